This is an optimization exercise on Yosys and OpenROAD, whose aim is a short achievable clock period and few clock cycles, not a production implementation. Only simulation tests tie the RTL to the original design; equivalence was not proved. Runs are listed by start time; runs that overlapped did not see each other's results, and the first one shown may already differ from the original design. Some runs may be left out. An edit can pass the tests and still lose a function that they never use. No activity file was given, so power comes from the tool's default toggle rates.

**flow/run.sh**
```bash
#!/bin/bash
# synth_recipe.tcl (not shown) runs the flow's synth.tcl, then flattens the netlist and writes it again
# the make line also repeats each setting of config.mk as NAME=value (left out here)
make -C /OpenROAD-flow-scripts/flow DESIGN_CONFIG=/design/flow/config.mk WORK_HOME=/design/flow/orfs CLKGATE_MAP_FILE= SYNTH_SCRIPT=/design/flow/synth_recipe.tcl finish
```
**flow/config.mk**
```make
export PLATFORM = sky130hd
export DESIGN_NAME = cpu_top
export DESIGN_NICKNAME = cpu_top
export VERILOG_FILES = /design/flow/design.v
export SDC_FILE = /design/flow/constraint.sdc
export NUM_CORES = 4
export LEC_CHECK = 0
export CAP_MARGIN = 20
export CORE_MARGIN = 2
export CORE_UTILIZATION = 40
export SETUP_SLACK_MARGIN = 0.2
export SLEW_MARGIN = 20
```
**flow/constraint.sdc**
```tcl
create_clock -name core_clock -period 9.0 [get_ports {clk}]
set_input_delay 1.8000 -clock core_clock [delete_from_list [all_inputs] [get_ports {clk}]]
set_output_delay 1.8000 -clock core_clock [all_outputs]
set_load 0.01 [all_outputs]
```
**flow/design.v**
```verilog
package cpu_pkg;
    localparam int DATA_W    = 8;   
    localparam int ADDR_W    = 8;   
    localparam int PC_W      = 8;   
    localparam int INSTR_W   = 9;   
    localparam int REG_IDX_W = 2;   
    typedef logic [DATA_W-1:0]    data_t;      
    typedef logic [ADDR_W-1:0]    addr_t;      
    typedef logic [PC_W-1:0]      pc_t;        
    typedef logic [INSTR_W-1:0]   instr_t;     
    typedef logic [REG_IDX_W-1:0] reg_idx_t;   
    typedef enum logic [2:0] {
        OP_ADD = 3'd0,   
        OP_SUB = 3'd1,   
        OP_AND = 3'd2,   
        OP_OR  = 3'd3,   
        OP_LI  = 3'd4,   
        OP_LD  = 3'd5,   
        OP_ST  = 3'd6,   
        OP_SYS = 3'd7    
    } opcode_e;
    typedef enum logic [2:0] {
        ALU_ADD,
        ALU_SUB,
        ALU_AND,
        ALU_OR,
        ALU_PASS_B       
    } alu_op_e;
    typedef enum logic [1:0] {
        ST_IDLE,         
        ST_RUN,          
        ST_HALTED        
    } run_state_e;
    typedef struct packed {
        alu_op_e  alu_op;        
        logic     use_imm;       
        logic     branch_test;   
        logic     reg_we;        
        reg_idx_t wsel;          
        logic     mem_we;        
        logic     mem_to_reg;    
        logic     branch;        
        logic     halt;          
        reg_idx_t r_a;           
        reg_idx_t r_b;           
        data_t    imm;           
        pc_t      br_off;        
    } ctrl_t;
endpackage
module instruction_memory #(
    parameter int IMEM_DEPTH = 256
) (
    input  logic            clk,
    input  logic            we,            
    input  cpu_pkg::pc_t    waddr,         
    input  cpu_pkg::instr_t wdata,         
    input  cpu_pkg::pc_t    pc,            
    output cpu_pkg::instr_t instruction    
);
    localparam int AW = $clog2(IMEM_DEPTH);   
    cpu_pkg::instr_t mem [0:IMEM_DEPTH-1];   
    always_ff @(posedge clk) begin
        if (we) begin
            mem[waddr[AW-1:0]] <= wdata;   
        end
    end
    assign instruction = mem[pc[AW-1:0]];   
endmodule
module control_decoder (
    input  cpu_pkg::instr_t instruction,   
    input  logic            running,       
    output cpu_pkg::ctrl_t  ctrl           
);
    cpu_pkg::opcode_e opcode;    
    logic    sys_bit;   
    assign opcode  = cpu_pkg::opcode_e'(instruction[8:6]);
    assign sys_bit = instruction[5];
    always_comb begin
        ctrl.r_a         = instruction[5:4];
        ctrl.r_b         = instruction[3:2];
        ctrl.imm         = {{2{instruction[5]}}, instruction[5:0]};   
        ctrl.br_off      = {{3{instruction[4]}}, instruction[4:0]};   
        ctrl.alu_op      = cpu_pkg::ALU_ADD;
        ctrl.use_imm     = 1'b0;
        ctrl.branch_test = 1'b0;
        ctrl.reg_we      = 1'b0;
        ctrl.wsel        = instruction[5:4];   
        ctrl.mem_we      = 1'b0;
        ctrl.mem_to_reg  = 1'b0;
        ctrl.branch      = 1'b0;
        ctrl.halt        = 1'b0;
        case (opcode)
            cpu_pkg::OP_ADD: begin
                ctrl.alu_op = cpu_pkg::ALU_ADD;
                ctrl.reg_we = 1'b1;   
            end
            cpu_pkg::OP_SUB: begin
                ctrl.alu_op = cpu_pkg::ALU_SUB;
                ctrl.reg_we = 1'b1;
            end
            cpu_pkg::OP_AND: begin
                ctrl.alu_op = cpu_pkg::ALU_AND;
                ctrl.reg_we = 1'b1;
            end
            cpu_pkg::OP_OR: begin
                ctrl.alu_op = cpu_pkg::ALU_OR;
                ctrl.reg_we = 1'b1;
            end
            cpu_pkg::OP_LI: begin
                ctrl.alu_op  = cpu_pkg::ALU_PASS_B;   
                ctrl.use_imm = 1'b1;
                ctrl.reg_we  = 1'b1;
                ctrl.wsel    = 2'd1;         
            end
            cpu_pkg::OP_LD: begin
                ctrl.reg_we     = 1'b1;
                ctrl.wsel       = instruction[3:2];   
                ctrl.mem_to_reg = 1'b1;
            end
            cpu_pkg::OP_ST: begin
                ctrl.mem_we = 1'b1;   
            end
            cpu_pkg::OP_SYS: begin
                if (sys_bit) begin
                    ctrl.halt = 1'b1;
                end else begin
                    ctrl.alu_op      = cpu_pkg::ALU_PASS_B;   
                    ctrl.branch_test = 1'b1;
                    ctrl.branch      = 1'b1;
                end
            end
            default: ctrl.alu_op = cpu_pkg::ALU_ADD;
        endcase
        ctrl.reg_we = ctrl.reg_we & running;
        ctrl.mem_we = ctrl.mem_we & running;
        ctrl.branch = ctrl.branch & running;
        ctrl.halt   = ctrl.halt & running;
    end
endmodule
module register_file (
    input  logic              clk,
    input  logic              rst_n,
    input  logic              clear,     
    input  cpu_pkg::reg_idx_t ra,        
    input  cpu_pkg::reg_idx_t rb,        
    input  logic              we,        
    input  cpu_pkg::reg_idx_t wsel,      
    input  cpu_pkg::data_t    wdata,     
    output cpu_pkg::data_t    data_a,    
    output cpu_pkg::data_t    data_b,    
    output cpu_pkg::data_t    data_r1    
);
    cpu_pkg::data_t regs [0:3];   
    always_ff @(posedge clk) begin
        if (!rst_n || clear) begin
            for (int i = 0; i < 4; i++) begin
                regs[i] <= '0;   
            end
        end else if (we) begin
            regs[wsel] <= wdata;   
        end
    end
    assign data_a  = regs[ra];
    assign data_b  = regs[rb];
    assign data_r1 = regs[1];
endmodule
module alu (
    input  cpu_pkg::data_t   a,        
    input  cpu_pkg::data_t   b,        
    input  cpu_pkg::alu_op_e op,       
    output cpu_pkg::data_t   result,   
    output logic             zero      
);
    always_comb begin
        case (op)
            cpu_pkg::ALU_ADD:    result = a + b;   
            cpu_pkg::ALU_SUB:    result = a - b;   
            cpu_pkg::ALU_AND:    result = a & b;
            cpu_pkg::ALU_OR:     result = a | b;
            cpu_pkg::ALU_PASS_B: result = b;       
            default:    result = '0;
        endcase
    end
    assign zero = (result == '0);
endmodule
module data_memory #(
    parameter int DMEM_DEPTH = 256
) (
    input  logic           clk,
    input  logic           we,           
    input  cpu_pkg::addr_t addr,         
    input  cpu_pkg::data_t wdata,        
    output cpu_pkg::data_t rdata,        
    input  cpu_pkg::addr_t host_addr,    
    output cpu_pkg::data_t host_rdata    
);
    localparam int AW = $clog2(DMEM_DEPTH);   
    cpu_pkg::data_t mem [0:DMEM_DEPTH-1];   
    always_ff @(posedge clk) begin
        if (we) begin
            mem[addr[AW-1:0]] <= wdata;   
        end
    end
    assign rdata      = mem[addr[AW-1:0]];        
    assign host_rdata = mem[host_addr[AW-1:0]];   
endmodule
module run_control (
    input  logic         clk,
    input  logic         rst_n,
    input  logic         start,      
    input  logic         halt,       
    input  logic         branch,     
    input  logic         zero,       
    input  cpu_pkg::pc_t br_off,     
    output cpu_pkg::pc_t pc,         
    output logic         running,    
    output logic         clear,      
    output logic         load_ok,    
    output logic         done        
);
    cpu_pkg::run_state_e state;         
    cpu_pkg::pc_t        pc_plus1;      
    cpu_pkg::pc_t        next_pc;       
    logic       take_branch;   
    logic       start_ok;      
    assign load_ok  = (state != cpu_pkg::ST_RUN);    
    assign start_ok = start & load_ok;      
    assign clear    = start_ok;             
    assign running  = (state == cpu_pkg::ST_RUN);
    assign done     = (state == cpu_pkg::ST_HALTED);
    assign take_branch = branch & zero;
    assign pc_plus1    = pc + cpu_pkg::pc_t'(1);
    assign next_pc     = take_branch ? pc_plus1 + br_off : pc_plus1;   
    always_ff @(posedge clk) begin
        if (!rst_n) begin
            state <= cpu_pkg::ST_IDLE;
            pc    <= '0;
        end else begin
            case (state)
                cpu_pkg::ST_IDLE, cpu_pkg::ST_HALTED: begin
                    if (start_ok) begin
                        state <= cpu_pkg::ST_RUN;   
                        pc    <= '0;       
                    end
                end
                cpu_pkg::ST_RUN: begin
                    if (halt) begin
                        state <= cpu_pkg::ST_HALTED;   
                    end else begin
                        pc <= next_pc;        
                    end
                end
                default: begin
                    state <= cpu_pkg::ST_IDLE;   
                end
            endcase
        end
    end
endmodule
module cpu_top #(
    parameter int IMEM_DEPTH = 256,
    parameter int DMEM_DEPTH = 256
) (
    input  logic            clk,
    input  logic            rst_n,
    input  logic            start,        
    input  logic            prog_we,      
    input  cpu_pkg::pc_t    prog_addr,    
    input  cpu_pkg::instr_t prog_data,    
    input  cpu_pkg::addr_t  host_addr,    
    output logic            done,         
    output cpu_pkg::data_t  host_rdata    
);
    cpu_pkg::pc_t    pc;            
    cpu_pkg::instr_t instruction;   
    cpu_pkg::ctrl_t  ctrl;          
    logic   running;       
    logic   clear;         
    logic   load_ok;       
    logic   zero;          
    cpu_pkg::data_t  data_a;        
    cpu_pkg::data_t  data_b;        
    cpu_pkg::data_t  data_r1;       
    cpu_pkg::data_t  alu_b;         
    cpu_pkg::data_t  alu_result;    
    cpu_pkg::data_t  mem_rdata;     
    cpu_pkg::data_t  wb_data;       
    run_control i_run_control (
        .clk     (clk),
        .rst_n   (rst_n),
        .start   (start),
        .halt    (ctrl.halt),
        .branch  (ctrl.branch),
        .zero    (zero),
        .br_off  (ctrl.br_off),
        .pc      (pc),
        .running (running),
        .clear   (clear),
        .load_ok (load_ok),
        .done    (done)
    );
    instruction_memory #(.IMEM_DEPTH(IMEM_DEPTH)) i_instruction_memory (
        .clk         (clk),
        .we          (prog_we & load_ok),   
        .waddr       (prog_addr),
        .wdata       (prog_data),
        .pc          (pc),
        .instruction (instruction)
    );
    control_decoder i_control_decoder (
        .instruction (instruction),
        .running     (running),
        .ctrl        (ctrl)
    );
    register_file i_register_file (
        .clk     (clk),
        .rst_n   (rst_n),
        .clear   (clear),
        .ra      (ctrl.r_a),
        .rb      (ctrl.r_b),
        .we      (ctrl.reg_we),
        .wsel    (ctrl.wsel),
        .wdata   (wb_data),
        .data_a  (data_a),
        .data_b  (data_b),
        .data_r1 (data_r1)
    );
    assign alu_b = ctrl.use_imm ? ctrl.imm : (ctrl.branch_test ? data_r1 : data_b);
    alu i_alu (
        .a      (data_a),
        .b      (alu_b),
        .op     (ctrl.alu_op),
        .result (alu_result),
        .zero   (zero)
    );
    data_memory #(.DMEM_DEPTH(DMEM_DEPTH)) i_data_memory (
        .clk        (clk),
        .we         (ctrl.mem_we),
        .addr       (data_a),        
        .wdata      (data_b),        
        .rdata      (mem_rdata),
        .host_addr  (host_addr),
        .host_rdata (host_rdata)
    );
    assign wb_data = ctrl.mem_to_reg ? mem_rdata : alu_result;   
endmodule
```
==> results.rst, run 1 <==
.. list-table::
   :header-rows: 1

   * - Metric
     - Value
   * - Number of vias in the routed layout
     - 115000
   * - Top sig layer
     - met5
   * - Number of antenna violations at the first check in global routing
     - 36
   * - Final nets
     - approximately 12000
   * - Fraction of power spent switching nets
     - between 20% and 30%
   * - Remaining number of nets flagged by the antenna check after routing
     - 0
   * - Top FF cell, synth
     - sky130_fd_sc_hd__edfxtp_1
   * - Number of H-tree levels
     - 5
   * - Die outline height
     - between 600 and 700 um
   * - Clock tree skew after final layout
     - roughly 0.15 ns
   * - Util after Layout
     - a little under half
   * - Non-filler instance count after layout
     - between 15000 and 20000
   * - Max cap viols
     - 0
   * - Total count of max-transition violations in the final report
     - 0
   * - Site row count
     - 254
   * - Worst vdd rail ir drop
     - 190 uV
   * - Number of DRC markers after the initial detailed-route iteration
     - ~18000
   * - Post-synth top area share
     - 68.6%
   * - Number of synthesis warnings
     - 6
   * - Instance area at placement
     - approximately 200000 um2
   * - Crit path max-delay family
     - compound AO/OA/AOI/OAI gates
   * - Post-DR vias/cell
     - about 6.3
   * - Die outline width
     - slightly below 700 um
   * - TritonCTS clock tree
     - done
   * - Number of instances in the synthesized netlist
     - about 11000
   * - CP Capture Point
     - i_register_file.regs[0][3]
   * - Unrepaired setup endpoints after global routing
     - no
   * - Power per cell area
     - 216 nW/um2
   * - Min Clock Period, post-route
     - 8.79 ns
   * - Leakage
     - approximately 70 nW
   * - Worst-case hold slack
     - around 0.47 ns
   * - Critical path, cell by cell
     - buf_12, buf_4, mux4_2, nor3_1, a21oi_1, a41o_1, o22ai_1, or4_1, inv_2, mux2i_1, mux2_8, buf_16, nand3_1, buf_4, o22ai_1, a211oi_1, and3_1, a211oi_4, o2111ai_1, o32a_1, nor3_1
   * - I/O pin total
     - 38
   * - Residual DRC
     - 0
   * - Number of distinct library cells after synthesis
     - 94
   * - Number of instances in the placed design
     - 17500
   * - Area of the placeable core
     - 478000 um2
   * - Cell type of the slowest stage on the worst timing path
     - sky130_fd_sc_hd__dfxtp_4
   * - Total count of hold-check failures in the final report
     - 0
   * - # port buffers
     - 37
   * - Clock latency at the later pin of the worst-skew pair
     - around 1.1 ns
   * - Largest area contributor in the netlist
     - sky130_fd_sc_hd__edfxtp_1
   * - Wire length of the first global-routing pass
     - 881000 um
   * - Global placement routability congestion
     - around 0.94
   * - Final setup violation count
     - 0
   * - Total congestion overflow
     - 0
   * - Setup TNS
     - 0 ns
   * - Pin count of the biggest net entering global routing
     - 209
   * - Synth area leaders
     - sky130_fd_sc_hd__edfxtp_1, sky130_fd_sc_hd__mux4_2, sky130_fd_sc_hd__mux2i_1
   * - Wire length on met1
     - between 200000 and 250000 um
   * - Combinational Power Share
     - roughly 11%
   * - CTS root buf
     - sky130_fd_sc_hd__clkbuf_16
   * - Startpoint type of the worst setup path
     - flop
   * - Clock Power Share
     - between 40% and 50%
   * - Routed wire length
     - between 600000 and 700000 um
   * - Area Overhead vs Synth
     - 13.0%
   * - Number of storage elements in the synthesis netlist
     - 4402
   * - Buffers from clock root to sink, at most
     - 4
   * - Number of cells traversed by the worst register-to-register path
     - 21
   * - Status
     - finished clean
   * - Flop2flop setup slack
     - 0.21 ns
   * - Final WS setup
     - a little over 0.2 ns
   * - Synthesized area divided by synthesized cell count
     - 16.9 um2
   * - Postcts setup bufs
     - 0
   * - CP Capture Type
     - flop
   * - Ratio of cells with drive above 1 in the final layout
     - between 20 and 25%
   * - Share of flip-flops with an asynchronous set or reset after synthesis
     - 0%
   * - Number of cells on the critical path
     - 21
   * - WL met2
     - around 290000 um
   * - Fmax
     - between 100 and 150 MHz
   * - Total Power
     - about 47 mW
   * - First drt pass iteration count
     - 6
   * - Setup slack after placement
     - -0.0783 ns
   * - CTS sink count
     - roughly 4400
   * - Measured slew at the worst slew-check pin
     - roughly 1.3 ns
   * - Final cell area excluding filler cells
     - around 220000 um2
   * - Num CTS Buffers
     - around 450
   * - Syn nets
     - 11400
   * - Number of instances on the worst hold path
     - 1
   * - Sequential cell fraction of total power
     - between 40% and 50%
   * - Net switching power
     - ~12 mW
   * - Relative max-transition margin
     - approximately 16%
   * - Post-detailed-route wirelength per cell
     - around 34 um
   * - Overall fraction of global-route tracks in use
     - 25.5%
   * - Via count of the first global-routing pass
     - ~110k
   * - Required time at the worst-slack endpoint
     - around 9.8 ns
   * - Netlist Area Pre-Place
     - between 150000 and 200000 um2
   * - Routed met3 length
     - 71400 um
   * - Floorplan die area
     - between 400000 and 500000 um2
   * - Largest fanout on the critical path
     - 118
   * - Worst endpoint data arrival time
     - between 9 and 10 ns
   * - Worst hold-check path type
     - flop to flop
   * - Share of the yosys chip area belonging to registers
     - 68.8%
   * - CTS clock-pin slew for the worst setup and hold paths
     - approximately 0.060 ns
   * - Critical path class
     - flop to flop
   * - Final Cycle Share
     - between 90 and 100%
   * - Detail Placement HPWL
     - 408000 um
   * - Internal power summed over all cells
     - 35.1 mW
   * - Number of enable-type register cells in the synthesized netlist
     - 4384
   * - Largest stage delay on the critical path
     - a little over 0.7 ns
   * - Reg-to-Reg End
     - i_register_file.regs[0][3]
   * - Initial cell density of the core
     - between 40% and 50%
   * - Worst Path Buf+Inv
     - 5
[Yosys cell counts, types with 13 or more instances]
| cell | number |
|---|---|
| sky130_fd_sc_hd__edfxtp_1 | 4384 |
| sky130_fd_sc_hd__nand4_1 | 42 |
| sky130_fd_sc_hd__nor2_1 | 615 |
| sky130_fd_sc_hd__and3_1 | 33 |
| sky130_fd_sc_hd__buf_6 | 65 |
| sky130_fd_sc_hd__dfxtp_1 | 18 |
| sky130_fd_sc_hd__mux2_2 | 54 |
| sky130_fd_sc_hd__nor3_1 | 33 |
| sky130_fd_sc_hd__nand3_1 | 429 |
| sky130_fd_sc_hd__and2_1 | 24 |
| sky130_fd_sc_hd__a21oi_1 | 508 |
| sky130_fd_sc_hd__mux4_2 | 1270 |
| sky130_fd_sc_hd__o21ai_0 | 158 |
| sky130_fd_sc_hd__inv_1 | 21 |
| sky130_fd_sc_hd__xnor2_1 | 15 |
| sky130_fd_sc_hd__a311oi_1 | 23 |
| sky130_fd_sc_hd__a31oi_1 | 84 |
| sky130_fd_sc_hd__or3_1 | 18 |
| sky130_fd_sc_hd__o311ai_0 | 14 |
| sky130_fd_sc_hd__o31ai_1 | 13 |
| sky130_fd_sc_hd__o22ai_1 | 37 |
| sky130_fd_sc_hd__buf_2 | 277 |
| sky130_fd_sc_hd__mux2i_1 | 626 |
| sky130_fd_sc_hd__a211oi_1 | 20 |
| sky130_fd_sc_hd__nand2_1 | 1586 |
| sky130_fd_sc_hd__clkbuf_1 | 273 |
| sky130_fd_sc_hd__nor4_1 | 38 |
| sky130_fd_sc_hd__nor2b_1 | 33 |
| sky130_fd_sc_hd__buf_1 | 95 |
| sky130_fd_sc_hd__buf_4 | 87 |
| sky130_fd_sc_hd__a22oi_1 | 150 |
| sky130_fd_sc_hd__a32oi_1 | 20 |
| sky130_fd_sc_hd__ha_1 | 18 |
| sky130_fd_sc_hd__o211ai_1 | 37 |
[state kept, by name, indices dropped and copies added (netlist names), named ones only]
name / flops
i_run_control.pc: 8
i_instruction_memory.mem: 2304
i_data_memory.mem: 2048
i_run_control.state: 2
i_register_file.regs: 32
[cell usage in the layout (no fill, tap or decap), drive strengths merged, types with 38 or more instances in the layout]
cell type     n
nor4         38
nor2        616
o21ai       166
mux2i       626
mux2         55
mux4       1270
clkinv      201
inv          43
buf         562
clkbuf      563
a31oi        84
a22oi       151
nand3       429
edfxtp     4384
bufinv       48
nand4        42
a21oi       509
nand2      1588
[logic make-up (layout without fill, tap and decap cells)]
| kind of cell | Yosys count | after routing | share of synthesized area, % |
|---|---|---|---|
| DFF | 4402 | 4402 | 68.8 |
| and+or+nand+nor | 2906 | 2906 | 6.36 |
| muxes | 1951 | 1951 | 18.5 |
| AOI/OAI and AO/OA | 1180 | 1180 | 3.78 |
| buffers and inverters | 834 | 1452 | 2.28 |
| xor gates and xnor gates | 24 | 24 | 0.110 |
| adders and majority gates | 23 | 23 | 0.154 |
| other | 0 | 19 | 0 |
[metal layers]
metal  GRT usage [%]  vias up
met4            13.4       10
met5               0        -
li1                -    45800
met1            34.0    60000
met2            39.2     7697
met3            5.74     1451
[repair_timing]
action,CTS,global route
resized for setup,2,5
hold buffers,0,0
setup endpoints to repair,7,22
pin swaps,0,0
[worst min-delay path by stage]
stage                          end                 from
2_1_floorplan                 flop  i_run_control.pc[7]
3_3_place_gp                  flop  i_run_control.pc[7]
3_5_place_dp   i_run_control.pc[7]  i_run_control.pc[7]
4_1_cts        i_run_control.pc[7]  i_run_control.pc[7]
5_1_grt        i_run_control.pc[7]  i_run_control.pc[7]
6_report       i_run_control.pc[7]  i_run_control.pc[7]
[layout make-up]
class	instances	area, um2
sequential	4402	132000
fill	40800	261000
timing repair buffer	593	5770
clock buffer	555	11800
multi-input combinational	6084	56100
inverter	31	155
clock inverter	273	2820
antenna	19	47.5
tap	6400	8010
[power groups by stage]
| stage | clock, mW | sequential [mW] | combinational (mW) |
|---|---|---|---|
| CTS | 19.0 | 22.9 | 4.96 |
| floorplan | 0 | 23.4 | 2.74 |
| detailed placement | 0 | 23.3 | 4.94 |
| finish | 18.8 | 22.9 | 5.10 |
| global route | 19.7 | 22.9 | 5.22 |
| global placement | 0 | 23.3 | 4.87 |
Testbench counts, summed over its fixed seeds: cycles 64,717.
==> inputs of run 2 (changes only) <==
==> flow/design.v (replaced) <==
package cpu_pkg;
    localparam int DATA_W    = 8;   
    localparam int PC_W      = 8;   
    localparam int INSTR_W   = 9;   
endpackage
module instruction_memory #(
    parameter int K  = 4,    
    parameter int NP = 3     
) (
    input  logic                clk,
    input  logic                we,       
    input  logic [7:0]          waddr,
    input  logic [8:0]          wdata,
    input  logic [NP*8-1:0]     raddr,    
    output logic [NP*K*9-1:0]   rdata     
);
    localparam int LK = $clog2(K);
    localparam int NR = 256 / K;           
    logic [NP*K*9-1:0] bo;                 
    for (genvar m = 0; m < K; m++) begin : g_bank
        logic [8:0] mem [0:NR-1];
        always_ff @(posedge clk) begin
            if (we && waddr[LK-1:0] == LK'(m)) mem[waddr[7:LK]] <= wdata;
        end
        for (genvar p = 0; p < NP; p++) begin : g_rd
            logic [7-LK:0] row;
            assign row = raddr[p*8+LK +: 8-LK] + ((LK'(m) < raddr[p*8 +: LK]) ? 1'b1 : 1'b0);
            assign bo[(p*K+m)*9 +: 9] = mem[row];
        end
    end
    for (genvar p = 0; p < NP; p++) begin : g_port
        for (genvar i = 0; i < K; i++) begin : g_slot
            logic [LK-1:0] bs;
            assign bs = raddr[p*8 +: LK] + LK'(i);
            always_comb begin
                rdata[(p*K+i)*9 +: 9] = '0;
                for (int m = 0; m < K; m++) begin
                    if (bs == LK'(m)) rdata[(p*K+i)*9 +: 9] = bo[(p*K+m)*9 +: 9];
                end
            end
        end
    end
endmodule
module data_memory (
    input  logic        clk,
    input  logic        we0,
    input  logic [7:0]  waddr0,
    input  logic [7:0]  wdata0,
    input  logic        we1,        
    input  logic [7:0]  waddr1,
    input  logic [7:0]  wdata1,
    input  logic [31:0] raddr,      
    output logic [31:0] rdata,
    input  logic [7:0]  host_addr,
    output logic [7:0]  host_rdata
);
    logic [7:0] mem [0:255];
    always_ff @(posedge clk) begin
        if (we0) mem[waddr0] <= wdata0;
        if (we1) mem[waddr1] <= wdata1;
    end
    function automatic logic [7:0] fwd(input logic [7:0] ad, input logic [7:0] m,
                                       input logic v0, input logic [7:0] a0, input logic [7:0] d0,
                                       input logic v1, input logic [7:0] a1, input logic [7:0] d1);
        if (v1 && a1 == ad)      fwd = d1;
        else if (v0 && a0 == ad) fwd = d0;
        else                     fwd = m;
    endfunction
    for (genvar p = 0; p < 4; p++) begin : g_rd
        logic [7:0] ad;
        assign ad = raddr[p*8 +: 8];
        assign rdata[p*8 +: 8] = fwd(ad, mem[ad], we0, waddr0, wdata0, we1, waddr1, wdata1);
    end
    assign host_rdata = fwd(host_addr, mem[host_addr], we0, waddr0, wdata0, we1, waddr1, wdata1);
endmodule
module cpu_top (
    input  logic       clk,
    input  logic       rst_n,
    input  logic       start,        
    input  logic       prog_we,      
    input  logic [7:0] prog_addr,    
    input  logic [8:0] prog_data,    
    input  logic [7:0] host_addr,    
    output logic       done,         
    output logic [7:0] host_rdata    
);
    localparam int K   = 8;               
    localparam int D   = 1;               
    localparam int LDL = 1;               
    localparam int BZL = 1;               
    localparam int CW  = $clog2(K) + 1;   
    logic           running;
    logic           done_q;
    logic [7:0]     pc;                  
    logic [K*9-1:0] F;                   
    logic [31:0]    R;                   
    logic           idle_ok;             
    logic           xe;                  
    logic           go;                  
    logic [31:0]    Rv;                  
    assign done = done_q;
    assign xe = running | idle_ok;
    assign go = running | start;
    assign Rv = running ? R : 32'd0;
    function automatic logic [7:0] sel4(input logic [31:0] v, input logic [1:0] s);
        case (s)
            2'd0:    sel4 = v[7:0];
            2'd1:    sel4 = v[15:8];
            2'd2:    sel4 = v[23:16];
            default: sel4 = v[31:24];
        endcase
    endfunction
    function automatic logic [K-1:0] selk4(input logic [4*K-1:0] v, input logic [1:0] s);
        case (s)
            2'd0:    selk4 = v[0*K +: K];
            2'd1:    selk4 = v[1*K +: K];
            2'd2:    selk4 = v[2*K +: K];
            default: selk4 = v[3*K +: K];
        endcase
    endfunction
    function automatic logic [7:0] pick(input logic [K-1:0] sel, input logic [K*8-1:0] vals);
        logic [7:0] v;
        v = '0;
        for (int i = 0; i < K; i++) v = v | ({8{sel[i]}} & vals[i*8 +: 8]);
        pick = v;
    endfunction
    function automatic logic [7:0] add8(input logic [7:0] x, input logic [7:0] y,
                                        input logic ci);
        logic [8:0] g, p;
        g[0] = ci;
        p[0] = 1'b0;
        g[8:1] = x & y;
        p[8:1] = x ^ y;
        for (int d = 1; d < 9; d = d * 2) begin
            for (int k = 8; k >= d; k--) begin
                g[k] = g[k] | (p[k] & g[k-d]);
                p[k] = p[k] & p[k-d];
            end
        end
        add8 = (x ^ y) ^ g[7:0];
    endfunction
    logic [K*3-1:0] op;
    logic [K*2-1:0] fa, fb, dst;
    logic [K*8-1:0] cval, boff;
    logic [K-1:0]   is_alu, is_const, is_ld, is_st, is_bz, is_halt, wen;
    logic [K-1:0]   c0;                  
    logic [K-1:0]   cp_op;               
    for (genvar j = 0; j < K; j++) begin : g_dec
        logic [8:0] w;
        logic       li, zr;
        assign w              = F[j*9 +: 9];
        assign op[j*3 +: 3]   = w[8:6];
        assign fa[j*2 +: 2]   = w[5:4];
        assign fb[j*2 +: 2]   = w[3:2];
        assign boff[j*8 +: 8] = {{3{w[4]}}, w[4:0]};
        assign li             = (w[8:6] == 3'd4);
        assign zr             = (w[8:6] == 3'd1) && (w[5:4] == w[3:2]);    
        assign is_const[j]    = li || zr;
        assign c0[j]          = zr || (li && w[5:0] == 6'd0);
        assign cp_op[j]       = !w[8] && (w[7:6] != 2'd2);
        assign cval[j*8 +: 8] = li ? {{2{w[5]}}, w[5:0]} : 8'd0;
        assign is_alu[j]      = !w[8] && !zr;
        assign is_ld[j]       = (w[8:6] == 3'd5);
        assign is_st[j]       = (w[8:6] == 3'd6);
        assign is_bz[j]       = (w[8:6] == 3'd7) && !w[5];
        assign is_halt[j]     = (w[8:6] == 3'd7) &&  w[5];
        assign wen[j]         = !w[8] || li || is_ld[j];
        assign dst[j*2 +: 2]  = li ? 2'd1 : (is_ld[j] ? w[3:2] : w[5:4]);
    end
    logic [4*K-1:0] wx;
    for (genvar i = 0; i < K; i++) begin : g_wx
        for (genvar x = 0; x < 4; x++) begin : g_x
            assign wx[x*K + i] = wen[i] && (dst[i*2 +: 2] == 2'(x));
        end
    end
    logic [K*K-1:0] pa, pb, p1;
    for (genvar j = 0; j < K; j++) begin : g_prod
        logic [4*K-1:0] lw;    
        for (genvar x = 0; x < 4; x++) begin : g_x
            always_comb begin
                logic found;
                found = 1'b0;
                lw[x*K +: K] = '0;
                for (int i = K - 1; i >= 0; i--) begin
                    if (i < j) begin
                        if (wx[x*K + i] && !found) lw[x*K + i] = 1'b1;
                        if (wx[x*K + i]) found = 1'b1;
                    end
                end
            end
        end
        assign pa[j*K +: K] = selk4(lw, fa[j*2 +: 2]);
        assign pb[j*K +: K] = selk4(lw, fb[j*2 +: 2]);
        assign p1[j*K +: K] = lw[1*K +: K];
    end
    logic [K-1:0]   pcopy, is_copy;
    logic [K*K-1:0] ps;                  
    logic [K*2-1:0] fs;                  
    for (genvar j = 0; j < K; j++) begin : g_copy
        logic a0, b0, cb, ca;
        assign a0 = |(pa[j*K +: K] & c0);
        assign b0 = |(pb[j*K +: K] & c0);
        assign pcopy[j] = is_alu[j] && cp_op[j] && (a0 || b0);
        assign cb = is_alu[j] && cp_op[j] && b0 && !(|(pa[j*K +: K] & pcopy));
        assign ca = is_alu[j] && cp_op[j] && (op[j*3 +: 3] != 3'd1) && a0
                    && !(|(pb[j*K +: K] & pcopy)) && !cb;
        assign is_copy[j]   = cb || ca;
        assign ps[j*K +: K] = cb ? pa[j*K +: K] : pb[j*K +: K];
        assign fs[j*2 +: 2] = cb ? fa[j*2 +: 2] : fb[j*2 +: 2];
    end
    logic [(D+2)*K-1:0] lev, levn;
    assign lev[0 +: K]  = '1;
    assign levn[0 +: K] = '1;
    for (genvar n = 1; n <= D + 1; n++) begin : g_lev
        for (genvar j = 0; j < K; j++) begin : g_j
            if (n == 1) begin : g_1
                assign levn[n*K + j] = (is_alu[j] && !is_copy[j]) || is_ld[j];
            end else begin : g_n
                assign levn[n*K + j] = (is_alu[j] && !is_copy[j]
                                        && |((pa[j*K +: K] | pb[j*K +: K]) & lev[(n-1)*K +: K]))
                                     || (is_ld[j] && (LDL >= n));
            end
            assign lev[n*K + j] = is_copy[j] ? |(ps[j*K +: K] & levn[n*K +: K]) : levn[n*K + j];
        end
    end
    logic [K-1:0] stop, issue;
    logic [K-1:0] bz1, bz2, st1, st2;    
    logic [K-1:0] aft1, aft2;            
    for (genvar j = 0; j < K; j++) begin : g_iss
        logic s1, s2, b1, b2, hb;        
        always_comb begin
            s1 = 1'b0; s2 = 1'b0; b1 = 1'b0; b2 = 1'b0; hb = 1'b0;
            for (int i = 0; i < j; i++) begin
                s2 = s2 | (s1 & is_st[i]);
                s1 = s1 | is_st[i];
                b2 = b2 | (b1 & is_bz[i]);
                b1 = b1 | is_bz[i];
                hb = hb | is_halt[i];
            end
        end
        assign bz1[j]  = is_bz[j] && !b1;
        assign bz2[j]  = is_bz[j] && b1 && !b2;
        assign st1[j]  = is_st[j] && !s1;
        assign st2[j]  = is_st[j] && s1 && !s2;
        assign aft1[j] = b1;
        assign aft2[j] = b2;
        assign stop[j] = (j > 0 && hb)
                       | (is_ld[j] & (|pa[j*K +: K] | s1))
                       | (is_st[j] & s2)
                       | (is_bz[j] & (b2 | |(p1[j*K +: K] & lev[(BZL+1)*K +: K])))
                       | lev[(D+1)*K + j]
                       | (!running & is_halt[j]);    
    end
    always_comb begin
        logic ok;
        ok = xe;
        for (int j = 0; j < K; j++) begin
            ok = ok & !stop[j];
            issue[j] = ok;
        end
    end
    logic [CW-1:0] cnt;
    always_comb begin
        cnt = '0;
        for (int j = 0; j < K; j++) cnt = cnt + CW'(issue[j]);
    end
    logic [31:0]           LDV;         
    logic [(D+1)*K*8-1:0]  RES;         
    logic [(D+1)*K*8-1:0]  RESN;        
    logic [K*8-1:0]        A, B;        
    logic [K-1:0]          z;           
    assign RESN[0 +: K*8] = cval;
    for (genvar l = 1; l <= D; l++) begin : g_layer
        for (genvar j = 0; j < K; j++) begin : g_slot
            logic [7:0] a, b, s_add, s_sub, r;
            logic [2:0] o;
            logic [K-1:0] sa, sb;
            assign o  = op[j*3 +: 3];
            assign sa = pa[j*K +: K];
            assign sb = pb[j*K +: K];
            assign a = (|sa) ? pick(sa, RES[(l-1)*K*8 +: K*8]) : sel4(Rv, fa[j*2 +: 2]);
            assign b = (|sb) ? pick(sb, RES[(l-1)*K*8 +: K*8]) : sel4(Rv, fb[j*2 +: 2]);
            assign s_add = add8(a, b, 1'b0);
            assign s_sub = add8(a, ~b, 1'b1);
            assign r =
                  ({8{is_const[j]}} & cval[j*8 +: 8])
                | ({8{is_alu[j] && o[1:0] == 2'd0}} & s_add)
                | ({8{is_alu[j] && o[1:0] == 2'd1}} & s_sub)
                | ({8{is_alu[j] && o[1:0] == 2'd2}} & (a & b))
                | ({8{is_alu[j] && o[1:0] == 2'd3}} & (a | b))
                | ({8{is_ld[j] && (l >= LDL)}} & sel4(LDV, fa[j*2 +: 2]));
            assign RESN[(l*K + j)*8 +: 8] = r;
        end
    end
    for (genvar l = 0; l <= D; l++) begin : g_cres
        for (genvar j = 0; j < K; j++) begin : g_slot
            logic [K-1:0] sc;
            assign sc = ps[j*K +: K];
            assign RES[(l*K + j)*8 +: 8] = !is_copy[j] ? RESN[(l*K + j)*8 +: 8]
                                         : ((|sc) ? pick(sc, RESN[l*K*8 +: K*8]) : sel4(Rv, fs[j*2 +: 2]));
        end
    end
    for (genvar j = 0; j < K; j++) begin : g_view
        logic [K-1:0] sa, sb, s1;
        logic [7:0]   r1v;
        assign sa = pa[j*K +: K];
        assign sb = pb[j*K +: K];
        assign s1 = p1[j*K +: K];
        assign A[j*8 +: 8] = (|sa) ? pick(sa, RES[D*K*8 +: K*8]) : sel4(Rv, fa[j*2 +: 2]);
        assign B[j*8 +: 8] = (|sb) ? pick(sb, RES[D*K*8 +: K*8]) : sel4(Rv, fb[j*2 +: 2]);
        assign r1v = (|s1) ? pick(s1, RES[BZL*K*8 +: K*8]) : Rv[15:8];
        assign z[j] = (r1v == 8'd0);
    end
    logic         tk1, tk2;
    logic [K-1:0] exec;
    logic         halt_x;
    logic [7:0]   t1, t2, fall;
    always_comb begin
        logic [7:0] o1, o2;
        logic       k1, k2;
        k1 = 1'b0;
        k2 = 1'b0;
        o1 = '0;
        o2 = '0;
        for (int j = 0; j < K; j++) begin
            if (bz1[j]) o1 = 8'(j + 1) + boff[j*8 +: 8];
            if (bz2[j]) o2 = 8'(j + 1) + boff[j*8 +: 8];
            k1 = k1 | (bz1[j] & issue[j] & z[j]);
            k2 = k2 | (bz2[j] & issue[j] & z[j]);
        end
        tk1  = k1 & go;
        tk2  = k2 & !k1 & go;
        t1   = pc + o1;
        t2   = pc + o2;
        fall = (xe & go) ? (pc + 8'(cnt)) : 8'd0;
    end
    for (genvar j = 0; j < K; j++) begin : g_x
        assign exec[j] = issue[j] & !(tk1 & aft1[j]) & !(tk2 & aft2[j]);
    end
    assign halt_x = |(exec & is_halt);
    function automatic logic [31:0] final_regs(input logic [K-1:0] lim,
                                               input logic [4*K-1:0] w,
                                               input logic [K*8-1:0] rs,
                                               input logic [31:0] rf);
        logic [31:0] f;
        for (int x = 0; x < 4; x++) begin
            logic [7:0] v;
            logic       found;
            v = '0;
            found = 1'b0;
            for (int i = K - 1; i >= 0; i--) begin
                if (lim[i] && w[x*K + i] && !found) v = v | rs[i*8 +: 8];
                if (lim[i] && w[x*K + i]) found = 1'b1;
            end
            if (!found) v = rf[x*8 +: 8];
            f[x*8 +: 8] = v;
        end
        final_regs = f;
    endfunction
    logic [31:0] RN0, RN1, RN2, RN;
    assign RN0 = final_regs(issue, wx, RES[D*K*8 +: K*8], Rv);
    assign RN1 = final_regs(issue & ~aft1, wx, RES[D*K*8 +: K*8], Rv);
    assign RN2 = final_regs(issue & ~aft2, wx, RES[D*K*8 +: K*8], Rv);
    assign RN  = tk1 ? RN1 : (tk2 ? RN2 : RN0);
    logic       we0, we1;
    logic [7:0] wa0, wd0, wa1, wd1;
    always_comb begin
        we0 = 1'b0; we1 = 1'b0;
        wa0 = '0; wd0 = '0; wa1 = '0; wd1 = '0;
        for (int j = 0; j < K; j++) begin
            we0 = we0 | (st1[j] & exec[j]);
            we1 = we1 | (st2[j] & exec[j]);
            wa0 = wa0 | (st1[j] ? A[j*8 +: 8] : 8'd0);
            wd0 = wd0 | (st1[j] ? B[j*8 +: 8] : 8'd0);
            wa1 = wa1 | (st2[j] ? A[j*8 +: 8] : 8'd0);
            wd1 = wd1 | (st2[j] ? B[j*8 +: 8] : 8'd0);
        end
    end
    logic       pv0, pv1;
    logic [7:0] pa0, pd0, pa1, pd1;
    always_ff @(posedge clk) begin
        pv0 <= we0 & go & rst_n;
        pv1 <= we1 & go & rst_n;
        pa0 <= wa0;
        pd0 <= wd0;
        pa1 <= wa1;
        pd1 <= wd1;
    end
    data_memory i_data_memory (
        .clk        (clk),
        .we0        (pv0),
        .waddr0     (pa0),
        .wdata0     (pd0),
        .we1        (pv1),
        .waddr1     (pa1),
        .wdata1     (pd1),
        .raddr      (Rv),
        .rdata      (LDV),
        .host_addr  (host_addr),
        .host_rdata (host_rdata)
    );
    logic [3*K*9-1:0] fw;
    instruction_memory #(.K(K), .NP(3)) i_instruction_memory (
        .clk   (clk),
        .we    (prog_we & !running),
        .waddr (prog_addr),
        .wdata (prog_data),
        .raddr ({t2, t1, fall}),
        .rdata (fw)
    );
    logic [K*9-1:0] fw0;
    for (genvar i = 0; i < K; i++) begin : g_byp
        assign fw0[i*9 +: 9] = (prog_we && !running && prog_addr == 8'(i)) ? prog_data : fw[i*9 +: 9];
    end
    always_ff @(posedge clk) begin
        if (tk1) begin
            pc <= t1;
            F  <= fw[K*9 +: K*9];
        end else if (tk2) begin
            pc <= t2;
            F  <= fw[2*K*9 +: K*9];
        end else begin
            pc <= fall;
            F  <= fw0;
        end
        R <= go ? RN : 32'd0;
        idle_ok <= rst_n & !running & !start;
    end
    always_ff @(posedge clk) begin
        if (!rst_n) begin
            running <= 1'b0;
            done_q  <= 1'b0;
        end else if (running) begin
            if (halt_x) begin
                running <= 1'b0;
                done_q  <= 1'b1;
            end
        end else if (start) begin
            running <= 1'b1;
            done_q  <= 1'b0;
        end
    end
endmodule
--- a/flow/config.mk
+++ b/flow/config.mk
@@ -7,6 +7,7 @@
 export LEC_CHECK = 0
+export ABC_CLOCK_PERIOD_IN_PS = 6000
 export CAP_MARGIN = 20
 export CORE_MARGIN = 2
-export CORE_UTILIZATION = 40
-export SETUP_SLACK_MARGIN = 0.2
+export CORE_UTILIZATION = 55
+export SETUP_SLACK_MARGIN = 2.0
 export SLEW_MARGIN = 20
==> run 2 against run 1 <==
  * Area after synthesis is 92% higher
  * Synthesized cell count grew to 3.1 times the previous value
  * The flow now stops in global routing
==> results.rst, run 2 <==
.. list-table::
   :header-rows: 1

   * - Metric
     - Value
   * - Number of synthesis warnings
     - 3 (-3)
   * - Synth area leaders
     - sky130_fd_sc_hd__edfxtp_1, sky130_fd_sc_hd__mux4_2, sky130_fd_sc_hd__mux2i_1
   * - Leading cell type by number of instances after synthesis
     - sky130_fd_sc_hd__edfxtp_1
   * - Number of instances in the placed design
     - 47600 (+170%)
   * - I/O pin total
     - 38 (unchanged)
   * - Number of enable-type register cells in the synthesized netlist
     - 4352 (-0.73%)
   * - Number of storage elements in the synthesis netlist
     - 4501 (+2.2%)
   * - Buffers from clock root to sink, at most
     - 4 (unchanged)
   * - Syn nets
     - 35200 (+210%)
   * - Status
     - aborted with a tool error
   * - CTS Hold Buffers Added
     - 0 (unchanged)
   * - Die outline height
     - 823 um (+18%)
   * - Overall fraction of global-route tracks in use
     - roughly 90%
   * - Detail Placement HPWL
     - 2020000 um (+390%)
   * - Top FF cell, synth
     - sky130_fd_sc_hd__edfxtp_1
   * - Cell types with the highest counts after synthesis
     - sky130_fd_sc_hd__edfxtp_1, sky130_fd_sc_hd__nand2_1, sky130_fd_sc_hd__o21ai_0
   * - Global placement routability congestion
     - 1.42 (+51%)
   * - Complex-gate fraction of the synthesized area
     - 19.8% (+16 points)
   * - Number of distinct library cells after synthesis
     - 167 (+78%)
   * - Post-synthesis share of cell area spent on and, or, nand and nor gates
     - 9.98% (+3.6 points)
   * - Share of flip-flops with an asynchronous set or reset after synthesis
     - 0% (unchanged)
   * - Wire length of the first global-routing pass
     - approximately 4200000 um
   * - Initial cell density of the core
     - 55.3% (+15 points)
   * - Fraction of synthesized area in multiplexers
     - 27.4% (+8.9 points)
   * - Site row count
     - 300 (+18%)
   * - Number of H-tree levels
     - 5 (unchanged)
   * - Netlist Area Pre-Place
     - 369000 um2 (+92%)
   * - Share of the yosys chip area belonging to registers
     - 36.2% (-33 points)
   * - Area share of fa/ha/maj cells after synthesis
     - 1.09% (+0.94 points)
   * - # port buffers
     - 37 (unchanged)
   * - Synthesized area divided by synthesized cell count
     - 10.6 um2 (-38%)
   * - Num CTS Buffers
     - 476 (+5.1%)
   * - Largest area contributor in the netlist
     - sky130_fd_sc_hd__edfxtp_1
   * - Pin count of the biggest net entering global routing
     - about 170
   * - Stopping stage
     - global routing
   * - Die outline width
     - 823 um (+18%)
   * - Via count of the first global-routing pass
     - around 460k
   * - Number of instances in the synthesized netlist
     - 34900 (+210%)
   * - Combinational family with the most area after synthesis
     - multiplexers
   * - Total congestion overflow
     - roughly 3600
   * - Post-synth top area share
     - 35.4% (-33 points)
   * - Error that stopped the run
     - [ERROR GRT-0116] Global routing finished with congestion. Check the congestion regions in the DRC Viewer.
   * - CTS sink count
     - 4501 (+2.2%)
   * - CTS root buf
     - sky130_fd_sc_hd__clkbuf_16
   * - Setup slack after placement
     - -3.35 ns (-3.27 ns)
   * - Parity-gate share of the synthesized area counting xor and xnor cells
     - 0.594% (+0.48 points)
-- run 2: metrics by stage --
stage | hold slack [ns] | instance area [um2] | setup TNS (ns) | power (mW) | utilization (%)
2_1_floorplan | 0.493 | 371000 | -16.63 | 131 | -
3_3_place_gp | 0.608 | 436000 | -269.92 | 251 | 65.3
3_5_place_dp | 0.620 | 437000 | -277.12 | 255 | 65.4
4_1_cts | 0.628 | 457000 | -136.40 | 284 | 68.5
-- run 2: worst max-delay path by stage --
stage,from,endpoint
2_1_floorplan,F[44],F[49]
3_3_place_gp,F[8],F[32]
3_5_place_dp,F[8],F[32]
4_1_cts,F[3],F[33]
-- run 2: routing by layer --
metal / GRT overflow / global-route usage [%]
met1: 437 / 89.8
met2: 1410 / 95.8
met3: 504 / 81.5
met4: 1159 / 84.3
met5: 77 / 62.8
-- run 2: cells by family after synthesis --
family	count (synthesis)
simple gates	8311
mux	6289
compound gates	11000
fa+ha+maj	313
flops	4501
buf+inv	4198
xor+xnor	248
-- run 2: repair_timing --
| action | CTS |
|---|---|
| gates cloned | 14 |
| pin swaps | 239 |
| resized for setup | 653 |
| setup endpoints to repair | 156 |
| setup buffers | 143 |
-- run 2: power groups by stage --
stage | clock [mW] | sequential, mW | combinational, mW
4_1_cts | 21.2 | 25.0 | 238
3_5_place_dp | 0 | 25.5 | 229
3_3_place_gp | 0 | 25.4 | 226
2_1_floorplan | 0 | 24.7 | 107
Testbench counts for the RTL of run 2, summed over its fixed seeds: cycles 14,410.
==> inputs of run 3 (changes only) <==
--- a/flow/design.v
+++ b/flow/design.v
@@ -6,3 +6,3 @@
 module instruction_memory #(
-    parameter int K  = 4,    
+    parameter int K  = 8,    
     parameter int NP = 3     
@@ -14,3 +14,4 @@
     input  logic [NP*8-1:0]     raddr,    
-    output logic [NP*K*9-1:0]   rdata     
+    output logic [NP*K*9-1:0]   rdata,    
+    output logic [K*9-1:0]      zw        
 );
@@ -19,2 +20,7 @@
     logic [NP*K*9-1:0] bo;                 
+    logic [NP*(8-LK)-1:0] r0, r1;          
+    for (genvar p = 0; p < NP; p++) begin : g_row
+        assign r0[p*(8-LK) +: 8-LK] = raddr[p*8+LK +: 8-LK];
+        assign r1[p*(8-LK) +: 8-LK] = raddr[p*8+LK +: 8-LK] + 1'b1;
+    end
     for (genvar m = 0; m < K; m++) begin : g_bank
@@ -24,5 +30,6 @@
         end
+        assign zw[m*9 +: 9] = mem[0];
         for (genvar p = 0; p < NP; p++) begin : g_rd
             logic [7-LK:0] row;
-            assign row = raddr[p*8+LK +: 8-LK] + ((LK'(m) < raddr[p*8 +: LK]) ? 1'b1 : 1'b0);
+            assign row = (LK'(m) < raddr[p*8 +: LK]) ? r1[p*(8-LK) +: 8-LK] : r0[p*(8-LK) +: 8-LK];
             assign bo[(p*K+m)*9 +: 9] = mem[row];
@@ -43,14 +50,13 @@
 endmodule
-module data_memory (
-    input  logic        clk,
-    input  logic        we0,
-    input  logic [7:0]  waddr0,
-    input  logic [7:0]  wdata0,
-    input  logic        we1,        
-    input  logic [7:0]  waddr1,
-    input  logic [7:0]  wdata1,
-    input  logic [31:0] raddr,      
-    output logic [31:0] rdata,
-    input  logic [7:0]  host_addr,
-    output logic [7:0]  host_rdata
+module data_memory #(
+    parameter int NS = 3
+) (
+    input  logic           clk,
+    input  logic [NS-1:0]  we,         
+    input  logic [NS*8-1:0] waddr,
+    input  logic [NS*8-1:0] wdata,
+    input  logic [31:0]    raddr,      
+    output logic [31:0]    rdata,
+    input  logic [7:0]     host_addr,
+    output logic [7:0]     host_rdata
 );
@@ -58,11 +64,15 @@
     always_ff @(posedge clk) begin
-        if (we0) mem[waddr0] <= wdata0;
-        if (we1) mem[waddr1] <= wdata1;
+        for (int k = 0; k < NS; k++) begin
+            if (we[k]) mem[waddr[k*8 +: 8]] <= wdata[k*8 +: 8];
+        end
     end
     function automatic logic [7:0] fwd(input logic [7:0] ad, input logic [7:0] m,
-                                       input logic v0, input logic [7:0] a0, input logic [7:0] d0,
-                                       input logic v1, input logic [7:0] a1, input logic [7:0] d1);
-        if (v1 && a1 == ad)      fwd = d1;
-        else if (v0 && a0 == ad) fwd = d0;
-        else                     fwd = m;
+                                       input logic [NS-1:0] v, input logic [NS*8-1:0] a,
+                                       input logic [NS*8-1:0] d);
+        logic [7:0] r;
+        r = m;
+        for (int k = 0; k < NS; k++) begin
+            if (v[k] && a[k*8 +: 8] == ad) r = d[k*8 +: 8];
+        end
+        fwd = r;
     endfunction
@@ -71,5 +81,15 @@
         assign ad = raddr[p*8 +: 8];
-        assign rdata[p*8 +: 8] = fwd(ad, mem[ad], we0, waddr0, wdata0, we1, waddr1, wdata1);
+        assign rdata[p*8 +: 8] = fwd(ad, mem[ad], we, waddr, wdata);
+    end
+    logic [15:0] hrow, hcol;
+    for (genvar i = 0; i < 16; i++) begin : g_hdec
+        assign hrow[i] = (host_addr[7:4] == 4'(i));
+        assign hcol[i] = (host_addr[3:0] == 4'(i));
+    end
+    always_comb begin
+        host_rdata = '0;
+        for (int i = 0; i < 256; i++) begin
+            host_rdata = host_rdata | ({8{hrow[i/16] & hcol[i%16]}} & mem[i]);
+        end
     end
-    assign host_rdata = fwd(host_addr, mem[host_addr], we0, waddr0, wdata0, we1, waddr1, wdata1);
 endmodule
@@ -86,8 +106,7 @@
 );
-    localparam int K   = 8;               
-    localparam int D   = 1;               
-    localparam int LDL = 1;               
-    localparam int BZL = 1;               
-    localparam int CW  = $clog2(K) + 1;   
+    localparam int K  = 8;                
+    localparam int CW = $clog2(K) + 1;    
+    localparam int NS = 3;                
     logic           running;
+    logic           drain;               
     logic           done_q;
@@ -103,3 +122,3 @@
     assign go = running | start;
-    assign Rv = running ? R : 32'd0;
+    assign Rv = R;                       
     function automatic logic [7:0] sel4(input logic [31:0] v, input logic [1:0] s);
@@ -141,2 +160,14 @@
     endfunction
+    function automatic logic addz(input logic [7:0] x, input logic [7:0] y);
+        addz = ((x ^ y) == {x[6:0] | y[6:0], 1'b0});
+    endfunction
+    function automatic logic [7:0] alu(input logic [1:0] o, input logic [7:0] a,
+                                       input logic [7:0] b);
+        case (o)
+            2'd0:    alu = add8(a, b, 1'b0);
+            2'd1:    alu = add8(a, ~b, 1'b1);
+            2'd2:    alu = a & b;
+            default: alu = a | b;
+        endcase
+    endfunction
     logic [K*3-1:0] op;
@@ -159,5 +190,5 @@
         assign c0[j]          = zr || (li && w[5:0] == 6'd0);
-        assign cp_op[j]       = !w[8] && (w[7:6] != 2'd2);
         assign cval[j*8 +: 8] = li ? {{2{w[5]}}, w[5:0]} : 8'd0;
         assign is_alu[j]      = !w[8] && !zr;
+        assign cp_op[j]       = !w[8] && (w[7:6] != 2'd2);
         assign is_ld[j]       = (w[8:6] == 3'd5);
@@ -210,27 +241,27 @@
     end
-    logic [(D+2)*K-1:0] lev, levn;
-    assign lev[0 +: K]  = '1;
-    assign levn[0 +: K] = '1;
-    for (genvar n = 1; n <= D + 1; n++) begin : g_lev
-        for (genvar j = 0; j < K; j++) begin : g_j
-            if (n == 1) begin : g_1
-                assign levn[n*K + j] = (is_alu[j] && !is_copy[j]) || is_ld[j];
-            end else begin : g_n
-                assign levn[n*K + j] = (is_alu[j] && !is_copy[j]
-                                        && |((pa[j*K +: K] | pb[j*K +: K]) & lev[(n-1)*K +: K]))
-                                     || (is_ld[j] && (LDL >= n));
-            end
-            assign lev[n*K + j] = is_copy[j] ? |(ps[j*K +: K] & levn[n*K +: K]) : levn[n*K + j];
-        end
+    logic [K-1:0] ldish;
+    for (genvar j = 0; j < K; j++) begin : g_ldish
+        assign ldish[j] = is_ld[j] || (is_copy[j] && |(ps[j*K +: K] & is_ld));
+    end
+    logic [K-1:0] late;
+    assign late = is_alu | is_ld;
+    logic [K-1:0] stok;
+    for (genvar j = 0; j < K; j++) begin : g_stok
+        assign stok[j] = !(|pa[j*K +: K]) && !(|(pb[j*K +: K] & late));
     end
     logic [K-1:0] stop, issue;
-    logic [K-1:0] bz1, bz2, st1, st2;    
+    logic [K-1:0] bz1, bz2;              
+    logic [NS*K-1:0] sts;                
     logic [K-1:0] aft1, aft2;            
     for (genvar j = 0; j < K; j++) begin : g_iss
-        logic s1, s2, b1, b2, hb;        
+        logic b1, b2, hb;                
+        logic sx;                        
+        logic [NS:0] sn;                 
         always_comb begin
-            s1 = 1'b0; s2 = 1'b0; b1 = 1'b0; b2 = 1'b0; hb = 1'b0;
+            b1 = 1'b0; b2 = 1'b0; hb = 1'b0;
+            sx = 1'b0;
+            sn = '0;
+            sn[0] = 1'b1;
             for (int i = 0; i < j; i++) begin
-                s2 = s2 | (s1 & is_st[i]);
-                s1 = s1 | is_st[i];
+                for (int k = NS; k >= 1; k--) sn[k] = sn[k] | (sn[k-1] & is_st[i]);
                 b2 = b2 | (b1 & is_bz[i]);
@@ -238,2 +269,3 @@
                 hb = hb | is_halt[i];
+                sx = sx | (is_st[i] & !stok[i]);
             end
@@ -242,4 +274,5 @@
         assign bz2[j]  = is_bz[j] && b1 && !b2;
-        assign st1[j]  = is_st[j] && !s1;
-        assign st2[j]  = is_st[j] && s1 && !s2;
+        for (genvar k = 0; k < NS; k++) begin : g_st
+            assign sts[k*K + j] = is_st[j] && sn[k] && !sn[k+1];
+        end
         assign aft1[j] = b1;
@@ -247,6 +280,6 @@
         assign stop[j] = (j > 0 && hb)
-                       | (is_ld[j] & (|pa[j*K +: K] | s1))
-                       | (is_st[j] & s2)
-                       | (is_bz[j] & (b2 | |(p1[j*K +: K] & lev[(BZL+1)*K +: K])))
-                       | lev[(D+1)*K + j]
+                       | (is_ld[j] & (|pa[j*K +: K] | sx))
+                       | (is_st[j] & sn[NS])
+                       | (is_bz[j] & (b2 | |(p1[j*K +: K] & ldish)))
+                       | (is_alu[j] & !is_copy[j] & |(pa[j*K +: K] | pb[j*K +: K]))
                        | (!running & is_halt[j]);    
@@ -261,2 +294,3 @@
     end
+    logic [K:0]    csel;
     logic [CW-1:0] cnt;
@@ -264,43 +298,69 @@
         cnt = '0;
-        for (int j = 0; j < K; j++) cnt = cnt + CW'(issue[j]);
+        for (int c = 0; c <= K; c++) begin
+            if (c == 0)      csel[c] = !issue[0];
+            else if (c == K) csel[c] = issue[K-1];
+            else             csel[c] = issue[c-1] & !issue[c];
+            if (csel[c]) cnt = cnt | CW'(c);
+        end
+    end
+    logic [31:0]    LDV;                
+    logic [K*8-1:0] RN1;                
+    logic [K*8-1:0] RES;                
+    logic [K*8-1:0] A, B;               
+    logic [K-1:0]   z;                  
+    logic [K-1:0]   ZN1, ZRES;          
+    logic [15:0] eqR;
+    for (genvar x = 0; x < 4; x++) begin : g_eqx
+        for (genvar y = 0; y < 4; y++) begin : g_eqy
+            assign eqR[x*4 + y] = (Rv[x*8 +: 8] == Rv[y*8 +: 8]);
+        end
+    end
+    logic [K*8-1:0] BZv;
+    for (genvar j = 0; j < K; j++) begin : g_bz
+        assign BZv[j*8 +: 8] = (|pb[j*K +: K]) ? pick(pb[j*K +: K], cval) : sel4(Rv, fb[j*2 +: 2]);
     end
-    logic [31:0]           LDV;         
-    logic [(D+1)*K*8-1:0]  RES;         
-    logic [(D+1)*K*8-1:0]  RESN;        
-    logic [K*8-1:0]        A, B;        
-    logic [K-1:0]          z;           
-    assign RESN[0 +: K*8] = cval;
-    for (genvar l = 1; l <= D; l++) begin : g_layer
-        for (genvar j = 0; j < K; j++) begin : g_slot
-            logic [7:0] a, b, s_add, s_sub, r;
-            logic [2:0] o;
-            logic [K-1:0] sa, sb;
-            assign o  = op[j*3 +: 3];
-            assign sa = pa[j*K +: K];
-            assign sb = pb[j*K +: K];
-            assign a = (|sa) ? pick(sa, RES[(l-1)*K*8 +: K*8]) : sel4(Rv, fa[j*2 +: 2]);
-            assign b = (|sb) ? pick(sb, RES[(l-1)*K*8 +: K*8]) : sel4(Rv, fb[j*2 +: 2]);
-            assign s_add = add8(a, b, 1'b0);
-            assign s_sub = add8(a, ~b, 1'b1);
-            assign r =
-                  ({8{is_const[j]}} & cval[j*8 +: 8])
-                | ({8{is_alu[j] && o[1:0] == 2'd0}} & s_add)
-                | ({8{is_alu[j] && o[1:0] == 2'd1}} & s_sub)
-                | ({8{is_alu[j] && o[1:0] == 2'd2}} & (a & b))
-                | ({8{is_alu[j] && o[1:0] == 2'd3}} & (a | b))
-                | ({8{is_ld[j] && (l >= LDL)}} & sel4(LDV, fa[j*2 +: 2]));
-            assign RESN[(l*K + j)*8 +: 8] = r;
-        end
-    end
-    for (genvar l = 0; l <= D; l++) begin : g_cres
-        for (genvar j = 0; j < K; j++) begin : g_slot
-            logic [K-1:0] sc;
-            assign sc = ps[j*K +: K];
-            assign RES[(l*K + j)*8 +: 8] = !is_copy[j] ? RESN[(l*K + j)*8 +: 8]
-                                         : ((|sc) ? pick(sc, RESN[l*K*8 +: K*8]) : sel4(Rv, fs[j*2 +: 2]));
+    logic [K*8-1:0] LDX;
+    for (genvar j = 0; j < K; j++) begin : g_ldx
+        always_comb begin
+            logic found;
+            found = 1'b0;
+            LDX[j*8 +: 8] = sel4(LDV, fa[j*2 +: 2]);
+            for (int i = j - 1; i >= 0; i--) begin
+                if (is_st[i] && eqR[fa[i*2 +: 2]*4 + fa[j*2 +: 2]] && !found) begin
+                    LDX[j*8 +: 8] = BZv[i*8 +: 8];
+                    found = 1'b1;
+                end
+            end
         end
     end
+    for (genvar j = 0; j < K; j++) begin : g_ex
+        logic [7:0]   ar, br, r;
+        logic [1:0]   o;
+        logic         zn;
+        assign o  = op[j*3 +: 2];
+        assign ar = sel4(Rv, fa[j*2 +: 2]);
+        assign br = sel4(Rv, fb[j*2 +: 2]);
+        assign r  = alu(o, ar, br);
+        assign RN1[j*8 +: 8] = is_const[j] ? cval[j*8 +: 8]
+                             : (is_ld[j] ? LDX[j*8 +: 8] : r);
+        always_comb begin
+            case (o)
+                2'd0:    zn = addz(ar, br);
+                2'd1:    zn = (ar == br);
+                2'd2:    zn = ((ar & br) == 8'd0);
+                default: zn = ((ar | br) == 8'd0);
+            endcase
+        end
+        assign ZN1[j] = is_const[j] ? (cval[j*8 +: 8] == 8'd0) : zn;
+    end
+    for (genvar j = 0; j < K; j++) begin : g_cres
+        logic [K-1:0] sc;
+        assign sc = ps[j*K +: K];
+        assign RES[j*8 +: 8] = !is_copy[j] ? RN1[j*8 +: 8]
+                             : ((|sc) ? pick(sc, RN1) : sel4(Rv, fs[j*2 +: 2]));
+        assign ZRES[j] = !is_copy[j] ? ZN1[j]
+                       : ((|sc) ? |(sc & ZN1) : (sel4(Rv, fs[j*2 +: 2]) == 8'd0));
+    end
     for (genvar j = 0; j < K; j++) begin : g_view
         logic [K-1:0] sa, sb, s1;
-        logic [7:0]   r1v;
         assign sa = pa[j*K +: K];
@@ -308,6 +368,5 @@
         assign s1 = p1[j*K +: K];
-        assign A[j*8 +: 8] = (|sa) ? pick(sa, RES[D*K*8 +: K*8]) : sel4(Rv, fa[j*2 +: 2]);
-        assign B[j*8 +: 8] = (|sb) ? pick(sb, RES[D*K*8 +: K*8]) : sel4(Rv, fb[j*2 +: 2]);
-        assign r1v = (|s1) ? pick(s1, RES[BZL*K*8 +: K*8]) : Rv[15:8];
-        assign z[j] = (r1v == 8'd0);
+        assign A[j*8 +: 8] = (|sa) ? pick(sa, RES) : sel4(Rv, fa[j*2 +: 2]);
+        assign B[j*8 +: 8] = (|sb) ? pick(sb, RES) : sel4(Rv, fb[j*2 +: 2]);
+        assign z[j] = (|s1) ? |(s1 & ZRES) : (Rv[15:8] == 8'd0);
     end
@@ -325,4 +384,4 @@
         for (int j = 0; j < K; j++) begin
-            if (bz1[j]) o1 = 8'(j + 1) + boff[j*8 +: 8];
-            if (bz2[j]) o2 = 8'(j + 1) + boff[j*8 +: 8];
+            o1 = o1 | ({8{bz1[j]}} & add8(8'(j + 1), boff[j*8 +: 8], 1'b0));
+            o2 = o2 | ({8{bz2[j]}} & add8(8'(j + 1), boff[j*8 +: 8], 1'b0));
             k1 = k1 | (bz1[j] & issue[j] & z[j]);
@@ -332,5 +391,5 @@
         tk2  = k2 & !k1 & go;
-        t1   = pc + o1;
-        t2   = pc + o2;
-        fall = (xe & go) ? (pc + 8'(cnt)) : 8'd0;
+        t1   = add8(pc, o1, 1'b0);
+        t2   = add8(pc, o2, 1'b0);
+        fall = add8(pc, 8'(cnt), 1'b0);
     end
@@ -359,39 +418,33 @@
     endfunction
-    logic [31:0] RN0, RN1, RN2, RN;
-    assign RN0 = final_regs(issue, wx, RES[D*K*8 +: K*8], Rv);
-    assign RN1 = final_regs(issue & ~aft1, wx, RES[D*K*8 +: K*8], Rv);
-    assign RN2 = final_regs(issue & ~aft2, wx, RES[D*K*8 +: K*8], Rv);
-    assign RN  = tk1 ? RN1 : (tk2 ? RN2 : RN0);
-    logic       we0, we1;
-    logic [7:0] wa0, wd0, wa1, wd1;
+    logic [31:0] RF0, RF1, RF2, RNX;
+    assign RF0 = final_regs(issue, wx, RES, Rv);
+    assign RF1 = final_regs(issue & ~aft1, wx, RES, Rv);
+    assign RF2 = final_regs(issue & ~aft2, wx, RES, Rv);
+    assign RNX = tk1 ? RF1 : (tk2 ? RF2 : RF0);
+    logic [NS-1:0]   swe;
+    logic [NS*8-1:0] swa, swd;
     always_comb begin
-        we0 = 1'b0; we1 = 1'b0;
-        wa0 = '0; wd0 = '0; wa1 = '0; wd1 = '0;
-        for (int j = 0; j < K; j++) begin
-            we0 = we0 | (st1[j] & exec[j]);
-            we1 = we1 | (st2[j] & exec[j]);
-            wa0 = wa0 | (st1[j] ? A[j*8 +: 8] : 8'd0);
-            wd0 = wd0 | (st1[j] ? B[j*8 +: 8] : 8'd0);
-            wa1 = wa1 | (st2[j] ? A[j*8 +: 8] : 8'd0);
-            wd1 = wd1 | (st2[j] ? B[j*8 +: 8] : 8'd0);
+        swe = '0;
+        swa = '0;
+        swd = '0;
+        for (int k = 0; k < NS; k++) begin
+            for (int j = 0; j < K; j++) begin
+                swe[k] = swe[k] | (sts[k*K + j] & exec[j]);
+                swa[k*8 +: 8] = swa[k*8 +: 8] | (sts[k*K + j] ? A[j*8 +: 8] : 8'd0);
+                swd[k*8 +: 8] = swd[k*8 +: 8] | (sts[k*K + j] ? B[j*8 +: 8] : 8'd0);
+            end
         end
     end
-    logic       pv0, pv1;
-    logic [7:0] pa0, pd0, pa1, pd1;
+    logic [NS-1:0]   pv;
+    logic [NS*8-1:0] pwa, pwd;
     always_ff @(posedge clk) begin
-        pv0 <= we0 & go & rst_n;
-        pv1 <= we1 & go & rst_n;
-        pa0 <= wa0;
-        pd0 <= wd0;
-        pa1 <= wa1;
-        pd1 <= wd1;
+        pv  <= swe & {NS{go & rst_n}};
+        pwa <= swa;
+        pwd <= swd;
     end
-    data_memory i_data_memory (
+    data_memory #(.NS(NS)) i_data_memory (
         .clk        (clk),
-        .we0        (pv0),
-        .waddr0     (pa0),
-        .wdata0     (pd0),
-        .we1        (pv1),
-        .waddr1     (pa1),
-        .wdata1     (pd1),
+        .we         (pv),
+        .waddr      (pwa),
+        .wdata      (pwd),
         .raddr      (Rv),
@@ -402,16 +455,32 @@
     logic [3*K*9-1:0] fw;
+    logic [K*9-1:0]   zw;
+    logic [7:0]       pcn;
+    assign pcn = pc + 8'(K);
     instruction_memory #(.K(K), .NP(3)) i_instruction_memory (
         .clk   (clk),
-        .we    (prog_we & !running),
+        .we    (prog_we & !running & !drain),
         .waddr (prog_addr),
         .wdata (prog_data),
-        .raddr ({t2, t1, fall}),
-        .rdata (fw)
+        .raddr ({t2, t1, pcn}),
+        .rdata (fw),
+        .zw    (zw)
     );
-    logic [K*9-1:0] fw0;
+    logic [2*K*9-1:0] win;
+    logic [K*9-1:0]   ffall;
+    assign win = {fw[0 +: K*9], F};
+    always_comb begin
+        ffall = '0;
+        for (int c = 0; c <= K; c++) begin
+            ffall = ffall | ({K*9{csel[c]}} & win[c*9 +: K*9]);
+        end
+    end
+    logic [K*9-1:0] fidle;
     for (genvar i = 0; i < K; i++) begin : g_byp
-        assign fw0[i*9 +: 9] = (prog_we && !running && prog_addr == 8'(i)) ? prog_data : fw[i*9 +: 9];
+        assign fidle[i*9 +: 9] = (prog_we && !running && !drain && prog_addr == 8'(i)) ? prog_data : zw[i*9 +: 9];
     end
     always_ff @(posedge clk) begin
-        if (tk1) begin
+        if (!(xe && go)) begin
+            pc <= 8'd0;
+            F  <= fidle;
+        end else if (tk1) begin
             pc <= t1;
@@ -423,7 +492,13 @@
             pc <= fall;
-            F  <= fw0;
+            F  <= ffall;
         end
-        R <= go ? RN : 32'd0;
-        idle_ok <= rst_n & !running & !start;
+        R <= (xe && go) ? RNX : 32'd0;    
+        idle_ok <= rst_n & !running & !drain & !start;
     end
+    function automatic logic is_hw(input logic [8:0] w);
+        is_hw = (w[8:6] == 3'd7) && w[5];
+    endfunction
+    logic hnext, halt_all;
+    assign hnext    = tk1 ? is_hw(fw[K*9 +: 9]) : (tk2 ? is_hw(fw[2*K*9 +: 9]) : is_hw(ffall[0 +: 9]));
+    assign halt_all = halt_x | hnext;
     always_ff @(posedge clk) begin
@@ -431,8 +506,13 @@
             running <= 1'b0;
+            drain   <= 1'b0;
             done_q  <= 1'b0;
         end else if (running) begin
-            if (halt_x) begin
+            if (halt_all) begin
                 running <= 1'b0;
-                done_q  <= 1'b1;
+                drain   <= |swe;
+                done_q  <= !(|swe);
             end
+        end else if (drain) begin
+            drain  <= 1'b0;
+            done_q <= 1'b1;
         end else if (start) begin
--- a/flow/config.mk
+++ b/flow/config.mk
@@ -10,4 +10,4 @@
 export CORE_MARGIN = 2
-export CORE_UTILIZATION = 55
-export SETUP_SLACK_MARGIN = 2.0
+export CORE_UTILIZATION = 40
+export SETUP_SLACK_MARGIN = 1.5
 export SLEW_MARGIN = 20
==> run 3 against run 2 <==
  * The run again fails in global routing
  * Area after synthesis rose by 4.2%
  * Synthesized cell count shrank 3.6%
==> results.rst, run 3 <==
.. list-table::
   :header-rows: 1

   * - Metric
     - Value
   * - Status
     - aborted with a tool error
   * - Stopping stage
     - global routing
   * - Error that stopped the run
     - [ERROR GRT-0116] Global routing finished with congestion. Check the congestion regions in the DRC Viewer.
   * - Number of H-tree levels
     - 6 (+1)
   * - Post-synth top area share
     - 34.0% (-1.4 points)
   * - Global placement routability congestion
     - 1.50 (+5.5%)
   * - Die outline width
     - 985 um (+20%)
   * - Post-synthesis share of cell area spent on and, or, nand and nor gates
     - 9.34% (-0.64 points)
   * - Initial cell density of the core
     - 40.1% (-15 points)
   * - Total congestion overflow
     - 756
   * - Number of distinct library cells after synthesis
     - 131 (-22%)
   * - CTS sink count
     - 4551 (+1.1%)
   * - Wire length of the first global-routing pass
     - approximately 4800000 um
   * - Pin count of the biggest net entering global routing
     - approximately 150
   * - # port buffers
     - 37 (unchanged)
   * - Area share of fa/ha/maj cells after synthesis
     - 0.934% (-0.16 points)
   * - Share of flip-flops with an asynchronous set or reset after synthesis
     - 0% (unchanged)
   * - Parity-gate share of the synthesized area counting xor and xnor cells
     - 1.05% (+0.46 points)
   * - Combinational family with the most area after synthesis
     - multiplexers
   * - Die outline height
     - 985 um (+20%)
   * - Leading cell type by number of instances after synthesis
     - sky130_fd_sc_hd__mux4_2
   * - Synth area leaders
     - sky130_fd_sc_hd__edfxtp_1, sky130_fd_sc_hd__mux4_2, sky130_fd_sc_hd__mux2i_1
   * - Syn nets
     - 34000 (-3.7%)
   * - CTS root buf
     - sky130_fd_sc_hd__clkbuf_16
   * - Complex-gate fraction of the synthesized area
     - 14.6% (-5.2 points)
   * - Share of the yosys chip area belonging to registers
     - 35.0% (-1.2 points)
   * - Site row count
     - 360 (+20%)
   * - Number of instances in the synthesized netlist
     - 33600 (-3.6%)
   * - Via count of the first global-routing pass
     - 438000
   * - Largest area contributor in the netlist
     - sky130_fd_sc_hd__edfxtp_1
   * - Fraction of synthesized area in multiplexers
     - 35.1% (+7.7 points)
   * - Num CTS Buffers
     - 556 (+17%)
   * - Top FF cell, synth
     - sky130_fd_sc_hd__edfxtp_1
   * - Overall fraction of global-route tracks in use
     - between 70% and 80%
   * - Cell types with the highest counts after synthesis
     - sky130_fd_sc_hd__mux4_2, sky130_fd_sc_hd__edfxtp_1, sky130_fd_sc_hd__nand2_1
   * - Number of synthesis warnings
     - 3 (unchanged)
   * - Number of enable-type register cells in the synthesized netlist
     - 4352 (unchanged)
   * - Netlist Area Pre-Place
     - 385000 um2 (+4.2%)
   * - Synthesized area divided by synthesized cell count
     - 11.4 um2 (+8.1%)
   * - Number of storage elements in the synthesis netlist
     - 4551 (+1.1%)
   * - Detail Placement HPWL
     - 2790000 um (+38%)
   * - CTS Hold Buffers Added
     - 0 (unchanged)
   * - Buffers from clock root to sink, at most
     - 5 (+1)
   * - I/O pin total
     - 38 (unchanged)
run 3: kinds of logic after synthesis:
kind of cell               count (synthesis)
AOI/OAI and AO/OA                       8506
and+or+nand+nor                         8390
muxes                                   7640
DFF                                     4551
buffers and inverters                   3823
xor gates and xnor gates                 458
adders and majority gates                281
run 3: how the worst max path moves through the flow:
stage | from | end | slack (ns) | cells after the start
after floorplan | F[8] | drain | 1.50 | 39
after global placement | F[44] | F[42] | -1.86 | 38
after detailed placement | F[5] | F[42] | -1.11 | 37
after CTS | flop | R[26] | 0.87 | 32
run 3: power groups by stage:
stage	sequential, mW	clock, mW	combinational (mW)
after CTS	26.5	23.3	211
after detailed placement	27.0	0	204
after floorplan	25.1	0	92.1
after global placement	27.0	0	204
run 3: through the flow:
step / cells / instance area [um2] / worst slack (ns)
3_5_place_dp: 49000 / 446000 / -1.11
2_1_floorplan: 33600 / 386000 / 1.50
4_1_cts: 50300 / 471000 / 0.873
3_3_place_gp: 49000 / 445000 / -1.86
run 3: repair_timing:
item                                    in CTS
cloned                                      33
endpoints found under the setup margin     206
pin swaps                                  172
setup buffers                              225
gates resized for setup                    867
run 3: per-layer routing:
metal	overflow	track usage, %
met3	37	65.4
met4	271	69.3
met2	408	86.9
met5	9	43.8
met1	31	78.4
Testbench counts for the RTL of run 3, summed over its fixed seeds: cycles 14,358.

## separate check: timing with driven ports
The flow's constraints put no driver on any port. The routed layout listed below was extracted and timed again, unchanged, in two steps. Step 1 sets driving cells, clkbuf_16 on the clock port and buf_2 on the other inputs (assumed; they add their load-dependent delay and slew). Step 2 also shifts input and output timing later by t, the mid clock arrival at the registers, as if the neighbouring blocks saw the same clock. Slacks: ideal / step 1 / step 2; pairs: ideal / step 1.
run: run 1
t (ns): 1.153
setup WS [ns]: 0.207 / 0.207 / 0.207
worst setup path at the end: register to register
worst data-port slew with drivers (ns): 0.08
After both steps run 1 still meets setup and hold. For run 1, drivers alone change the setup slack by 0.000 ns; drivers and shift together by 0.000 ns.
